This is an optimization exercise on Yosys and OpenROAD, whose aim is small area, a short achievable clock period and few clock cycles, not a production implementation. Only simulation tests tie the RTL to the original design; equivalence was not proved. The runs stand in the order in which they began. Some may have run side by side, so a run need not build on the results above it, and the first need not be the original design. Some runs may be left out. An edit can pass the tests and still lose a function that they never use. Power is estimated from default activity; no workload was simulated.

## design/flow/design.v

```verilog
`default_nettype none
package cfc_pkg;
   localparam int SYMBOL_BITS = 7;
   localparam int OCC_BITS    = 16;
   localparam logic [SYMBOL_BITS-1:0] QUOTE_CODE = 7'd34;
   typedef enum logic {
      CMD_COUNT = 1'b0,
      CMD_FETCH = 1'b1
   } cmd_type;
   typedef struct packed {
      cmd_type                cmd;
      logic [SYMBOL_BITS-1:0] symbol;
   } item_type;
   typedef struct packed {
      logic     valid;
      item_type item;
   } head_type;
   localparam int HEAD_BITS = 1 + 1 + SYMBOL_BITS;
endpackage
`default_nettype wire
`default_nettype none
module cfc_front
#(
   parameter int ALPHABET_SIZE = 128
) (
   input  wire logic                   clock,
   input  wire logic                   reset,
   input  wire logic                   start,
   input  wire logic                   req_op,
   input  wire logic [cfc_pkg::SYMBOL_BITS-1:0] req_symbol,
   output logic                        s2_cnt,
   output logic                        s2_fet,
   output logic                        s2_gate,
   output logic                        s2_found,
   output logic                        s2_last,
   output logic [cfc_pkg::SYMBOL_BITS-1:0]      s2_code
);
   localparam int N  = 128;
   localparam int SB = cfc_pkg::SYMBOL_BITS;
   logic          s1_v;
   logic          s1_op;
   logic [SB-1:0] s1_sym;
   always_ff @(posedge clock) begin
      if (reset) begin
         s1_v <= 1'b0;
      end else begin
         s1_v <= start;
      end
      s1_op  <= req_op;
      s1_sym <= req_symbol;
   end
   logic [N-1:0]  valid_ff;
   logic          cur_act_ff;
   logic [SB-1:0] cur_h_ff;
   logic          cnt;
   logic          fet;
   logic [N-1:0]  dec;
   logic [N-1:0]  rem;
   always_comb begin
      cnt = s1_v && (s1_op == cfc_pkg::CMD_COUNT) &&
            (s1_sym != '0) && (s1_sym != cfc_pkg::QUOTE_CODE);
      fet = s1_v && (s1_op == cfc_pkg::CMD_FETCH);
      for (int i = 0; i < N; i++) begin
         dec[i] = (s1_sym == SB'(i));
         rem[i] = valid_ff[i] && !(cur_act_ff && (SB'(i) <= cur_h_ff));
      end
   end
   logic [N-1:0]      t_any [8];
   logic [N-1:0]      t_mul [8];
   logic [N*SB-1:0]   t_idx [8];
   always_comb begin
      for (int l = 0; l < 8; l++) begin
         t_any[l] = '0;
         t_mul[l] = '0;
         t_idx[l] = '0;
      end
      t_any[0] = rem;
      for (int l = 1; l < 8; l++) begin
         for (int n = 0; n < (N >> l); n++) begin
            t_any[l][n] = t_any[l-1][2*n] | t_any[l-1][2*n+1];
            t_mul[l][n] = t_mul[l-1][2*n] | t_mul[l-1][2*n+1] |
                          (t_any[l-1][2*n] & t_any[l-1][2*n+1]);
            for (int b = 0; b < l - 1; b++) begin
               t_idx[l][n*SB+b] = t_any[l-1][2*n] ? t_idx[l-1][2*n*SB+b]
                                                  : t_idx[l-1][(2*n+1)*SB+b];
            end
            t_idx[l][n*SB+l-1] = !t_any[l-1][2*n];
         end
      end
   end
   logic          found;
   logic          more;
   logic [SB-1:0] hit;
   assign found = t_any[7][0];
   assign more  = t_mul[7][0];
   assign hit   = found ? t_idx[7][SB-1:0] : '0;
   always_ff @(posedge clock) begin
      if (reset) begin
         valid_ff   <= '0;
         cur_act_ff <= 1'b0;
         s2_cnt     <= 1'b0;
         s2_fet     <= 1'b0;
      end else begin
         s2_cnt <= cnt;
         s2_fet <= fet;
         if (fet) begin
            cur_act_ff <= found && more;
            if (found && !more) begin
               valid_ff <= '0;
            end
         end else if (cnt) begin
            valid_ff <= valid_ff | dec;
         end
      end
      if (fet) begin
         cur_h_ff <= hit;
      end
      s2_code  <= fet ? hit : s1_sym;
      s2_gate  <= fet ? found : |(valid_ff & dec);
      s2_found <= found;
      s2_last  <= found && !more;
   end
endmodule
`default_nettype wire
`default_nettype none
module cfc_back
#(
   parameter int ALPHABET_SIZE = 128,
   parameter int COUNT_BITS    = 16
) (
   input  wire logic                   clock,
   input  wire logic                   reset,
   input  wire logic                   s2_cnt,
   input  wire logic                   s2_fet,
   input  wire logic                   s2_gate,
   input  wire logic                   s2_found,
   input  wire logic                   s2_last,
   input  wire logic [cfc_pkg::SYMBOL_BITS-1:0] s2_code,
   output logic                        rsp_strobe,
   output logic                        rsp_found,
   output logic [cfc_pkg::SYMBOL_BITS-1:0]      rsp_char_code,
   output logic [cfc_pkg::OCC_BITS-1:0]         rsp_occurrences,
   output logic                        rsp_last_entry
);
   localparam int N  = 128;
   localparam int SB = cfc_pkg::SYMBOL_BITS;
   localparam int CB = COUNT_BITS;
   logic [N*CB-1:0] store;
   logic            s3_cnt;
   logic            s3_fet;
   logic            s3_found;
   logic            s3_last;
   logic [SB-1:0]   s3_code;
   logic [CB-1:0]   s3_val;
   logic [CB-1:0]   rd;
   logic [CB-1:0]   inc;
   logic            byp;
   always_comb begin
      rd = '0;
      for (int i = 0; i < N; i++) begin
         if (i != 0 && i != 34) begin
            rd = rd | ({CB{s2_code == SB'(i)}} & store[i*CB +: CB]);
         end
      end
      inc = (s3_val == '1) ? s3_val : s3_val + CB'(1);
      byp = s3_cnt && (s3_code == s2_code);
   end
   for (genvar i = 0; i < N; i++) begin : g_entry
      if (i == 0 || i == 34) begin : g_none
         assign store[i*CB +: CB] = '0;
      end else begin : g_word
         always_ff @(posedge clock) begin
            if (s3_cnt && (s3_code == SB'(i))) begin
               store[i*CB +: CB] <= inc;
            end
         end
      end
   end
   always_ff @(posedge clock) begin
      if (reset) begin
         s3_cnt <= 1'b0;
         s3_fet <= 1'b0;
      end else begin
         s3_cnt <= s2_cnt;
         s3_fet <= s2_fet;
      end
      s3_found <= s2_found;
      s3_last  <= s2_last;
      s3_code  <= s2_code;
      s3_val   <= byp ? inc : (s2_gate ? rd : '0);
   end
   assign rsp_strobe      = s3_fet;
   assign rsp_found       = s3_found;
   assign rsp_char_code   = s3_code;
   assign rsp_occurrences = s3_val;
   assign rsp_last_entry  = s3_last;
endmodule
`default_nettype wire
`default_nettype none
module character_frequency_count_top
#(
   parameter int ALPHABET_SIZE = 128,
   parameter int COUNT_BITS    = 16
) (
   input  wire logic                   clock,
   input  wire logic                   reset,
   input  wire logic                   start,
   output logic                        busy,
   input  wire logic                   req_op,
   input  wire logic [cfc_pkg::SYMBOL_BITS-1:0] req_symbol,
   output logic                        rsp_strobe,
   output logic                        rsp_found,
   output logic [cfc_pkg::SYMBOL_BITS-1:0]      rsp_char_code,
   output logic [cfc_pkg::OCC_BITS-1:0]         rsp_occurrences,
   output logic                        rsp_last_entry
);
   logic                            s2_cnt;
   logic                            s2_fet;
   logic                            s2_gate;
   logic                            s2_found;
   logic                            s2_last;
   logic [cfc_pkg::SYMBOL_BITS-1:0] s2_code;
   assign busy = 1'b0;
   cfc_front #(
      .ALPHABET_SIZE(ALPHABET_SIZE)
   ) u_front (
      .clock      (clock),
      .reset      (reset),
      .start      (start),
      .req_op     (req_op),
      .req_symbol (req_symbol),
      .s2_cnt     (s2_cnt),
      .s2_fet     (s2_fet),
      .s2_gate    (s2_gate),
      .s2_found   (s2_found),
      .s2_last    (s2_last),
      .s2_code    (s2_code)
   );
   cfc_back #(
      .ALPHABET_SIZE(ALPHABET_SIZE),
      .COUNT_BITS   (COUNT_BITS)
   ) u_back (
      .clock           (clock),
      .reset           (reset),
      .s2_cnt          (s2_cnt),
      .s2_fet          (s2_fet),
      .s2_gate         (s2_gate),
      .s2_found        (s2_found),
      .s2_last         (s2_last),
      .s2_code         (s2_code),
      .rsp_strobe      (rsp_strobe),
      .rsp_found       (rsp_found),
      .rsp_char_code   (rsp_char_code),
      .rsp_occurrences (rsp_occurrences),
      .rsp_last_entry  (rsp_last_entry)
   );
endmodule
`default_nettype wire
```

## design/flow/run.sh

```bash
#!/bin/bash
# synth_recipe.tcl (not shown) runs the flow's synth.tcl, then flattens the netlist and writes it again
# the make line also repeats each setting of config.mk as NAME=value (left out here)
make -C /OpenROAD-flow-scripts/flow DESIGN_CONFIG=/design/flow/config.mk WORK_HOME=/design/flow/orfs CLKGATE_MAP_FILE= SYNTH_SCRIPT=/design/flow/synth_recipe.tcl finish
```

## design/flow/config.mk

```make
export PLATFORM = sky130hd
export DESIGN_NAME = character_frequency_count_top
export DESIGN_NICKNAME = character_frequency_count_top
export VERILOG_FILES = /design/flow/design.v
export SDC_FILE = /design/flow/constraint.sdc
export NUM_CORES = 4
export LEC_CHECK = 0
export CAP_MARGIN = 20
export CORE_MARGIN = 2
export CORE_UTILIZATION = 35
export PLACE_DENSITY = 0.6
export SLEW_MARGIN = 20
```

## design/flow/constraint.sdc

```tcl
create_clock -name core_clock -period 5.5 [get_ports {clock}]
set_input_delay 1.1000 -clock core_clock [delete_from_list [all_inputs] [get_ports {clock}]]
set_output_delay 1.1000 -clock core_clock [all_outputs]
set_load 0.01 [all_outputs]
```

==> out/summary.md, run 1 <==
The kind of critical path was reg -> reg. The most area-hungry cell type in the Yosys netlist was sky130_fd_sc_hd__edfxtp_1. The first global-routing pass estimated 622000 µm of wire. Beginning of the worst register-to-register path: u_front.cur_h_ff[1]. The tools report the endpoint of the worst register-to-register path as u_front.valid_ff[2]. The critical path goes through buf_4 -> nand2b_1 -> o31ai_1 -> a221o_1 -> nand4b_1 -> or4bb_1 -> or4_1 -> nand3_2 -> nor4_4 -> buf_12 -> buf_12 -> a211oi_1. The number of max-slew violations in the final report is 0. The flow ran to the end and the layout has no timing, DRC or antenna violations. Once the clock tree was built, the setup fixing pass inserted 0 buffers. Global routing finished with a remaining overflow of 0. The fraction of layout cells with a size suffix above 1 came out at 20.9%. The Yosys step of the flow raised 6 warnings. The via count of the first global-routing pass is 61.1k.

Compared with the post-synthesis result, the final layout area differs by 19.8%. The logs give 182 for the row count and 0 for the final number of hold-violating endpoints. The tools report the required time at the worst-slack endpoint as 6250 ps.

At the later pin of the worst-skew pair, clock insertion delay measures 960 ps. For the sequential-to-total area share from yosys stat, the log shows 74.6%. For this run, design rule violations remaining after detail routing come to 0. In this run the tightest slew margin relative to its limit is 5.66%.

The violation count after the first detailed-routing iteration came out at 16.3k. The worst path uses 97.0% of the clock period. In this run the worst setup path begins at u_front.cur_h_ff[1]. The logs give 0 for the post-cts sizing count and 38 for the number of top-level pins.

Yosys mapped the design onto 91 distinct sky130hd cell types. The analysis attributes to cell leakage a power of 33.6 nW. Register bit total from synthesis: 2200. The most used flip-flop cell after synthesis is sky130_fd_sc_hd__edfxtp_1. For the worst-case clock skew, the log shows 111 ps.

The worst-case clock buffer depth was 3; the number of flops mapped to enable cells by yosys was 2023. CTS placed an instance of sky130_fd_sc_hd__clkbuf_16 at the clock tree root. Synthesis handed over a netlist of 5752 instances. The completed layout was analyzed and its total power is 0.0357 W. The tools report the initial cell density of the core as 35.1%. Setup repair after global routing left no endpoint under its margin.

In this run, post-CTS hold repair placed 0 buffers. The worst setup path is launched from a flop. The length in cells of the worst reg-to-reg path came out at 12. The peak clock frequency supported by timing was 188 MHz; the layout net count was 6291.

Together, buffers and inverters on the worst path number 3. Once detailed placement completed, the half-perimeter wirelength came to 327000 µm. The critical path ends at u_front.valid_ff[2]. IR analysis of the VDD net gives a maximum drop of 0.304 mV. The layout has 22.1k filler cells. The floorplan die area came out at 250000 µm². For the number of buffers created by CTS, the log shows 225.

The core area was 245000 µm². The tools report the largest net degree at the start of global routing as 128. For the finished layout, the period the worst path requires is 5330 ps. The tools report the type of element capturing the critical path as a flop. The final estimated routing congestion in global placement is 1.09.

Setup violations remaining at the end of the flow were counted as 0. The clock tree synthesis step divided the H-tree into 4 levels. The critical path depth is 12.

The first detailed-routing pass ran for 7 iterations. TritonCTS built the clock tree. The number of antenna violations at the first check in global routing was 61; the number of I/O port buffers was 36. Dividing total power by cell area gives a power density of 346 nW/µm². The number of nets produced by synthesis was 5764; the register clock-pin slew on the reported worst setup and hold paths was 60 ps. The path class of the tightest hold or removal check is reg -> reg. The detail route stage leaves a number of antenna-violating nets equal to 0. Final hold analysis gives a worst-case slack of 327 ps.

The total vias in the final route is 69.7k, and the critical path's largest stage delay is 930 ps. In the global route stage, overall resource usage came out at 38.2%. For the final routed database, the setup TNS stands at 0 ps. The routed wirelength normalized by instance count was 50.4 µm.

The cell family with the largest share of critical-path delay was simple AND/OR/NAND/NOR gates. The largest individual stage delay along the critical path comes from the cell sky130_fd_sc_hd__edfxtp_1. The worst register-to-register path has a setup slack of 170 ps. The fraction of synthesized cell area taken by the top area cell type is 70.5%, and the share of flip-flops with an asynchronous set or reset is 0%.

The CTS sink count is 2200. The height of the chip works out to 500 µm. X dimension of the die: 500 µm. After detailed routing, the total wire length is 492000 µm. Data arrives at the worst endpoint at 6080 ps. At the pin with the least slew margin, the transition time is 1410 ps.

The number of vias per cell was 7.15; the post-synthesis cell area was 86200 µm². Library cell appearing most often on the critical path: sky130_fd_sc_hd__buf_12. The synthesized area divided by synthesized cell count was 15.0 µm². After synthesis, the cell types taking the most area are sky130_fd_sc_hd__edfxtp_1 70%, sky130_fd_sc_hd__a22oi_1 9.2%, sky130_fd_sc_hd__dfxtp_1 4.1%. The largest fanout of any net on the critical path is 20. The max capacitance violation total was 0.
==> Yosys cell counts, types with 20 or more instances <==
master and n:
sky130_fd_sc_hd__a211oi_2 119, sky130_fd_sc_hd__nand4_1 123, sky130_fd_sc_hd__a22oi_1 1052, sky130_fd_sc_hd__o22ai_1 22
sky130_fd_sc_hd__o21a_1 24, sky130_fd_sc_hd__o21ai_0 99, sky130_fd_sc_hd__nand2b_1 33, sky130_fd_sc_hd__o211ai_1 25
sky130_fd_sc_hd__nand2_1 486, sky130_fd_sc_hd__nor2_1 358, sky130_fd_sc_hd__nor4_1 74, sky130_fd_sc_hd__nor3_1 101
sky130_fd_sc_hd__o31ai_1 36, sky130_fd_sc_hd__dfxtp_1 177, sky130_fd_sc_hd__a211oi_1 22, sky130_fd_sc_hd__clkbuf_1 233
sky130_fd_sc_hd__buf_2 37, sky130_fd_sc_hd__edfxtp_1 2023, sky130_fd_sc_hd__inv_1 31, sky130_fd_sc_hd__nand3_1 61
sky130_fd_sc_hd__a31oi_1 26, sky130_fd_sc_hd__or2_2 20, sky130_fd_sc_hd__a21oi_1 184
==> kinds of logic after synthesis <==
family | count (synthesis) | synth area share (%)
flip-flops | 2200 | 74.6
AO/OA/AOI/OAI | 1794 | 15.7
other | 1 | 0.00435
XOR/XNOR | 17 | 0.173
multiplexers | 5 | 0.0639
AND/OR/NAND/NOR | 1393 | 7.72
adder cells (fa/ha/maj) | 4 | 0.0494
buffers and inverters | 338 | 1.71
==> power breakdown <==
part	internal, W	switching, W	total, W
registers	0.0183	0.0000897	0.0184
logic	0.000286	0.00116	0.00145
clock network	0.00889	0.00700	0.0159
total	0.0275	0.00825	0.0357
==> registers in the layout, indices dropped and copies added, names as in the netlist <==
name and cells:
u_back.s3_found 1, u_front.cur_act_ff 1, u_back.store 2016, u_front.s2_fet 1, u_front.s1_sym 7, u_front.s1_v 1
u_front.s2_last 1, u_front.s2_cnt 1, u_front.s2_code 7, u_front.valid_ff 128, u_back.s3_fet 1, u_back.s3_cnt 1
u_front.s2_gate 1, u_front.s2_found 1, u_front.s1_op 1, u_back.s3_last 1, u_front.cur_h_ff 7, u_back.s3_val 16
u_back.s3_code 7
==> final cells by class <==
class / count / area (µm²) / area share (%)
Sequential cell: 2200 / 64300 / 62.3
Inverter: 33 / 124 / 0.120
Timing Repair Buffer: 605 / 5370 / 5.20
Antenna cell: 68 / 170 / 0.165
Multi-Input combinational cell: 3214 / 21700 / 21.0
Clock inverter: 128 / 1570 / 1.52
Clock buffer: 290 / 6010 / 5.82
Tap cell: 3220 / 4030 / 3.90
==> cells in the final DEF, fill, tap and decap left out, types with 20 or more instances in the layout <==
cell	Yosys	final
sky130_fd_sc_hd__a211oi_1	22	22
sky130_fd_sc_hd__a211oi_2	119	119
sky130_fd_sc_hd__a21oi_1	184	184
sky130_fd_sc_hd__a22oi_1	1052	1052
sky130_fd_sc_hd__a31oi_1	26	25
sky130_fd_sc_hd__buf_12	0	51
sky130_fd_sc_hd__buf_4	13	513
sky130_fd_sc_hd__bufinv_16	0	24
sky130_fd_sc_hd__clkbuf_1	233	54
sky130_fd_sc_hd__clkbuf_16	0	227
sky130_fd_sc_hd__clkdlybuf4s50_1	0	35
sky130_fd_sc_hd__clkinv_1	0	33
sky130_fd_sc_hd__clkinv_2	0	38
sky130_fd_sc_hd__dfxtp_1	177	177
sky130_fd_sc_hd__diode_2	0	68
sky130_fd_sc_hd__edfxtp_1	2023	2023
sky130_fd_sc_hd__inv_1	31	31
sky130_fd_sc_hd__nand2_1	486	485
sky130_fd_sc_hd__nand2b_1	33	33
sky130_fd_sc_hd__nand3_1	61	61
sky130_fd_sc_hd__nand4_1	123	123
sky130_fd_sc_hd__nor2_1	358	111
sky130_fd_sc_hd__nor2_2	0	183
sky130_fd_sc_hd__nor2_4	0	64
sky130_fd_sc_hd__nor3_1	101	87
sky130_fd_sc_hd__nor4_1	74	71
sky130_fd_sc_hd__o211ai_1	25	25
sky130_fd_sc_hd__o21a_1	24	20
sky130_fd_sc_hd__o21ai_0	99	99
sky130_fd_sc_hd__o22ai_1	22	22
sky130_fd_sc_hd__o31ai_1	36	36
sky130_fd_sc_hd__or2_2	20	20
==> through the flow <==
stage	setup WS [ps]	cells	utilization (%)	area [µm²]
6_report	167	9758	42.1	103000
3_3_place_gp	353	9264	38.8	95300
2_1_floorplan	856	5752	-	86300
5_1_grt	58.7	9702	42.0	103000
4_1_cts	213	9686	42.0	103000
3_5_place_dp	295	9268	38.9	95400
==> how the worst min path moves through the flow <==
stage	end	start	cells past startpoint
after global placement	u_back.s3_last	u_front.s2_last	0
after CTS	u_back.s3_last	u_front.s2_last	0
final	u_back.s3_last	u_front.s2_last	0
after detailed placement	u_back.s3_last	u_front.s2_last	0
after global routing	u_back.s3_last	u_front.s2_last	0
after floorplan	u_back.s3_found	u_front.s2_found	0
==> per-layer routing <==
metal  global-route usage (%)  vias up  share of wire (%)
li1                         -    24593                  -
met1                     46.8    35123                 34
met2                     50.4     8075                 39
met3                     22.0     1911                 19
met4                     24.3       32                8.2
met5                     3.53        -               0.18
Testbench counts, summed over its fixed seeds: cycles 73,546.
==> run 2: changes to the inputs <==
--- a/design/flow/design.v
+++ b/design/flow/design.v
@@ -40,6 +40,8 @@
    logic          s1_v;
    logic          s1_op;
    logic [SB-1:0] s1_sym;
+   logic [7:0]    s1_hi;      
+   logic [15:0]   s1_lo;      
    always_ff @(posedge clock) begin
       if (reset) begin
          s1_v <= 1'b0;
@@ -48,56 +50,98 @@
       end
       s1_op  <= req_op;
       s1_sym <= req_symbol;
+      for (int k = 0; k < 8; k++) begin
+         s1_hi[k] <= (req_symbol[6:4] == 3'(k));
+      end
+      for (int k = 0; k < 16; k++) begin
+         s1_lo[k] <= (req_symbol[3:0] == 4'(k));
+      end
    end
    logic [N-1:0]  valid_ff;
+   logic [N-1:0]  rem_ff;
    logic          cur_act_ff;
    logic [SB-1:0] cur_h_ff;
+   logic [SB:0]   rcnt_ff;
+   logic [SB:0]   vcnt_ff;
+   logic          rf_ff, rm_ff, vf_ff, vm_ff;
    logic          cnt;
    logic          fet;
    logic [N-1:0]  dec;
-   logic [N-1:0]  rem;
+   logic          behind;
+   logic          v_hit;
+   logic          r_hit;
+   logic          r_add;
    always_comb begin
       cnt = s1_v && (s1_op == cfc_pkg::CMD_COUNT) &&
             (s1_sym != '0) && (s1_sym != cfc_pkg::QUOTE_CODE);
       fet = s1_v && (s1_op == cfc_pkg::CMD_FETCH);
       for (int i = 0; i < N; i++) begin
-         dec[i] = (s1_sym == SB'(i));
-         rem[i] = valid_ff[i] && !(cur_act_ff && (SB'(i) <= cur_h_ff));
+         dec[i] = s1_hi[i / 16] && s1_lo[i % 16];
       end
+      behind = cur_act_ff && (s1_sym <= cur_h_ff);
+      v_hit  = |(valid_ff & dec);
+      r_hit  = |(rem_ff & dec);
+      r_add  = !behind && !r_hit;
    end
    logic [N-1:0]      t_any [8];
-   logic [N-1:0]      t_mul [8];
    logic [N*SB-1:0]   t_idx [8];
    always_comb begin
       for (int l = 0; l < 8; l++) begin
          t_any[l] = '0;
-         t_mul[l] = '0;
          t_idx[l] = '0;
       end
-      t_any[0] = rem;
+      t_any[0] = rem_ff;
       for (int l = 1; l < 8; l++) begin
          for (int n = 0; n < (N >> l); n++) begin
             t_any[l][n] = t_any[l-1][2*n] | t_any[l-1][2*n+1];
-            t_mul[l][n] = t_mul[l-1][2*n] | t_mul[l-1][2*n+1] |
-                          (t_any[l-1][2*n] & t_any[l-1][2*n+1]);
-            for (int b = 0; b < l - 1; b++) begin
-               t_idx[l][n*SB+b] = t_any[l-1][2*n] ? t_idx[l-1][2*n*SB+b]
-                                                  : t_idx[l-1][(2*n+1)*SB+b];
+            for (int b = 0; b < SB; b++) begin
+               if (b < l - 1) begin
+                  t_idx[l][n*SB+b] = t_any[l-1][2*n] ? t_idx[l-1][2*n*SB+b]
+                                                     : t_idx[l-1][(2*n+1)*SB+b];
+               end
             end
             t_idx[l][n*SB+l-1] = !t_any[l-1][2*n];
          end
       end
    end
+   logic [N-1:0] pre [8];
+   logic [N-1:0] rem_next;
+   always_comb begin
+      pre[0] = rem_ff;
+      for (int l = 1; l < 8; l++) begin
+         for (int i = 0; i < N; i++) begin
+            if (((i >> (l - 1)) & 1) == 1) begin
+               pre[l][i] = pre[l-1][i] | pre[l-1][((i >> (l - 1)) << (l - 1)) - 1];
+            end else begin
+               pre[l][i] = pre[l-1][i];
+            end
+         end
+      end
+      rem_next = rem_ff & {pre[7][N-2:0], 1'b0};
+   end
    logic          found;
    logic          more;
+   logic          three;
    logic [SB-1:0] hit;
-   assign found = t_any[7][0];
-   assign more  = t_mul[7][0];
+   logic [SB:0]   rcnt_p1;
+   logic [SB:0]   vcnt_p1;
+   assign rcnt_p1 = rcnt_ff + (SB+1)'(1);
+   assign vcnt_p1 = vcnt_ff + (SB+1)'(1);
+   assign found = rf_ff;
+   assign more  = rm_ff;
+   assign three = (rcnt_ff >= (SB+1)'(3));
    assign hit   = found ? t_idx[7][SB-1:0] : '0;
    always_ff @(posedge clock) begin
       if (reset) begin
          valid_ff   <= '0;
+         rem_ff     <= '0;
          cur_act_ff <= 1'b0;
+         rcnt_ff    <= '0;
+         vcnt_ff    <= '0;
+         rf_ff      <= 1'b0;
+         rm_ff      <= 1'b0;
+         vf_ff      <= 1'b0;
+         vm_ff      <= 1'b0;
          s2_cnt     <= 1'b0;
          s2_fet     <= 1'b0;
       end else begin
@@ -105,18 +149,46 @@
          s2_fet <= fet;
          if (fet) begin
             cur_act_ff <= found && more;
-            if (found && !more) begin
+            if (!found) begin
+               rem_ff  <= valid_ff;
+               rcnt_ff <= vcnt_ff;
+               rf_ff   <= vf_ff;
+               rm_ff   <= vm_ff;
+            end else if (more) begin
+               rem_ff  <= rem_next;
+               rcnt_ff <= rcnt_ff - (SB+1)'(1);
+               rm_ff   <= three;
+            end else begin
+               rem_ff   <= '0;
                valid_ff <= '0;
+               rcnt_ff  <= '0;
+               vcnt_ff  <= '0;
+               rf_ff    <= 1'b0;
+               vf_ff    <= 1'b0;
+               vm_ff    <= 1'b0;
             end
          end else if (cnt) begin
             valid_ff <= valid_ff | dec;
+            vf_ff    <= 1'b1;
+            vm_ff    <= vm_ff || (vf_ff && !v_hit);
+            if (!v_hit) begin
+               vcnt_ff <= vcnt_p1;
+            end
+            if (!behind) begin
+               rem_ff <= rem_ff | dec;
+               rf_ff  <= 1'b1;
+               rm_ff  <= rm_ff || (rf_ff && r_add);
+               if (r_add) begin
+                  rcnt_ff <= rcnt_p1;
+               end
+            end
          end
       end
       if (fet) begin
          cur_h_ff <= hit;
       end
       s2_code  <= fet ? hit : s1_sym;
-      s2_gate  <= fet ? found : |(valid_ff & dec);
+      s2_gate  <= fet ? found : v_hit;
       s2_found <= found;
       s2_last  <= found && !more;
    end
@@ -143,57 +215,121 @@
    output logic                        rsp_last_entry
 );
    localparam int N  = 128;
+   localparam int G  = 4;           
+   localparam int GW = N / G;       
    localparam int SB = cfc_pkg::SYMBOL_BITS;
    localparam int CB = COUNT_BITS;
    logic [N*CB-1:0] store;
-   logic            s3_cnt;
-   logic            s3_fet;
-   logic            s3_found;
-   logic            s3_last;
+   logic [G*CB-1:0] part;
+   logic [GW-1:0]   lsel;
+   always_comb begin
+      for (int j = 0; j < GW; j++) begin
+         lsel[j] = (s2_code[4:0] == 5'(j));
+      end
+      part = '0;
+      for (int g = 0; g < G; g++) begin
+         for (int j = 0; j < GW; j++) begin
+            if ((g * GW + j) != 0 && (g * GW + j) != 34) begin
+               part[g*CB +: CB] = part[g*CB +: CB] |
+                                  ({CB{lsel[j]}} & store[(g*GW+j)*CB +: CB]);
+            end
+         end
+      end
+   end
+   logic [G*CB-1:0] s3_part;
+   logic            s3_cnt, s3_fet, s3_gate, s3_found, s3_last;
    logic [SB-1:0]   s3_code;
-   logic [CB-1:0]   s3_val;
+   logic            s4_cnt;
+   logic [SB-1:0]   s4_code;
+   logic [CB-1:0]   s4_val;
+   logic [CB-1:0]   s4_inc;
+   logic            s5_cnt;
+   logic [SB-1:0]   s5_code;
+   logic [7:0]      s5_hi;      
+   logic [15:0]     s5_lo;      
+   logic [CB-1:0]   s5_wd;
+   logic            s6_cnt;
+   logic [SB-1:0]   s6_code;
+   logic [CB-1:0]   s6_wd;
    logic [CB-1:0]   rd;
-   logic [CB-1:0]   inc;
-   logic            byp;
+   logic [CB-1:0]   val;
    always_comb begin
       rd = '0;
-      for (int i = 0; i < N; i++) begin
-         if (i != 0 && i != 34) begin
-            rd = rd | ({CB{s2_code == SB'(i)}} & store[i*CB +: CB]);
-         end
+      for (int g = 0; g < G; g++) begin
+         rd = rd | ({CB{s3_code[6:5] == 2'(g)}} & s3_part[g*CB +: CB]);
+      end
+      s4_inc = (s4_val == '1) ? s4_val : s4_val + CB'(1);
+      if (!s3_gate) begin
+         val = '0;
+      end else if (s4_cnt && (s4_code == s3_code)) begin
+         val = s4_inc;
+      end else if (s5_cnt && (s5_code == s3_code)) begin
+         val = s5_wd;
+      end else if (s6_cnt && (s6_code == s3_code)) begin
+         val = s6_wd;
+      end else begin
+         val = rd;
       end
-      inc = (s3_val == '1) ? s3_val : s3_val + CB'(1);
-      byp = s3_cnt && (s3_code == s2_code);
    end
    for (genvar i = 0; i < N; i++) begin : g_entry
       if (i == 0 || i == 34) begin : g_none
          assign store[i*CB +: CB] = '0;
       end else begin : g_word
          always_ff @(posedge clock) begin
-            if (s3_cnt && (s3_code == SB'(i))) begin
-               store[i*CB +: CB] <= inc;
+            if (s5_hi[i / 16] && s5_lo[i % 16]) begin
+               store[i*CB +: CB] <= s5_wd;
             end
          end
       end
    end
+   logic            o_strobe, o_found, o_last;
+   logic [SB-1:0]   o_code;
+   logic [CB-1:0]   o_occ;
    always_ff @(posedge clock) begin
       if (reset) begin
-         s3_cnt <= 1'b0;
-         s3_fet <= 1'b0;
+         s3_cnt   <= 1'b0;
+         s3_fet   <= 1'b0;
+         s4_cnt   <= 1'b0;
+         s5_cnt   <= 1'b0;
+         s6_cnt   <= 1'b0;
+         o_strobe <= 1'b0;
       end else begin
-         s3_cnt <= s2_cnt;
-         s3_fet <= s2_fet;
+         s3_cnt   <= s2_cnt;
+         s3_fet   <= s2_fet;
+         s4_cnt   <= s3_cnt;
+         s5_cnt   <= s4_cnt;
+         s6_cnt   <= s5_cnt;
+         o_strobe <= s3_fet;
       end
+      s3_part  <= part;
+      s3_gate  <= s2_gate;
       s3_found <= s2_found;
       s3_last  <= s2_last;
       s3_code  <= s2_code;
-      s3_val   <= byp ? inc : (s2_gate ? rd : '0);
+      s4_code  <= s3_code;
+      s4_val   <= val;
+      s5_code  <= s4_code;
+      for (int k = 0; k < 8; k++) begin
+         s5_hi[k] <= s4_cnt && (s4_code[6:4] == 3'(k));
+      end
+      for (int k = 0; k < 16; k++) begin
+         s5_lo[k] <= (s4_code[3:0] == 4'(k));
+      end
+      s5_wd    <= s4_inc;
+      s6_code  <= s5_code;
+      s6_wd    <= s5_wd;
+      if (s3_fet) begin
+         o_found <= s3_found;
+         o_last  <= s3_last;
+         o_code  <= s3_code;
+         o_occ   <= val;
+      end
    end
-   assign rsp_strobe      = s3_fet;
-   assign rsp_found       = s3_found;
-   assign rsp_char_code   = s3_code;
-   assign rsp_occurrences = s3_val;
-   assign rsp_last_entry  = s3_last;
+   assign rsp_strobe      = o_strobe;
+   assign rsp_found       = o_found;
+   assign rsp_char_code   = o_code;
+   assign rsp_occurrences = o_occ;
+   assign rsp_last_entry  = o_last;
 endmodule
 `default_nettype wire
 `default_nettype none
--- a/design/flow/config.mk
+++ b/design/flow/config.mk
@@ -5,8 +5,12 @@
 export SDC_FILE = /design/flow/constraint.sdc
 export NUM_CORES = 4
 export LEC_CHECK = 0
+export ABC_CLOCK_PERIOD_IN_PS = 2500
 export CAP_MARGIN = 20
 export CORE_MARGIN = 2
-export CORE_UTILIZATION = 35
-export PLACE_DENSITY = 0.6
+export CORE_UTILIZATION = 55
+export CTS_CLUSTER_DIAMETER = 60
+export CTS_CLUSTER_SIZE = 30
+export PLACE_DENSITY = 0.7
+export SETUP_SLACK_MARGIN = 2.5
 export SLEW_MARGIN = 20
==> run 2 against run 1 <==
Effect of this change: power is 0.72% higher; combinational power is 21% higher; register-to-register slack better by 2200 ps; synthesized area grew 10%; via count down 7.4%; sequential cell count increased by 343; worst setup slack improved by 2200 ps; largest cell class unchanged; global-route usage fell by 1.7 points; first-iteration DRC count down 18%; worst hold slack better by 3.7 ps.
==> out/summary.md, run 2 <==
The flow ran to the end and the layout has no timing, DRC or antenna violations. The pre-CTS setup slack was 1790 ps (was 295 ps); the share of total power in sequential cells was 59.4% (was 51.5%). The tools report the number of instances in the synthesized netlist as 6268 (was 5752). The worst-case vdd ir drop is 0.370 mV (was 0.304 mV), and the final number of hold-violating endpoints is 0 (unchanged). The logs give 2543 (was 2200) for the CTS sink count and 55.3% (was 35.1%) for the initial cell density of the core.

The tools report the endpoint of the worst register-to-register path as u_front.rcnt_ff[1] (was u_front.valid_ff[2]). The tools report the number of max-slew violations in the final report as 0 (unchanged). The core area was 172000 µm² (was 245000 µm²); the number of hold buffers added after cts was 0 (unchanged).

The most common cell after layout, fill and taps aside is sky130_fd_sc_hd__edfxtp_1 (unchanged). The logs give 331 ps (was 327 ps) for the smallest hold slack and 33.8 nW (was 33.6 nW) for the static leakage. The floorplan die area was 176000 µm² (was 250000 µm²). The area added between synthesis and finish was 10.7% (was 19.8%). Type of origin of the critical path: a flop (unchanged). The total vias in the final route was 64.5k (was 69.7k); the worst-case clock buffer depth was 3 (unchanged). Worst-case clock skew: 58.7 ps (was 111 ps). The run gives 0.00878 W (was 0.00825 W) as the power spent charging and discharging nets. The run gives 71500 µm² (was 64300 µm²) as the area taken by flip-flops and latches.

For the layout net count, the log shows 6332 (was 6291). The number of I/O port buffers came out at 36 (unchanged). Detailed placer's ending HPWL: 183000 µm (was 327000 µm). The register bit total from synthesis was 2543 (was 2200); the post-synthesis cell area was 94800 µm² (was 86200 µm²).

The largest register by flop count was u_back.store (unchanged). Number of nets produced by synthesis: 6290 (was 5764). The source of the worst hold timing path is u_front.s2_found (was u_front.s2_last). The synthesized area divided by synthesized cell count was 15.1 µm² (was 15.0 µm²); the max capacitance violation total was 0 (unchanged).

The slack of the worst reg-to-reg path was 2410 ps (was 170 ps). The run gives 0 (unchanged) as the number of routed nets with antenna violations. The violation count after the first detailed-routing iteration is 13.3k (was 16.3k). The worst-case headroom to the max-slew limit was 19.8% (was 5.66%).

The tools report the post-synthesis cell type count as 79 (was 91). The via count of the first global-routing pass was 58.7k (was 61.1k). The routed wirelength normalized by instance count came out at 37.2 µm (was 50.4 µm). The row count is 152 (was 182). Depth of the CTS H-tree: 4 (unchanged).

The actual slew at the worst max-slew pin is 1200 ps (was 1410 ps), and the largest net degree at the start of global routing is 104 (was 128). The minimum clock period after layout was 3090 ps (was 5330 ps); the number of buffers created by CTS was 145 (was 225). The slowest stage cell on the critical path is sky130_fd_sc_hd__a2111oi_0 (was sky130_fd_sc_hd__edfxtp_1).

The sequential-to-total area share from yosys stat was 75.3% (was 74.6%). The tools report the worst hold endpoint as u_back.s3_found (was u_back.s3_last). The logs give 0 (unchanged) for the global route total overflow and 38 (unchanged) for the number of top-level pins.

The number of antenna violations at the first check in global routing was 14 (was 61). Setup repair after global routing could not meet its margin everywhere. The peak clock frequency supported by timing was 324 MHz (was 188 MHz); the length in cells of the worst reg-to-reg path was 9 (was 12).

The kind of critical path is reg -> reg (unchanged). The clock insertion delay at the later pin of the skew report was 870 ps (was 960 ps). Net switching share of the total power: 24.4% (was 23.1%).

The fraction of layout cells with a size suffix above 1 came out at 11.5% (was 20.9%). The run gives 36.4% (was 38.2%) as the total global-route track usage. Most frequent cells in the layout: 2048 x sky130_fd_sc_hd__edfxtp_1, 696 x sky130_fd_sc_hd__a22oi_1, 461 x sky130_fd_sc_hd__dfxtp_1 (was 2023 x sky130_fd_sc_hd__edfxtp_1, 1052 x sky130_fd_sc_hd__a22oi_1, 513 x sky130_fd_sc_hd__buf_4). The power density normalized to cell area is 343 nW/µm² (was 346 nW/µm²). The path type of the worst min-delay path is reg -> reg (unchanged). The number of flip-flops in the largest register was 2016 (unchanged); the total area of multi-input combinational cells was 22200 µm² (was 21700 µm²). The share of flip-flops with an asynchronous set or reset came out at 0% (unchanged). Synth cell count leaders: 2048 x sky130_fd_sc_hd__edfxtp_1, 696 x sky130_fd_sc_hd__a22oi_1, 495 x sky130_fd_sc_hd__dfxtp_1, 391 x sky130_fd_sc_hd__clkbuf_1, 333 x sky130_fd_sc_hd__nor2_1 (was 2023 x sky130_fd_sc_hd__edfxtp_1, 1052 x sky130_fd_sc_hd__a22oi_1, 486 x sky130_fd_sc_hd__nand2_1, 358 x sky130_fd_sc_hd__nor2_1, 233 x sky130_fd_sc_hd__clkbuf_1).

The run gives 6240 ps (was 6250 ps) as the required time at the worst-slack endpoint. The largest fanout of any net on the critical path was 31 (was 20). TritonCTS built the clock tree.

Regs by FF count: u_back.store x2016, u_front.rem_ff x128, u_front.valid_ff x128 (was u_back.store x2016, u_front.valid_ff x128, u_back.s3_val x16). The number of vias per cell came out at 7.38 (was 7.15). The run gives 0 ps (unchanged) as the sum of negative setup slack.

The DRC violation count after routing is 0 (unchanged), and the combinational group share of total power is 4.9% (was 4.1%). Total wire length: 326000 µm (was 492000 µm). Worst hold path stage count: 0 (unchanged). The tools report the setup slack after layout as 2410 ps (was 167 ps). The type of element capturing the critical path was a flop (unchanged). The height of the chip works out to 419 µm (was 500 µm). The final estimated routing congestion in global placement is 1.03 (was 1.09), and the data arrival time at the worst-slack endpoint is 3830 ps (was 6080 ps).

The clock tree root driver cell was sky130_fd_sc_hd__clkbuf_16 (unchanged). Most area-hungry cell type in the Yosys netlist: sky130_fd_sc_hd__edfxtp_1 (unchanged). The total non-filler cell area in the finished layout was 105000 µm² (was 103000 µm²). The post-route clock period utilization was 56.2% (was 97.0%). The number of flops mapped to enable cells by yosys is 2048 (was 2023), and the total setup violations reported at the end of the flow is 0 (unchanged). Worst path cell trace: buf_4 -> a22oi_1 -> nand2_1 -> a2111oi_0 -> o2111ai_1 -> nor2_4 -> buf_12 -> nand4_1 -> a311oi_1 (was buf_4 -> nand2b_1 -> o31ai_1 -> a221o_1 -> nand4b_1 -> or4bb_1 -> or4_1 -> nand3_2 -> nor4_4 -> buf_12 -> buf_12 -> a211oi_1). Total internal power: 0.0272 W (was 0.0275 W). The register clock-pin slew on the reported worst setup and hold paths came out at 110 ps (was 60 ps). The wire length of the first global-routing pass is 450000 µm (was 622000 µm).

The critical path's largest stage delay was 540 ps (was 930 ps). The total number of yosys warnings came out at 6 (unchanged). The most frequently used cell type in the post-synthesis netlist is sky130_fd_sc_hd__edfxtp_1 (unchanged). Beginning of the worst register-to-register path: u_front.s1_lo[9] (was u_front.cur_h_ff[1]). The run gives 99000 µm² (was 95400 µm²) as the instance area after placement. The prevailing post-synth register cell is sky130_fd_sc_hd__edfxtp_1 (unchanged).

The x dimension of the die was 419 µm (was 500 µm). Leading cell types by total area after synthesis: sky130_fd_sc_hd__edfxtp_1 65%, sky130_fd_sc_hd__dfxtp_1 10%, sky130_fd_sc_hd__a22oi_1 5.5% (was sky130_fd_sc_hd__edfxtp_1 70%, sky130_fd_sc_hd__a22oi_1 9.2%, sky130_fd_sc_hd__dfxtp_1 4.1%). The fraction of synthesized cell area taken by the top area cell type is 64.8% (was 70.5%). The number of inserted filler cells in the final layout was 12.7k (was 22.1k).

The logs give 35.7% (was 44.5%) for the clock network fraction of total power and 10 (was 7) for the length of the first detailed-routing pass in iterations.
-- run 2: changes by cell type in the layout (fill, tap and decap cells not counted), sizes merged, moves of 131 or more --
cell,delta
a211oi,-131
a21oi,+142
a221oi,+191
a22o,+198
a22oi,-356
and2,+135
buf,-278
clkbuf,-133
dfxtp,+318
nand2,-357
nand3,+173
-- run 2: cell families after synthesis --
group,after synthesis,synth area share [%]
AND/OR/NAND/NOR,1282,7.05
other,1,0.00395
flip-flops,2543,75.3
adder cells (fa/ha/maj),11,0.145
buffers and inverters,476,1.91
AO/OA/AOI/OAI,1873,14.6
multiplexers,45,0.701
XOR/XNOR,37,0.342
-- run 2: how the worst max path moves through the flow --
stage                  startpoint                   to  slack (ps)
4_1_cts        u_front.rem_ff[48]  u_front.rem_ff[119]        2480
3_5_place_dp   u_front.rem_ff[80]  u_front.rem_ff[115]        1790
2_1_floorplan  u_front.rem_ff[80]  u_front.rem_ff[107]        2560
6_report         u_front.s1_lo[9]   u_front.rcnt_ff[1]        2410
3_3_place_gp   u_front.rem_ff[80]  u_front.rem_ff[123]        1800
5_1_grt          u_front.s1_lo[9]   u_front.rcnt_ff[7]        2420
-- run 2: metrics by stage --
stage	util [%]	std cells	power, W
after CTS	61.0	8731	0.0358
after detailed placement	57.7	8440	0.0234
final	61.2	8748	0.0360
after global placement	57.7	8440	0.0234
after floorplan	-	6268	0.0224
after global routing	61.2	8745	0.0367
-- run 2: area by class of cell --
type                            instances  share of cell area (%)
Sequential cell                      2543                    68.1
Multi-Input combinational cell       3250                    21.2
Clock buffer                          157                    3.59
Tap cell                             2310                    2.75
Timing Repair Buffer                  327                    2.73
Clock inverter                        114                    1.50
Inverter                               43                   0.155
Antenna cell                            4                 0.00953
-- run 2: per-layer routing --
metal	track usage [%]	routed length, µm
met5	0	187
met4	12.6	14300
met2	53.6	141000
met1	52.0	116000
met3	10.9	54300
-- run 2: repair_timing --
item                       in CTS  in global routing
setup endpoints to repair     252                222
gates resized for setup        47                 51
cloned                          0                  1
pin swaps                      14                 13
setup buffers                  20                 12
-- run 2: worst max-delay path, delay by kind of cell (launching register included) --
kind                   cells  cell delay (ps)
AO/OA/AOI/OAI              4             1620
flip-flops                 1              320
buffers and inverters      2              430
AND/OR/NAND/NOR            3              580
-- run 2: power by group through the flow --
stage	sequential [W]	clock [W]	combinational (W)
after floorplan	0.0216	0	0.000886
after global placement	0.0218	0	0.00159
after detailed placement	0.0218	0	0.00160
after CTS	0.0213	0.0128	0.00165
after global routing	0.0214	0.0135	0.00181
final	0.0214	0.0128	0.00175
Testbench counts for the RTL of run 2, summed over its fixed seeds: cycles 73,554.
==> run 3: changes to the inputs <==
--- a/design/flow/design.v
+++ b/design/flow/design.v
@@ -30,7 +30,7 @@
    input  wire logic [cfc_pkg::SYMBOL_BITS-1:0] req_symbol,
    output logic                        s2_cnt,
    output logic                        s2_fet,
-   output logic                        s2_gate,
+   output logic                        s2_clr,
    output logic                        s2_found,
    output logic                        s2_last,
    output logic [cfc_pkg::SYMBOL_BITS-1:0]      s2_code
@@ -57,18 +57,15 @@
          s1_lo[k] <= (req_symbol[3:0] == 4'(k));
       end
    end
-   logic [N-1:0]  valid_ff;
    logic [N-1:0]  rem_ff;
    logic          cur_act_ff;
    logic [SB-1:0] cur_h_ff;
    logic [SB:0]   rcnt_ff;
-   logic [SB:0]   vcnt_ff;
-   logic          rf_ff, rm_ff, vf_ff, vm_ff;
+   logic          rf_ff, rm_ff;
    logic          cnt;
    logic          fet;
    logic [N-1:0]  dec;
    logic          behind;
-   logic          v_hit;
    logic          r_hit;
    logic          r_add;
    always_comb begin
@@ -79,7 +76,6 @@
          dec[i] = s1_hi[i / 16] && s1_lo[i % 16];
       end
       behind = cur_act_ff && (s1_sym <= cur_h_ff);
-      v_hit  = |(valid_ff & dec);
       r_hit  = |(rem_ff & dec);
       r_add  = !behind && !r_hit;
    end
@@ -124,63 +120,42 @@
    logic          three;
    logic [SB-1:0] hit;
    logic [SB:0]   rcnt_p1;
-   logic [SB:0]   vcnt_p1;
+   assign found   = rf_ff;
+   assign more    = rm_ff;
+   assign three   = (rcnt_ff >= (SB+1)'(3));
+   assign hit     = found ? t_idx[7][SB-1:0] : '0;
    assign rcnt_p1 = rcnt_ff + (SB+1)'(1);
-   assign vcnt_p1 = vcnt_ff + (SB+1)'(1);
-   assign found = rf_ff;
-   assign more  = rm_ff;
-   assign three = (rcnt_ff >= (SB+1)'(3));
-   assign hit   = found ? t_idx[7][SB-1:0] : '0;
    always_ff @(posedge clock) begin
       if (reset) begin
-         valid_ff   <= '0;
          rem_ff     <= '0;
          cur_act_ff <= 1'b0;
          rcnt_ff    <= '0;
-         vcnt_ff    <= '0;
          rf_ff      <= 1'b0;
          rm_ff      <= 1'b0;
-         vf_ff      <= 1'b0;
-         vm_ff      <= 1'b0;
          s2_cnt     <= 1'b0;
          s2_fet     <= 1'b0;
+         s2_clr     <= 1'b0;
       end else begin
          s2_cnt <= cnt;
          s2_fet <= fet;
+         s2_clr <= fet && found && !more;
          if (fet) begin
             cur_act_ff <= found && more;
-            if (!found) begin
-               rem_ff  <= valid_ff;
-               rcnt_ff <= vcnt_ff;
-               rf_ff   <= vf_ff;
-               rm_ff   <= vm_ff;
-            end else if (more) begin
+            if (found && more) begin
                rem_ff  <= rem_next;
                rcnt_ff <= rcnt_ff - (SB+1)'(1);
                rm_ff   <= three;
-            end else begin
-               rem_ff   <= '0;
-               valid_ff <= '0;
-               rcnt_ff  <= '0;
-               vcnt_ff  <= '0;
-               rf_ff    <= 1'b0;
-               vf_ff    <= 1'b0;
-               vm_ff    <= 1'b0;
-            end
-         end else if (cnt) begin
-            valid_ff <= valid_ff | dec;
-            vf_ff    <= 1'b1;
-            vm_ff    <= vm_ff || (vf_ff && !v_hit);
-            if (!v_hit) begin
-               vcnt_ff <= vcnt_p1;
+            end else if (found) begin
+               rem_ff  <= '0;
+               rcnt_ff <= '0;
+               rf_ff   <= 1'b0;
             end
-            if (!behind) begin
-               rem_ff <= rem_ff | dec;
-               rf_ff  <= 1'b1;
-               rm_ff  <= rm_ff || (rf_ff && r_add);
-               if (r_add) begin
-                  rcnt_ff <= rcnt_p1;
-               end
+         end else if (cnt && !behind) begin
+            rem_ff <= rem_ff | dec;
+            rf_ff  <= 1'b1;
+            rm_ff  <= rm_ff || (rf_ff && r_add);
+            if (r_add) begin
+               rcnt_ff <= rcnt_p1;
             end
          end
       end
@@ -188,7 +163,6 @@
          cur_h_ff <= hit;
       end
       s2_code  <= fet ? hit : s1_sym;
-      s2_gate  <= fet ? found : v_hit;
       s2_found <= found;
       s2_last  <= found && !more;
    end
@@ -204,7 +178,7 @@
    input  wire logic                   reset,
    input  wire logic                   s2_cnt,
    input  wire logic                   s2_fet,
-   input  wire logic                   s2_gate,
+   input  wire logic                   s2_clr,
    input  wire logic                   s2_found,
    input  wire logic                   s2_last,
    input  wire logic [cfc_pkg::SYMBOL_BITS-1:0] s2_code,
@@ -237,18 +211,18 @@
       end
    end
    logic [G*CB-1:0] s3_part;
-   logic            s3_cnt, s3_fet, s3_gate, s3_found, s3_last;
+   logic            s3_cnt, s3_fet, s3_clr, s3_found, s3_last;
    logic [SB-1:0]   s3_code;
-   logic            s4_cnt;
+   logic            s4_cnt, s4_clr;
    logic [SB-1:0]   s4_code;
    logic [CB-1:0]   s4_val;
    logic [CB-1:0]   s4_inc;
-   logic            s5_cnt;
+   logic            s5_cnt, s5_clr;
    logic [SB-1:0]   s5_code;
    logic [7:0]      s5_hi;      
    logic [15:0]     s5_lo;      
    logic [CB-1:0]   s5_wd;
-   logic            s6_cnt;
+   logic            s6_cnt, s6_clr;
    logic [SB-1:0]   s6_code;
    logic [CB-1:0]   s6_wd;
    logic [CB-1:0]   rd;
@@ -259,24 +233,29 @@
          rd = rd | ({CB{s3_code[6:5] == 2'(g)}} & s3_part[g*CB +: CB]);
       end
       s4_inc = (s4_val == '1) ? s4_val : s4_val + CB'(1);
-      if (!s3_gate) begin
-         val = '0;
-      end else if (s4_cnt && (s4_code == s3_code)) begin
+      if (s4_cnt && (s4_code == s3_code)) begin
          val = s4_inc;
+      end else if (s4_clr) begin
+         val = '0;
       end else if (s5_cnt && (s5_code == s3_code)) begin
          val = s5_wd;
+      end else if (s5_clr) begin
+         val = '0;
       end else if (s6_cnt && (s6_code == s3_code)) begin
          val = s6_wd;
+      end else if (s6_clr) begin
+         val = '0;
       end else begin
          val = rd;
       end
    end
+   logic            s5_wipe;
    for (genvar i = 0; i < N; i++) begin : g_entry
       if (i == 0 || i == 34) begin : g_none
          assign store[i*CB +: CB] = '0;
       end else begin : g_word
          always_ff @(posedge clock) begin
-            if (s5_hi[i / 16] && s5_lo[i % 16]) begin
+            if (s5_wipe || (s5_hi[i / 16] && s5_lo[i % 16])) begin
                store[i*CB +: CB] <= s5_wd;
             end
          end
@@ -289,20 +268,27 @@
       if (reset) begin
          s3_cnt   <= 1'b0;
          s3_fet   <= 1'b0;
+         s3_clr   <= 1'b0;
          s4_cnt   <= 1'b0;
+         s4_clr   <= 1'b0;
          s5_cnt   <= 1'b0;
+         s5_clr   <= 1'b0;
          s6_cnt   <= 1'b0;
+         s6_clr   <= 1'b0;
          o_strobe <= 1'b0;
       end else begin
          s3_cnt   <= s2_cnt;
          s3_fet   <= s2_fet;
+         s3_clr   <= s2_clr;
          s4_cnt   <= s3_cnt;
+         s4_clr   <= s3_clr;
          s5_cnt   <= s4_cnt;
+         s5_clr   <= s4_clr;
          s6_cnt   <= s5_cnt;
+         s6_clr   <= s5_clr;
          o_strobe <= s3_fet;
       end
       s3_part  <= part;
-      s3_gate  <= s2_gate;
       s3_found <= s2_found;
       s3_last  <= s2_last;
       s3_code  <= s2_code;
@@ -315,7 +301,8 @@
       for (int k = 0; k < 16; k++) begin
          s5_lo[k] <= (s4_code[3:0] == 4'(k));
       end
-      s5_wd    <= s4_inc;
+      s5_wipe  <= reset || s4_clr;
+      s5_wd    <= (reset || s4_clr) ? '0 : s4_inc;
       s6_code  <= s5_code;
       s6_wd    <= s5_wd;
       if (s3_fet) begin
@@ -352,7 +339,7 @@
 );
    logic                            s2_cnt;
    logic                            s2_fet;
-   logic                            s2_gate;
+   logic                            s2_clr;
    logic                            s2_found;
    logic                            s2_last;
    logic [cfc_pkg::SYMBOL_BITS-1:0] s2_code;
@@ -367,7 +354,7 @@
       .req_symbol (req_symbol),
       .s2_cnt     (s2_cnt),
       .s2_fet     (s2_fet),
-      .s2_gate    (s2_gate),
+      .s2_clr    (s2_clr),
       .s2_found   (s2_found),
       .s2_last    (s2_last),
       .s2_code    (s2_code)
@@ -380,7 +367,7 @@
       .reset           (reset),
       .s2_cnt          (s2_cnt),
       .s2_fet          (s2_fet),
-      .s2_gate         (s2_gate),
+      .s2_clr         (s2_clr),
       .s2_found        (s2_found),
       .s2_last         (s2_last),
       .s2_code         (s2_code),
==> run 3 against run 2 <==
Effect of this change: still clean on timing, DRC and antenna; clock skew is 8.7 ps lower; critical path depth is 1 lower; non-clock buffer count is 76 lower; maximum frequency is 3.2% higher; wire length is 10% lower; register-to-register slack better by 96 ps; cell count is 11% lower; combinational power is 48% higher; critical endpoint is now u_back.s3_part[58]; largest cell class unchanged; largest power group unchanged; highest routed layer unchanged.
==> out/summary.md, run 3 <==
The flow ran to the end and the layout has no timing, DRC or antenna violations. The fraction of synthesized cell area taken by the top area cell type was 69.3% (was 64.8%); the worst-case headroom to the max-slew limit was 15.5% (was 19.8%). The number of top-level pins was 38 (unchanged).

The kind of critical path is reg -> reg (unchanged). The initial cell density of the core is 55.3% (about the same), and the via count of the first global-routing pass is 52.1k (was 58.7k). The setup slack after layout is 2510 ps (was 2410 ps), and the number of antenna violations at the first check in global routing is 11 (was 14).

Regs by FF count: u_back.store x2016, u_front.rem_ff x128, u_back.s3_part x64 (was u_back.store x2016, u_front.rem_ff x128, u_front.valid_ff x128). The run gives 334 MHz (was 324 MHz) as the peak clock frequency supported by timing. The share of flip-flops with an asynchronous set or reset was 0% (unchanged); the CTS sink count was 2409 (was 2543).

The run gives 77.4% (was 75.3%) as the sequential-to-total area share from yosys stat. The most common cell after layout, fill and taps aside was sky130_fd_sc_hd__edfxtp_1 (unchanged). The fraction of layout cells with a size suffix above 1 was 10.9% (was 11.5%). Type of element capturing the critical path: a flop (unchanged).

The type of origin of the critical path was a flop (unchanged). Number of I/O port buffers: 36 (unchanged). The total area of multi-input combinational cells is 18900 µm² (was 22200 µm²). Total wire length: 292000 µm (was 326000 µm). The total setup violations reported at the end of the flow came out at 0 (unchanged). The number of max-slew violations in the final report was 0 (unchanged). Number of inserted filler cells in the final layout: 11.5k (was 12.7k).

Path type of the worst min-delay path: reg -> reg (unchanged). The area added between synthesis and finish came out at 10.2% (was 10.7%). The x dimension of the die came out at 406 µm (was 419 µm).

The worst-case clock buffer depth was 3 (unchanged); the actual slew at the worst max-slew pin was 1270 ps (was 1200 ps). The post-synthesis cell type count is 83 (was 79), and the depth of the CTS H-tree is 4 (unchanged). The pre-CTS setup slack was 2060 ps (was 1790 ps).

The sum of negative setup slack is 0 ps (unchanged), and the global route total overflow is 0 (unchanged). The run gives 0 (unchanged) as the max capacitance violation total. The register bit total from synthesis works out to 2409 (was 2543). Setup repair after global routing could not meet its margin everywhere. The register clock-pin slew on the reported worst setup and hold paths works out to 90 ps (was 110 ps). Wire length of the first global-routing pass: 400000 µm (was 450000 µm). The tools report the clock insertion delay at the later pin of the skew report as 830 ps (was 870 ps).

The most area-hungry cell type in the Yosys netlist is sky130_fd_sc_hd__edfxtp_1 (unchanged). Leading cell types by total area after synthesis: sky130_fd_sc_hd__edfxtp_1 69%, sky130_fd_sc_hd__dfxtp_1 8.1%, sky130_fd_sc_hd__a22oi_1 5.6% (was sky130_fd_sc_hd__edfxtp_1 65%, sky130_fd_sc_hd__dfxtp_1 10%, sky130_fd_sc_hd__a22oi_1 5.5%). The data arrival time at the worst-slack endpoint is 3640 ps (was 3830 ps).

Final estimated routing congestion in global placement: 0.942 (was 1.03). The post-route clock period utilization was 54.4% (was 56.2%). The number of hold buffers added after cts is 0 (unchanged). The synthesized area divided by synthesized cell count works out to 16.1 µm² (was 15.1 µm²).

The minimum clock period after layout was 2990 ps (was 3090 ps). The power density normalized to cell area is 400 nW/µm² (was 343 nW/µm²). The static leakage was 34.0 nW (was 33.8 nW); the total vias in the final route was 56.9k (was 64.5k). The height of the chip works out to 406 µm (was 419 µm). TritonCTS built the clock tree. The total number of yosys warnings was 6 (unchanged); the largest fanout of any net on the critical path was 37 (was 31). DRC violation count after routing: 0 (unchanged). The run gives 160000 µm² (was 172000 µm²) as the core area. The run gives 5503 (was 6268) as the number of instances in the synthesized netlist. The logs give 5524 (was 6290) for the number of nets produced by synthesis and 68800 µm² (was 71500 µm²) for the area taken by flip-flops and latches. Routed wirelength normalized by instance count: 37.4 µm (was 37.2 µm). Prevailing post-synth register cell: sky130_fd_sc_hd__edfxtp_1 (unchanged).

Layout net count: 5548 (was 6332). The tools report the row count as 147 (was 152). The tools report the total global-route track usage as 34.8% (was 36.4%). The number of flops mapped to enable cells by yosys was 2048 (unchanged). The length of the first detailed-routing pass in iterations came out at 9 (was 10). The clock tree root driver cell is sky130_fd_sc_hd__clkbuf_16 (unchanged). The largest register by flop count was u_back.store (unchanged).

Most frequent cells in the layout: 2048 x sky130_fd_sc_hd__edfxtp_1, 662 x sky130_fd_sc_hd__a22oi_1, 339 x sky130_fd_sc_hd__dfxtp_1 (was 2048 x sky130_fd_sc_hd__edfxtp_1, 696 x sky130_fd_sc_hd__a22oi_1, 461 x sky130_fd_sc_hd__dfxtp_1). The run gives 165000 µm² (was 176000 µm²) as the floorplan die area. The required time at the worst-slack endpoint is 6140 ps (was 6240 ps), and the final number of hold-violating endpoints is 0 (unchanged).

The post-synthesis cell area is 88800 µm² (was 94800 µm²), and the worst-case clock skew is 49.9 ps (was 58.7 ps). The tools report the number of buffers created by CTS as 136 (was 145). The most frequently used cell type in the post-synthesis netlist was sky130_fd_sc_hd__edfxtp_1 (unchanged). The number of vias per cell came out at 7.30 (was 7.38). The largest net degree at the start of global routing is 120 (was 104). The number of routed nets with antenna violations was 0 (unchanged); the number of flip-flops in the largest register was 2016 (unchanged). The violation count after the first detailed-routing iteration is 12.2k (was 13.3k).

The worst-case vdd ir drop came out at 0.286 mV (was 0.370 mV). Synth cell count leaders: 2048 x sky130_fd_sc_hd__edfxtp_1, 662 x sky130_fd_sc_hd__a22oi_1, 361 x sky130_fd_sc_hd__dfxtp_1, 321 x sky130_fd_sc_hd__clkbuf_1, 218 x sky130_fd_sc_hd__a22o_1 (was 2048 x sky130_fd_sc_hd__edfxtp_1, 696 x sky130_fd_sc_hd__a22oi_1, 495 x sky130_fd_sc_hd__dfxtp_1, 391 x sky130_fd_sc_hd__clkbuf_1, 333 x sky130_fd_sc_hd__nor2_1). The detailed placer's ending HPWL was 155000 µm (was 183000 µm).
==> run 3: cell count changes after synthesis, moves of 27 or more <==
cell,before,now
sky130_fd_sc_hd__nand3_1,235,136
sky130_fd_sc_hd__a22oi_1,696,662
sky130_fd_sc_hd__clkbuf_1,391,321
sky130_fd_sc_hd__nor3_1,47,89
sky130_fd_sc_hd__o211ai_1,36,8
sky130_fd_sc_hd__nor2_1,333,193
sky130_fd_sc_hd__a311oi_1,30,3
sky130_fd_sc_hd__a21o_1,6,129
sky130_fd_sc_hd__dfxtp_1,495,361
sky130_fd_sc_hd__a21oi_1,326,180
sky130_fd_sc_hd__and2_1,146,17
sky130_fd_sc_hd__a222oi_1,63,35
==> run 3: worst paths after layout <==
kind | from | endpoint | slack [ps] | depth (start not counted)
max | u_front.s2_code[2] | u_back.s3_part[58] | 2510 | 8
min | u_front.s2_found | u_back.s3_found | 340 | 0
min reg2reg | u_front.s2_found | u_back.s3_found | 340 | 0
max reg2reg | u_front.s2_code[2] | u_back.s3_part[58] | 2510 | 8
==> run 3: per-layer routing <==
layer | global-route usage [%] | vias up | part of all wire, %
met5 | 0 | - | 0.028
met4 | 13.9 | 12 | 4.9
met3 | 10.7 | 871 | 17
met2 | 51.8 | 5254 | 44
met1 | 48.2 | 28227 | 35
li1 | - | 22581 | -
==> run 3: stage by stage <==
stage               instances  area [µm²]  hold WS, ps  total power [W]  utilization, %
floorplan                5503       88800          310           0.0255               -
global placement         7516       92300          317           0.0271            57.6
detailed placement       7517       92400          321           0.0273            57.6
CTS                      7783       97500          339           0.0389            60.8
global route             7800       97800          345           0.0399            61.0
finish                   7802       97800          337           0.0391            61.0
==> run 3: layout make-up <==
class / count / share of cell area [%]
Timing Repair Buffer: 251 / 2.36
Tap cell: 2160 / 2.76
Multi-Input combinational cell: 2692 / 19.4
Inverter: 37 / 0.142
Clock buffer: 161 / 3.76
Clock inverter: 90 / 1.27
Sequential cell: 2409 / 70.3
Antenna cell: 2 / 0.00512
==> run 3: kinds of logic after synthesis <==
family                   synth area share [%]
multiplexers                            0.491
XOR/XNOR                                0.326
flip-flops                               77.4
buffers and inverters                    1.73
other                                 0.00422
adder cells (fa/ha/maj)                 0.141
AO/OA/AOI/OAI                            14.0
AND/OR/NAND/NOR                          5.91
==> run 3: timing repair <==
action	CTS	global route
setup buffers	14	15
cloned	1	1
setup endpoints to repair	160	103
resized for setup	21	28
pin swaps	8	8
endpoints found under the hold margin	0	0
==> run 3: where the power goes <==
part           switching, W  total [W]  internal [W]
Sequential          0.00145     0.0245        0.0231
Combinational       0.00197    0.00259      0.000622
Clock               0.00639     0.0120       0.00563
==> run 3: worst max-delay path: stages (launching register included) <==
cell and delay (ps):
sky130_fd_sc_hd__dfxtp_1 550, sky130_fd_sc_hd__nand3b_1 260, sky130_fd_sc_hd__buf_4 190, sky130_fd_sc_hd__nor2_4 40, sky130_fd_sc_hd__buf_4 380, sky130_fd_sc_hd__a22o_1 360, sky130_fd_sc_hd__a221oi_1 220, sky130_fd_sc_hd__nand4_1 250
sky130_fd_sc_hd__or3_1 540
Testbench counts for the RTL of run 3, summed over its fixed seeds: cycles 73,554.
==> run 4: changes to the inputs <==
--- a/design/flow/design.v
+++ b/design/flow/design.v
@@ -61,6 +61,7 @@
    logic          cur_act_ff;
    logic [SB-1:0] cur_h_ff;
    logic [SB:0]   rcnt_ff;
+   logic          radd_ff;
    logic          rf_ff, rm_ff;
    logic          cnt;
    logic          fet;
@@ -79,41 +80,74 @@
       r_hit  = |(rem_ff & dec);
       r_add  = !behind && !r_hit;
    end
-   logic [N-1:0]      t_any [8];
-   logic [N*SB-1:0]   t_idx [8];
+   localparam int NG = 8;
+   localparam int GS = 16;
+   logic [NG-1:0]    gany_ff;
+   logic [NG-1:0]    gsel;           
+   logic [NG-1:0]    lmore;          
+   logic [NG*4-1:0]  lidx;           
+   logic [N-1:0]     rest;           
+   logic [N-1:0]     rem_next;
+   logic [NG-1:0]    gany_next;
+   logic [SB-1:0]    t_hit;
    always_comb begin
-      for (int l = 0; l < 8; l++) begin
-         t_any[l] = '0;
-         t_idx[l] = '0;
-      end
-      t_any[0] = rem_ff;
-      for (int l = 1; l < 8; l++) begin
-         for (int n = 0; n < (N >> l); n++) begin
-            t_any[l][n] = t_any[l-1][2*n] | t_any[l-1][2*n+1];
-            for (int b = 0; b < SB; b++) begin
-               if (b < l - 1) begin
-                  t_idx[l][n*SB+b] = t_any[l-1][2*n] ? t_idx[l-1][2*n*SB+b]
-                                                     : t_idx[l-1][(2*n+1)*SB+b];
+      for (int g = 0; g < NG; g++) begin
+         gsel[g] = gany_ff[g];
+         for (int k = 0; k < g; k++) begin
+            gsel[g] = gsel[g] && !gany_ff[k];
+         end
+      end
+   end
+   for (genvar g = 0; g < NG; g++) begin : g_grp
+      logic [GS-1:0] r;
+      logic [GS-1:0] pre [5];
+      logic [GS-1:0] a_any [5];
+      logic [GS*4-1:0] a_idx [5];
+      assign r = rem_ff[g*GS +: GS];
+      always_comb begin
+         pre[0] = r;
+         for (int l = 1; l < 5; l++) begin
+            for (int i = 0; i < GS; i++) begin
+               if (((i >> (l - 1)) & 1) == 1) begin
+                  pre[l][i] = pre[l-1][i] | pre[l-1][((i >> (l - 1)) << (l - 1)) - 1];
+               end else begin
+                  pre[l][i] = pre[l-1][i];
                end
             end
-            t_idx[l][n*SB+l-1] = !t_any[l-1][2*n];
          end
       end
+      always_comb begin
+         for (int l = 0; l < 5; l++) begin
+            a_any[l] = '0;
+            a_idx[l] = '0;
+         end
+         a_any[0] = r;
+         for (int l = 1; l < 5; l++) begin
+            for (int n = 0; n < (GS >> l); n++) begin
+               a_any[l][n] = a_any[l-1][2*n] | a_any[l-1][2*n+1];
+               for (int b = 0; b < 4; b++) begin
+                  if (b < l - 1) begin
+                     a_idx[l][n*4+b] = a_any[l-1][2*n] ? a_idx[l-1][2*n*4+b]
+                                                       : a_idx[l-1][(2*n+1)*4+b];
+                  end
+               end
+               a_idx[l][n*4+l-1] = !a_any[l-1][2*n];
+            end
+         end
+      end
+      assign rest[g*GS +: GS] = r & {pre[4][GS-2:0], 1'b0};
+      assign lmore[g]         = |rest[g*GS +: GS];
+      assign lidx[g*4 +: 4]   = a_idx[4][3:0];
+      assign rem_next[g*GS +: GS] = gsel[g] ? rest[g*GS +: GS] : r;
+      assign gany_next[g]     = gsel[g] ? lmore[g] : gany_ff[g];
    end
-   logic [N-1:0] pre [8];
-   logic [N-1:0] rem_next;
    always_comb begin
-      pre[0] = rem_ff;
-      for (int l = 1; l < 8; l++) begin
-         for (int i = 0; i < N; i++) begin
-            if (((i >> (l - 1)) & 1) == 1) begin
-               pre[l][i] = pre[l-1][i] | pre[l-1][((i >> (l - 1)) << (l - 1)) - 1];
-            end else begin
-               pre[l][i] = pre[l-1][i];
-            end
+      t_hit = '0;
+      for (int g = 0; g < NG; g++) begin
+         if (gsel[g]) begin
+            t_hit = t_hit | {3'(g), lidx[g*4 +: 4]};
          end
       end
-      rem_next = rem_ff & {pre[7][N-2:0], 1'b0};
    end
    logic          found;
    logic          more;
@@ -122,14 +156,16 @@
    logic [SB:0]   rcnt_p1;
    assign found   = rf_ff;
    assign more    = rm_ff;
-   assign three   = (rcnt_ff >= (SB+1)'(3));
-   assign hit     = found ? t_idx[7][SB-1:0] : '0;
-   assign rcnt_p1 = rcnt_ff + (SB+1)'(1);
+   assign three   = (rcnt_ff >= (SB+1)'(3)) || (radd_ff && (rcnt_ff == (SB+1)'(2)));
+   assign hit     = t_hit;
+   assign rcnt_p1 = rcnt_ff + (SB+1)'(radd_ff);
    always_ff @(posedge clock) begin
       if (reset) begin
          rem_ff     <= '0;
+         gany_ff    <= '0;
          cur_act_ff <= 1'b0;
          rcnt_ff    <= '0;
+         radd_ff    <= 1'b0;
          rf_ff      <= 1'b0;
          rm_ff      <= 1'b0;
          s2_cnt     <= 1'b0;
@@ -139,24 +175,27 @@
          s2_cnt <= cnt;
          s2_fet <= fet;
          s2_clr <= fet && found && !more;
+         rcnt_ff <= rcnt_p1;
+         radd_ff <= 1'b0;
          if (fet) begin
             cur_act_ff <= found && more;
             if (found && more) begin
                rem_ff  <= rem_next;
-               rcnt_ff <= rcnt_ff - (SB+1)'(1);
+               gany_ff <= gany_next;
+               rcnt_ff <= rcnt_p1 - (SB+1)'(1);
                rm_ff   <= three;
             end else if (found) begin
                rem_ff  <= '0;
+               gany_ff <= '0;
                rcnt_ff <= '0;
                rf_ff   <= 1'b0;
             end
          end else if (cnt && !behind) begin
-            rem_ff <= rem_ff | dec;
-            rf_ff  <= 1'b1;
-            rm_ff  <= rm_ff || (rf_ff && r_add);
-            if (r_add) begin
-               rcnt_ff <= rcnt_p1;
-            end
+            rem_ff  <= rem_ff | dec;
+            gany_ff <= gany_ff | s1_hi;
+            rf_ff   <= 1'b1;
+            rm_ff   <= rm_ff || (rf_ff && r_add);
+            radd_ff <= r_add;
          end
       end
       if (fet) begin
@@ -305,12 +344,10 @@
       s5_wd    <= (reset || s4_clr) ? '0 : s4_inc;
       s6_code  <= s5_code;
       s6_wd    <= s5_wd;
-      if (s3_fet) begin
-         o_found <= s3_found;
-         o_last  <= s3_last;
-         o_code  <= s3_code;
-         o_occ   <= val;
-      end
+      o_found <= s3_fet && s3_found;
+      o_last  <= s3_fet && s3_last;
+      o_code  <= s3_fet ? s3_code : '0;
+      o_occ   <= s3_fet ? val : '0;
    end
    assign rsp_strobe      = o_strobe;
    assign rsp_found       = o_found;
==> design/flow/config.mk (replaced) <==
export PLATFORM = sky130hd
export DESIGN_NAME = character_frequency_count_top
export DESIGN_NICKNAME = character_frequency_count_top
export VERILOG_FILES = /design/flow/design.v
export SDC_FILE = /design/flow/constraint.sdc
export NUM_CORES = 4
export LEC_CHECK = 0
export CAP_MARGIN = 20
export CORE_MARGIN = 2
export CORE_UTILIZATION = 68
export CTS_CLUSTER_DIAMETER = 60
export CTS_CLUSTER_SIZE = 30
export PLACE_DENSITY = 0.8
export SETUP_SLACK_MARGIN = 3.2
export SLEW_MARGIN = 20
export TNS_END_PERCENT = 0
==> run 4 against run 3 <==
Effect of this change: still clean; maximum frequency up 9.3%; clock power about the same; combinational power up 21%; sequential cell count up 9; die area down 18%; highest routed layer unchanged.
==> out/summary.md, run 4 <==
The run finished with no timing, DRC or antenna violations. Total setup violations reported at the end of the flow: 0 (unchanged). The depth of the CTS H-tree was 4 (unchanged); the slack of the worst reg-to-reg path was 2760 ps (was 2510 ps). The run gives 820 ps (was 830 ps) as the clock insertion delay at the later pin of the skew report. The run gives 7241 (was 7517) as the cell count after placement. Total vias in the final route: 60.6k (was 56.9k). Largest register by flop count: u_back.store (unchanged).

The sequential-to-total area share from yosys stat is 76.6% (was 77.4%), and the core area is 131000 µm² (was 160000 µm²). The number of antenna violations at the first check in global routing came out at 17 (was 11). The final estimated routing congestion in global placement is 0.982 (was 0.942). The post-synthesis cell type count came out at 84 (was 83). The worst-case clock buffer depth came out at 3 (unchanged).

The via count of the first global-routing pass came out at 56.1k (was 52.1k). The core occupancy in the finished layout is 75.3% (was 61.0%). The number of inserted filler cells in the final layout came out at 7460 (was 11.5k). The total global-route track usage is 43.6% (was 34.8%), and the fraction of layout cells with a size suffix above 1 is 12.4% (was 10.9%).

The number of buffers created by CTS was 138 (was 136); the number of vias per cell was 8.01 (was 7.30). The power density normalized to cell area was 412 nW/µm² (was 400 nW/µm²); the CTS sink count was 2418 (was 2409). Total area of multi-input combinational cells: 20100 µm² (was 18900 µm²). Regs by FF count: u_back.store x2016, u_front.rem_ff x128, u_back.s3_part x64 (unchanged).

The violation count after the first detailed-routing iteration was 14.0k (was 12.2k). The number of flip-flops in the largest register was 2016 (unchanged); the post-route clock period utilization was 49.8% (was 54.4%). Setup repair after global routing could not meet its margin everywhere. The number of flops mapped to enable cells by yosys was 2023 (was 2048). For the initial cell density of the core, the log shows 68.4% (was 55.3%). The number of nets produced by synthesis was 5671 (was 5524); the detailed placer's ending HPWL was 158000 µm (was 155000 µm). The required time at the worst-slack endpoint was 6270 ps (was 6140 ps); the adder-cell share of the synthesized area was 0.345% (was 0.141%).

The prevailing post-synth register cell is sky130_fd_sc_hd__edfxtp_1 (unchanged). The final number of hold-violating endpoints is 0 (unchanged), and the post-synthesis simple-gate area fraction is 5.87% (was 5.91%). The data arrival time at the worst-slack endpoint was 3510 ps (was 3640 ps). Most frequently used cell type in the post-synthesis netlist: sky130_fd_sc_hd__edfxtp_1 (unchanged). For the worst-case clock skew, the log shows 45.7 ps (was 49.9 ps). The run gives 9 (unchanged) as the length of the first detailed-routing pass in iterations. The peak clock frequency supported by timing is 365 MHz (was 334 MHz), and the largest fanout of any net on the critical path is 23 (was 37).

The pre-CTS setup slack is 2220 ps (was 2060 ps), and the area added between synthesis and finish is 10.1% (was 10.2%). Largest net degree at the start of global routing: 127 (was 120). Most frequent cells in the layout: 2023 x sky130_fd_sc_hd__edfxtp_1, 634 x sky130_fd_sc_hd__a22oi_1, 356 x sky130_fd_sc_hd__dfxtp_1 (was 2048 x sky130_fd_sc_hd__edfxtp_1, 662 x sky130_fd_sc_hd__a22oi_1, 339 x sky130_fd_sc_hd__dfxtp_1). The post-synthesis cell area came out at 89700 µm² (was 88800 µm²). The beginning of the worst register-to-register path is u_front.s2_code[2] (unchanged). Leading cell types by total area after synthesis: sky130_fd_sc_hd__edfxtp_1 68%, sky130_fd_sc_hd__dfxtp_1 8.8%, sky130_fd_sc_hd__a22oi_1 5.3% (was sky130_fd_sc_hd__edfxtp_1 69%, sky130_fd_sc_hd__dfxtp_1 8.1%, sky130_fd_sc_hd__a22oi_1 5.6%). The number of hold buffers added after cts is 0 (unchanged).

TritonCTS built the clock tree. The run gives 133 (was 147) as the row count. The logs give 5649 (was 5503) for the number of instances in the synthesized netlist and 339 ps (was 337 ps) for the smallest hold slack. The endpoint of the worst register-to-register path is u_back.s3_part[48] (was u_back.s3_part[58]). The number of routed nets with antenna violations was 0 (unchanged). The fraction of synthesized cell area taken by the top area cell type was 67.8% (was 69.3%); the height of the chip was 367 µm (was 406 µm). The type of origin of the critical path was a flop (unchanged). The multiplexer share of the synthesized area is 0.723% (was 0.491%). The actual slew at the worst max-slew pin was 1280 ps (was 1270 ps); the max capacitance violation total was 0 (unchanged). Clock tree root driver cell: sky130_fd_sc_hd__clkbuf_16 (unchanged). The total wire length was 298000 µm (was 292000 µm).

The logs give 0 (unchanged) for the global route total overflow and 0 ps (unchanged) for the sum of negative setup slack. The number of I/O port buffers was 36 (unchanged). Worst-case headroom to the max-slew limit: 14.4% (was 15.5%).

The post-synthesis xor/xnor area fraction works out to 0.371% (was 0.326%). The share of flip-flops with an asynchronous set or reset works out to 0% (unchanged). Synth cell count leaders: 2023 x sky130_fd_sc_hd__edfxtp_1, 635 x sky130_fd_sc_hd__a22oi_1, 395 x sky130_fd_sc_hd__dfxtp_1, 323 x sky130_fd_sc_hd__clkbuf_1, 213 x sky130_fd_sc_hd__a21oi_1 (was 2048 x sky130_fd_sc_hd__edfxtp_1, 662 x sky130_fd_sc_hd__a22oi_1, 361 x sky130_fd_sc_hd__dfxtp_1, 321 x sky130_fd_sc_hd__clkbuf_1, 218 x sky130_fd_sc_hd__a22o_1). The synthesized area divided by synthesized cell count is 15.9 µm² (was 16.1 µm²). Kind of critical path: reg -> reg (unchanged). The tools report the DRC violation count after routing as 0 (unchanged).

The number of top-level pins was 38 (unchanged). The minimum clock period after layout is 2740 ps (was 2990 ps). Most area-hungry cell type in the Yosys netlist: sky130_fd_sc_hd__edfxtp_1 (unchanged).

The x dimension of the die is 367 µm (was 406 µm). The number of standard cells in the layout, taps in and fillers out is 7570 (was 7802), and the register clock-pin slew on the reported worst setup and hold paths is 100 ps (was 90 ps). The static leakage was 34.6 nW (was 34.0 nW). First element of the critical path: u_front.s2_code[2] (unchanged).

The floorplan die area is 135000 µm² (was 165000 µm²). The routed wirelength normalized by instance count was 39.4 µm (was 37.4 µm). The tools report the critical path endpoint as u_back.s3_part[48] (was u_back.s3_part[58]). The worst-case vdd ir drop is 0.428 mV (was 0.286 mV), and the register bit total from synthesis is 2418 (was 2409). For the setup slack after layout, the log shows 2760 ps (was 2510 ps). The type of element capturing the critical path was a flop (unchanged).

The run gives 412000 µm (was 400000 µm) as the wire length of the first global-routing pass. The most common cell after layout, fill and taps aside was sky130_fd_sc_hd__edfxtp_1 (unchanged). The path type of the worst min-delay path was reg -> reg (unchanged).

The total number of yosys warnings came out at 27 (was 6). The length in cells of the worst reg-to-reg path is 7 (was 8), and the area taken by flip-flops and latches is 68800 µm² (about the same). The number of max-slew violations in the final report is 0 (unchanged). The dominant combinational cell family by area after synthesis was compound AO/OA/AOI/OAI gates (unchanged). The area fraction in compound gates after synthesis was 14.3% (was 14.0%); the layout net count was 5718 (was 5548).
==> run 4: timing repair <==
item / 4_1_cts / 5_1_grt
resized for setup: 154 / 41
endpoints found under the setup margin: 1337 / 314
gates cloned: 5 / 0
setup buffers: 49 / 16
pin swaps: 29 / 21
==> run 4: area by class of cell <==
cell class	count	share of cell area (%)
antenna	10	0.0254
clock inverter	93	1.08
timing repair buffer	282	2.77
tap	1755	2.23
multi-input combinational	2813	20.3
clock buffer	156	3.74
sequential	2418	69.7
inverter	43	0.167
==> run 4: worst min-delay path by stage <==
stage                             from                end  slack [ps]  cells after the start
CTS                    u_front.s2_last     u_back.s3_last         340                      0
detailed placement     u_front.s2_last     u_back.s3_last         320                      0
global route           u_front.s2_last     u_back.s3_last         340                      0
floorplan           u_front.s2_code[5]  u_back.s3_code[5]         310                      0
finish                 u_front.s2_last     u_back.s3_last         340                      0
global placement      u_front.s2_found    u_back.s3_found         320                      0
==> run 4: routing by layer <==
metal	wire length [µm]	GRT usage (%)	share of wire, %	up-vias
li1	-	-	-	23229
met1	93800	57.2	31	29113
met2	128000	62.7	43	6782
met3	54000	16.1	18	1475
met4	21800	25.7	7.3	16
met5	313	1.18	0.11	-
==> run 4: logic make-up (layout without fill, tap and decap cells) <==
logic type	count (synthesis)	in the layout
and+or+nand+nor	972	974
muxes	42	42
adders and majority gates	28	28
DFF	2418	2418
AOI/OAI and AO/OA	1730	1730
xor gates and xnor gates	38	38
buffers and inverters	420	574
other	1	11
==> run 4: per-stage QoR <==
| step | cell area (µm²) | power [W] |
|---|---|---|
| 2_1_floorplan | 89700 | 0.0267 |
| 3_3_place_gp | 92600 | 0.0286 |
| 3_5_place_dp | 92700 | 0.0289 |
| 4_1_cts | 98400 | 0.0401 |
| 5_1_grt | 98700 | 0.0413 |
| 6_report | 98700 | 0.0407 |
==> run 4: power breakdown <==
group / internal (W) / total, W / switching, W
clock: 0.00538 / 0.0117 / 0.00629
sequential: 0.0239 / 0.0258 / 0.00195
combinational: 0.000804 / 0.00314 / 0.00234
total: 0.0301 / 0.0407 / 0.0106
==> run 4: worst max-delay path: stages, from the launching register on <==
cell,delay (ps)
sky130_fd_sc_hd__dfxtp_4,390
sky130_fd_sc_hd__nor2_1,160
sky130_fd_sc_hd__nand2_2,190
sky130_fd_sc_hd__nor2_4,680
sky130_fd_sc_hd__buf_4,620
sky130_fd_sc_hd__a221oi_1,180
sky130_fd_sc_hd__nand4_1,270
sky130_fd_sc_hd__or3_1,160
Testbench counts for the RTL of run 4, summed over its fixed seeds: cycles 73,554.
==> run 5: changes to the inputs <==
--- a/design/flow/config.mk
+++ b/design/flow/config.mk
@@ -7,10 +7,10 @@
 export LEC_CHECK = 0
 export CAP_MARGIN = 20
 export CORE_MARGIN = 2
-export CORE_UTILIZATION = 68
+export CORE_UTILIZATION = 60
 export CTS_CLUSTER_DIAMETER = 60
 export CTS_CLUSTER_SIZE = 30
-export PLACE_DENSITY = 0.8
-export SETUP_SLACK_MARGIN = 3.2
+export PLACE_DENSITY = 0.72
+export SETUP_SLACK_MARGIN = 3.6
 export SLEW_MARGIN = 20
 export TNS_END_PERCENT = 0
==> run 5 against run 4 <==
Effect of this change: worst hold slack got worse by 3.9 ps; synthesized cell count is the same; global-route usage shrank 4.7 points; clock skew is 7.4 ps lower; count of clock-buffer cells in the layout is 3 lower; combinational power decreased by 1%; sequential power about the same; critical path type unchanged; critical endpoint is now u_front.s2_code[0]; highest routed layer unchanged.
==> out/summary.md, run 5 <==
Synth cell count leaders: 2023 x sky130_fd_sc_hd__edfxtp_1, 635 x sky130_fd_sc_hd__a22oi_1, 395 x sky130_fd_sc_hd__dfxtp_1, 323 x sky130_fd_sc_hd__clkbuf_1, 213 x sky130_fd_sc_hd__a21oi_1 (unchanged). The clock tree root driver cell was sky130_fd_sc_hd__clkbuf_16 (unchanged). The flow ran to the end and the layout has no timing, DRC or antenna violations. Most area-hungry cell type in the Yosys netlist: sky130_fd_sc_hd__edfxtp_1 (unchanged). The largest fanout of any net on the critical path was 7 (was 23); the total wire length was 304000 µm (was 298000 µm).

The number of I/O port buffers works out to 36 (unchanged). For the total number of yosys warnings, the log shows 27 (unchanged). Type of origin of the critical path: a flop (unchanged). The required time at the worst-slack endpoint was 6170 ps (was 6270 ps). The height of the chip is 391 µm (was 367 µm), and the number of instances in the synthesized netlist is 5649 (unchanged). The logs give 820 ps (about the same) for the clock insertion delay at the later pin of the skew report and 5671 (unchanged) for the number of nets produced by synthesis.

The tools report the number of inserted filler cells in the final layout as 9757 (was 7460). The synthesized area divided by synthesized cell count came out at 15.9 µm² (unchanged). The type of element capturing the critical path is a flop (unchanged). The run gives 7446 (was 7241) as the cell count after placement.

The number of standard cells in the layout, taps in and fillers out came out at 7812 (was 7570). Sequential-to-total area share from yosys stat: 76.6% (unchanged). Worst-case vdd ir drop: 0.349 mV (was 0.428 mV). The logs give 4 (unchanged) for the depth of the CTS H-tree and 0 (unchanged) for the number of max-slew violations in the final report. The path type of the worst min-delay path is reg -> reg (unchanged). The run gives 0 (unchanged) as the number of routed nets with antenna violations. The peak clock frequency supported by timing is 385 MHz (was 365 MHz). The fraction of synthesized cell area taken by the top area cell type came out at 67.8% (unchanged). First element of the critical path: u_front.rem_ff[22] (was u_front.s2_code[2]). The post-route clock period utilization was 47.2% (was 49.8%). Number of vias per cell: 7.65 (was 8.01). For the CTS sink count, the log shows 2418 (unchanged).

The critical path endpoint was u_front.s2_code[0] (was u_back.s3_part[48]). TritonCTS built the clock tree. The run gives 141 (was 133) as the row count. Leading cell types by total area after synthesis: sky130_fd_sc_hd__edfxtp_1 68%, sky130_fd_sc_hd__dfxtp_1 8.8%, sky130_fd_sc_hd__a22oi_1 5.3% (unchanged). The power density normalized to cell area was 408 nW/µm² (was 412 nW/µm²). The net switching share of the total power is 26.4% (was 26.0%). The x dimension of the die is 391 µm (was 367 µm). Minimum clock period after layout: 2600 ps (was 2740 ps). The register bit total from synthesis is 2418 (unchanged). The tools report the setup slack after layout as 2900 ps (was 2760 ps). The total vias in the final route was 59.8k (was 60.6k). The floorplan die area is 153000 µm² (was 135000 µm²), and the number of hold buffers added after cts is 0 (unchanged). The combinational group share of total power was 7.6% (was 7.7%). The most common cell after layout, fill and taps aside is sky130_fd_sc_hd__edfxtp_1 (unchanged).

The run gives 12.8k (was 14.0k) as the violation count after the first detailed-routing iteration. Setup repair after global routing could not meet its margin everywhere. For the total global-route track usage, the log shows 38.8% (was 43.6%). The run gives 3 (unchanged) as the worst-case clock buffer depth.

The run gives 0 (unchanged) as the total setup violations reported at the end of the flow. The final estimated routing congestion in global placement was 0.957 (was 0.982). The static leakage was 34.9 nW (was 34.6 nW); the largest net degree at the start of global routing was 127 (unchanged). The pre-CTS setup slack is 2230 ps (was 2220 ps).

The endpoint of the worst register-to-register path is u_front.s2_code[0] (was u_back.s3_part[48]). Number of antenna violations at the first check in global routing: 17 (unchanged). Regs by FF count: u_back.store x2016, u_front.rem_ff x128, u_back.s3_part x64 (unchanged). The worst-case headroom to the max-slew limit is 16.8% (was 14.4%). The number of flops mapped to enable cells by yosys works out to 2023 (unchanged). Beginning of the worst register-to-register path: u_front.rem_ff[22] (was u_front.s2_code[2]). The tools report the DRC violation count after routing as 0 (unchanged). For the post-synthesis cell type count, the log shows 84 (unchanged).

The run gives 54.2k (was 56.1k) as the via count of the first global-routing pass. The tools report the global route total overflow as 0 (unchanged). The sum of negative setup slack was 0 ps (unchanged); the number of flip-flops in the largest register was 2016 (unchanged). The length in cells of the worst reg-to-reg path works out to 7 (unchanged). The routed wirelength normalized by instance count is 38.9 µm (was 39.4 µm), and the length of the first detailed-routing pass in iterations is 6 (was 9). The logs give 28.7% (about the same) for the clock network fraction of total power and 89700 µm² (unchanged) for the post-synthesis cell area. The share of flip-flops with an asynchronous set or reset was 0% (unchanged). For the slack of the worst reg-to-reg path, the log shows 2900 ps (was 2760 ps). The run gives 63.6% (about the same) as the share of total power in sequential cells.

Kind of critical path: reg -> reg (unchanged). The fraction of layout cells with a size suffix above 1 came out at 14.3% (was 12.4%). The tools report the detailed placer's ending HPWL as 162000 µm (was 158000 µm). The max capacitance violation total is 0 (unchanged). Layout net count: 5784 (was 5718).

Prevailing post-synth register cell: sky130_fd_sc_hd__edfxtp_1 (unchanged). Most frequent cells in the layout: 2023 x sky130_fd_sc_hd__edfxtp_1, 632 x sky130_fd_sc_hd__a22oi_1, 337 x sky130_fd_sc_hd__dfxtp_1 (was 2023 x sky130_fd_sc_hd__edfxtp_1, 634 x sky130_fd_sc_hd__a22oi_1, 356 x sky130_fd_sc_hd__dfxtp_1). The actual slew at the worst max-slew pin is 1250 ps (was 1280 ps), and the wire length of the first global-routing pass is 414000 µm (was 412000 µm). The initial cell density of the core was 60.6% (was 68.4%); the number of top-level pins was 38 (unchanged). The power spent charging and discharging nets was 0.0107 W (was 0.0106 W); the worst-case clock skew was 38.3 ps (was 45.7 ps). The core area was 148000 µm² (was 131000 µm²); the area added between synthesis and finish was 11.1% (was 10.1%).

The total internal power is 0.0299 W (was 0.0301 W). For the number of buffers created by CTS, the log shows 136 (was 138). The run gives 0 (unchanged) as the final number of hold-violating endpoints.

The data arrival time at the worst-slack endpoint was 3260 ps (was 3510 ps). The most frequently used cell type in the post-synthesis netlist is sky130_fd_sc_hd__edfxtp_1 (unchanged). The largest register by flop count was u_back.store (unchanged). Register clock-pin slew on the reported worst setup and hold paths: 80 ps (was 100 ps).
-- run 5: power by group through the flow --
stage | Clock [W] | Sequential [W] | Combinational (W)
5_1_grt | 0.0123 | 0.0260 | 0.00317
6_report | 0.0117 | 0.0259 | 0.00310
4_1_cts | 0.0117 | 0.0257 | 0.00289
2_1_floorplan | 0 | 0.0254 | 0.00126
3_5_place_dp | 0 | 0.0261 | 0.00284
3_3_place_gp | 0 | 0.0259 | 0.00278
-- run 5: kinds of logic (layout without fill, tap and decap cells) --
group / Yosys count / after routing / share of synthesized area (%)
flops: 2418 / 2418 / 76.6
compound gates: 1730 / 1730 / 14.3
simple gates: 972 / 975 / 5.87
buf+inv: 420 / 645 / 1.80
mux: 42 / 42 / 0.723
xor+xnor: 38 / 38 / 0.371
fa+ha+maj: 28 / 28 / 0.345
other cells: 1 / 6 / 0.00418
-- run 5: worst min-delay path by stage --
stage,from,to,cells after the start
floorplan,u_front.s2_code[5],u_back.s3_code[5],0
detailed placement,u_front.s2_last,u_back.s3_last,0
finish,u_front.s2_last,u_back.s3_last,0
global route,u_front.s2_last,u_back.s3_last,0
global placement,u_front.s2_found,u_back.s3_found,0
CTS,u_front.s2_last,u_back.s3_last,0
-- run 5: worst max-delay path: stages (launching register included) --
cell	delay, ps
sky130_fd_sc_hd__dfxtp_1	600
sky130_fd_sc_hd__nor4_4	120
sky130_fd_sc_hd__nand3_1	230
sky130_fd_sc_hd__nor3_1	140
sky130_fd_sc_hd__a31oi_1	290
sky130_fd_sc_hd__o2111ai_2	220
sky130_fd_sc_hd__or4_4	500
sky130_fd_sc_hd__o31a_1	370
-- run 5: cell type report --
cell class              instances  area, µm²  area share [%]
repair buffers                349       3170            3.18
flip-flops and latches       2418      68800            69.1
multi-input cells            2814      20300            20.4
diodes                          5       12.5          0.0126
clock inverters               100       1130            1.13
well taps                    1930       2410            2.42
clock buffers                 153       3620            3.64
inverters                      43        165           0.166
-- run 5: per-stage QoR --
| stage | area, µm² | util [%] | hold WS, ps | total power, W |
|---|---|---|---|---|
| after detailed placement | 93100 | 62.9 | 315 | 0.0289 |
| after floorplan | 89800 | - | 310 | 0.0267 |
| final | 99600 | 67.3 | 335 | 0.0406 |
| after global placement | 93100 | 62.9 | 319 | 0.0287 |
| after CTS | 98700 | 66.7 | 335 | 0.0403 |
| after global routing | 99600 | 67.3 | 337 | 0.0415 |
-- run 5: repair_timing --
item | CTS | global route
pin swaps | 29 | 48
gates resized for setup | 151 | 139
endpoints found under the setup margin | 1601 | 2045
hold endpoints to repair | 0 | 0
setup buffers | 45 | 55
gates cloned | 3 | 4
-- run 5: layer usage --
metal / wire length, µm / up-vias / global-route usage [%]
met4: 18200 / 14 / 17.7
met1: 103000 / 29416 / 53.1
met2: 132000 / 5846 / 57.2
met3: 51400 / 1144 / 12.5
met5: 214 / - / 0
li1: - / 23368 / -
==> run 6: changes to the inputs <==
--- a/design/flow/config.mk
+++ b/design/flow/config.mk
@@ -7,10 +7,10 @@
 export LEC_CHECK = 0
 export CAP_MARGIN = 20
 export CORE_MARGIN = 2
-export CORE_UTILIZATION = 60
+export CORE_UTILIZATION = 64
 export CTS_CLUSTER_DIAMETER = 60
 export CTS_CLUSTER_SIZE = 30
-export PLACE_DENSITY = 0.72
-export SETUP_SLACK_MARGIN = 3.6
+export PLACE_DENSITY = 0.76
+export SETUP_SLACK_MARGIN = 3.8
 export SLEW_MARGIN = 20
 export TNS_END_PERCENT = 0
==> run 6 against run 5 <==
Effect of this change: critical path depth grew 1; clock power hardly changed; die area is 6.2% lower; via count increased by 0.86%; cell count shrank 0.86%; register-to-register slack lost 40 ps; synthesized cell count is the same; utilization grew 4.2 points; worst setup slack worse by 36 ps; worst hold slack got worse by 20 ps; sequential cell count unchanged; synthesized area unchanged.
==> out/summary.md, run 6 <==
The data arrival time at the worst-slack endpoint was 3330 ps (was 3260 ps); the number of routed nets with antenna violations was 0 (unchanged). The initial cell density of the core was 64.3% (was 60.6%); the DRC violation count after routing was 0 (unchanged). The post-route clock period utilization came out at 47.9% (was 47.2%). The run gives 139000 µm² (was 148000 µm²) as the core area. Clock insertion delay at the later pin of the skew report: 820 ps (about the same).

The tools report the worst-case headroom to the max-slew limit as 16.3% (was 16.8%). The number of flip-flops in the largest register works out to 2016 (unchanged). The number of max-slew violations in the final report was 0 (unchanged); the layout net count was 5767 (was 5784).

The cell family with the largest share of critical-path delay is simple AND/OR/NAND/NOR gates (unchanged). The synthesized area divided by synthesized cell count is 15.9 µm² (unchanged). For the static leakage, the log shows 35.0 nW (was 34.9 nW).

The run gives 3 (unchanged) as the worst-case clock buffer depth. The actual slew at the worst max-slew pin works out to 1260 ps (was 1250 ps). Worst path cell trace: nand3b_1 -> buf_6 -> nor2_4 -> buf_4 -> buf_4 -> a22oi_1 -> nand4_1 -> or4_1 (was nor4_4 -> nand3_1 -> nor3_1 -> a31oi_1 -> o2111ai_2 -> or4_4 -> o31a_1).

The most common cell after layout, fill and taps aside was sky130_fd_sc_hd__edfxtp_1 (unchanged). The tools report the final estimated routing congestion in global placement as 0.973 (was 0.957). The run gives 60.3k (was 59.8k) as the total vias in the final route. The register bit total from synthesis is 2418 (unchanged), and the floorplan die area is 143000 µm² (was 153000 µm²).

The tools report the source of the worst hold timing path as u_front.s2_found (was u_front.s2_last). The peak clock frequency supported by timing is 380 MHz (was 385 MHz). Violation count after the first detailed-routing iteration: 13.3k (was 12.8k).

The sequential-to-total area share from yosys stat came out at 76.6% (unchanged). The tools report the row count as 137 (was 141). For the global route total overflow, the log shows 0 (unchanged). The type of origin of the critical path was a flop (unchanged).

The via count of the first global-routing pass was 54.9k (was 54.2k). The slowest stage cell on the critical path is sky130_fd_sc_hd__or4_1 (was sky130_fd_sc_hd__dfxtp_1). The post-synthesis cell type count was 84 (unchanged). The number of nets produced by synthesis was 5671 (unchanged). The number of flops mapped to enable cells by yosys came out at 2023 (unchanged). The run gives 5649 (unchanged) as the number of instances in the synthesized netlist.

Area added between synthesis and finish: 11.1% (about the same). The run gives 2418 (unchanged) as the CTS sink count. The largest fanout of any net on the critical path is 10 (was 7). The tools report the number of buffers created by CTS as 138 (was 136). The tools report the number of antenna violations at the first check in global routing as 14 (was 17). The run finished with no timing, DRC or antenna violations.

The number of I/O port buffers is 36 (unchanged). Total non-filler cell area in the finished layout: 99600 µm² (about the same). Most frequent cells in the layout: 2023 x sky130_fd_sc_hd__edfxtp_1, 635 x sky130_fd_sc_hd__a22oi_1, 341 x sky130_fd_sc_hd__dfxtp_1 (was 2023 x sky130_fd_sc_hd__edfxtp_1, 632 x sky130_fd_sc_hd__a22oi_1, 337 x sky130_fd_sc_hd__dfxtp_1).

Number of inserted filler cells in the final layout: 8531 (was 9757). By instance count, the cell type seen most on the critical path is sky130_fd_sc_hd__buf_4. The minimum clock period after layout was 2630 ps (was 2600 ps). The critical path's largest stage delay is 590 ps (was 600 ps).

The total wire length is 308000 µm (was 304000 µm), and the total global-route track usage is 41.5% (was 38.8%). Synth cell count leaders: 2023 x sky130_fd_sc_hd__edfxtp_1, 635 x sky130_fd_sc_hd__a22oi_1, 395 x sky130_fd_sc_hd__dfxtp_1, 323 x sky130_fd_sc_hd__clkbuf_1, 213 x sky130_fd_sc_hd__a21oi_1 (unchanged). TritonCTS built the clock tree. The type of element capturing the critical path is a flop (unchanged). The instance area after placement was 92900 µm² (was 93100 µm²). Setup repair after global routing could not meet its margin everywhere. Kind of critical path: reg -> reg (unchanged). The run gives 0 (unchanged) as the total setup violations reported at the end of the flow.

The x dimension of the die works out to 378 µm (was 391 µm). Share of flip-flops with an asynchronous set or reset: 0% (unchanged). The fraction of layout cells with a size suffix above 1 is 13.7% (was 14.3%). The tools report the first element of the critical path as u_front.s2_code[3] (was u_front.rem_ff[22]). The logs give 0 (unchanged) for the final number of hold-violating endpoints and 412000 µm (was 414000 µm) for the wire length of the first global-routing pass.

The sum of negative setup slack is 0 ps (unchanged), and the worst hold path stage count is 0 (unchanged). The run gives 0 (unchanged) as the number of hold buffers added after cts. The number of buffers and inverters on the critical path is 3 (was 0).

The tools report the largest net degree at the start of global routing as 105 (was 127). The path type of the worst min-delay path is reg -> reg (unchanged). The required time at the worst-slack endpoint is 6190 ps (was 6170 ps), and the routed wirelength normalized by instance count is 39.8 µm (was 38.9 µm).

The critical path depth was 8 (was 7). Length of the first detailed-routing pass in iterations: 7 (was 6). The most area-hungry cell type in the Yosys netlist was sky130_fd_sc_hd__edfxtp_1 (unchanged).

Prevailing post-synth register cell: sky130_fd_sc_hd__edfxtp_1 (unchanged). The run gives 38.0 ps (was 38.3 ps) as the worst-case clock skew. The fraction of synthesized cell area taken by the top area cell type works out to 67.8% (unchanged). Beginning of the worst register-to-register path: u_front.s2_code[3] (was u_front.rem_ff[22]). Post-synthesis cell area: 89700 µm² (unchanged).

The length in cells of the worst reg-to-reg path was 8 (was 7). Total number of yosys warnings: 27 (unchanged). Leading cell types by total area after synthesis: sky130_fd_sc_hd__edfxtp_1 68%, sky130_fd_sc_hd__dfxtp_1 8.8%, sky130_fd_sc_hd__a22oi_1 5.3% (unchanged). The most frequently used cell type in the post-synthesis netlist is sky130_fd_sc_hd__edfxtp_1 (unchanged).

Height of the chip: 378 µm (was 391 µm). Clock tree root driver cell: sky130_fd_sc_hd__clkbuf_16 (unchanged). The register clock-pin slew on the reported worst setup and hold paths is 100 ps (was 80 ps), and the detailed placer's ending HPWL is 161000 µm (was 162000 µm). Regs by FF count: u_back.store x2016, u_front.rem_ff x128, u_back.s3_part x64 (unchanged). The tools report the worst-case vdd ir drop as 0.427 mV (was 0.349 mV). Max capacitance violation total: 0 (unchanged). The depth of the CTS H-tree is 4 (unchanged). The number of vias per cell was 7.79 (was 7.65). Number of top-level pins: 38 (unchanged).

The largest register by flop count was u_back.store (unchanged). The power density normalized to cell area was 412 nW/µm² (was 408 nW/µm²).
==> run 6: changes by cell type in the layout (fill, tap and decap cells not counted), moves of 7 or more <==
| cell | before | now |
|---|---|---|
| sky130_fd_sc_hd__bufinv_16 | 2 | 9 |
| sky130_fd_sc_hd__a21o_1 | 115 | 105 |
| sky130_fd_sc_hd__buf_4 | 253 | 231 |
| sky130_fd_sc_hd__clkinvlp_4 | 15 | 2 |
| sky130_fd_sc_hd__diode_2 | 5 | 15 |
| sky130_fd_sc_hd__clkinv_8 | 20 | 12 |
| sky130_fd_sc_hd__inv_6 | 20 | 29 |
| sky130_fd_sc_hd__a21o_2 | 21 | 31 |
| sky130_fd_sc_hd__clkbuf_16 | 144 | 153 |
| sky130_fd_sc_hd__inv_8 | 16 | 3 |
| sky130_fd_sc_hd__clkinv_4 | 5 | 14 |
==> run 6: path summary, 6_finish.rpt <==
check / end / slack (ps)
max: u_back.s3_part[16] / 2870
min: u_back.s3_found / 320
max reg2reg: u_back.s3_part[16] / 2870
min reg2reg: u_back.s3_found / 320
==> run 6: metrics by stage <==
| stage | total power [W] | setup slack, ps | cells | util [%] | hold slack, ps |
|---|---|---|---|---|---|
| 3_3_place_gp | 0.0287 | 2130 | 7361 | 66.6 | 318 |
| 2_1_floorplan | 0.0267 | 3250 | 5649 | - | 310 |
| 3_5_place_dp | 0.0289 | 2050 | 7362 | 66.6 | 318 |
| 5_1_grt | 0.0417 | 2920 | 7734 | 71.4 | 321 |
| 6_report | 0.0410 | 2870 | 7745 | 71.5 | 315 |
| 4_1_cts | 0.0404 | 2880 | 7664 | 70.7 | 316 |
==> run 6: cell type report <==
cell class              count  area, µm²  share of cell area [%]
clock buffers             157       3720                    3.74
diodes                     15       37.5                  0.0377
multi-input cells        2816      20300                    20.4
well taps                1876       2350                    2.36
inverters                  43        161                   0.162
flip-flops and latches   2418      68800                    69.1
clock inverters            92       1150                    1.15
repair buffers            328       3090                    3.10
==> run 6: report_power, final <==
part,internal [W],switching (W)
Sequential,0.0239,0.00196
Combinational,0.000818,0.00240
Clock,0.00560,0.00634
Total,0.0303,0.0107
==> run 6: layer usage <==
| metal | up-vias | global-route usage (%) | wire (µm) |
|---|---|---|---|
| li1 | 23296 | - | - |
| met1 | 29238 | 55.4 | 99700 |
| met2 | 6439 | 60.0 | 131000 |
| met3 | 1310 | 14.4 | 55200 |
| met4 | 18 | 23.2 | 21700 |
| met5 | - | 0.480 | 301 |
==> run 6: cells by family (layout without fill, tap and decap cells) <==
logic type | after synthesis | in the layout | synth area share (%)
flip-flops | 2418 | 2418 | 76.6
buffers and inverters | 420 | 620 | 1.80
multiplexers | 42 | 42 | 0.723
adder cells (fa/ha/maj) | 28 | 28 | 0.345
XOR/XNOR | 38 | 38 | 0.371
AND/OR/NAND/NOR | 972 | 977 | 5.87
AO/OA/AOI/OAI | 1730 | 1730 | 14.3
other | 1 | 16 | 0.00418
==> run 6: timing repair <==
action                                   CTS  global route
gates resized for setup                  123           132
endpoints found under the setup margin  3450          3439
setup buffers                             49            52
hold endpoints to repair                   0             0
pin swaps                                 30            47
cloned                                     4            12

static timing again, ports no longer ideal:
The flow's constraints put no driver on any port. The routed layouts listed below were extracted and timed again, unchanged, in two steps.
Step 1 sets driving cells, clkbuf_16 on the clock port and buf_2 on the other inputs (assumed; they add their load-dependent delay and slew).
Step 2 also shifts input and output timing later by t, the mid clock arrival at the registers, as if the neighbouring blocks saw the same clock.
Slacks: no drivers / after step 1 / after step 2; pairs: no drivers / after step 1.
| run | t (ns) | setup slack, ns | cell pins on the clock port's net |
|---|---|---|---|
| run 1 | 1.002 | 0.167 / 0.167 / 0.167 | 1 |
| run 2 | 0.925 | 2.410 / 2.410 / 2.110 | 1 |
| run 3 | 0.887 | 2.505 / 2.505 / 2.495 | 1 |
| run 4 | 0.887 | 2.761 / 2.761 / 2.716 | 1 |
| run 5 | 0.895 | 2.903 / 2.903 / 2.795 | 1 |
| run 6 | 0.879 | 2.867 / 2.867 / 2.867 | 1 |
After both steps setup and hold are still met in every run listed. For run 2, which loses most, drivers alone change the setup slack by 0.000 ns; drivers and shift together by -0.300 ns.
